From an optimization exercise on the open Yosys and OpenROAD flow, aimed at small area, a short achievable clock period and few clock cycles per item; shortcuts taken in it are not production practice. Function was checked by simulation only, so behaviour that the tests miss may differ from the original. The runs stand in the order in which they began. Some may have run side by side, so a run need not build on the results above it, and the first need not be the original design. Some runs may be left out. An edit can pass the tests and still lose a function that they never use.

## flow/run.sh

```bash
#!/bin/bash
# synth_recipe.tcl (not shown) runs the flow's synth.tcl, then flattens the netlist and writes it again
# the make line also repeats each setting of config.mk as NAME=value (left out here)
make -C /OpenROAD-flow-scripts/flow DESIGN_CONFIG=/design/flow/config.mk WORK_HOME=/design/flow/orfs CLKGATE_MAP_FILE= SYNTH_SCRIPT=/design/flow/synth_recipe.tcl finish
```

## flow/config.mk

```make
export PLATFORM = sky130hd
export DESIGN_NAME = move_list_top
export DESIGN_NICKNAME = move_list_top
export VERILOG_FILES = /design/flow/design.v
export SDC_FILE = /design/flow/constraint.sdc
export NUM_CORES = 4
export LEC_CHECK = 0
export CAP_MARGIN = 20
export CORE_MARGIN = 2
export CORE_UTILIZATION = 30
export SLEW_MARGIN = 20
```

## flow/constraint.sdc

```tcl
create_clock -name core_clock -period 6.0 [get_ports {clk}]
set_input_delay 1.2000 -clock core_clock [delete_from_list [all_inputs] [get_ports {clk}]]
set_output_delay 1.2000 -clock core_clock [all_outputs]
set_load 0.01 [all_outputs]
```

## flow/design.v

```verilog
package move_sort_pkg;
   localparam int EVAL_WIDTH = 16;
   typedef logic [EVAL_WIDTH-1:0] eval_t;
   typedef logic [5:0] square_t;
   typedef struct packed {
      square_t from_sq;
      square_t to_sq;
      logic    white_in_check;
      logic    black_in_check;
      eval_t   eval;
   } move_entry_t;
   localparam int ENTRY_WIDTH = 2 * 6 + 2 + EVAL_WIDTH;
   typedef enum logic [2:0] {
      idle,
      outer_init,
      read_wait,
      compare,
      inner,
      outer_check,
      done
   } sort_state_t;
endpackage
`timescale 1ns/10ps
module move_ram #(
   parameter int MAX_POSITIONS_LOG2 = 6
) (
   input  logic                                 clk,
   input  logic                                 a_wr_en,
   input  logic [MAX_POSITIONS_LOG2-1:0]        a_addr,
   input  logic [move_sort_pkg::ENTRY_WIDTH-1:0] a_wr_data,
   input  logic                                 b_wr_en,
   input  logic [MAX_POSITIONS_LOG2-1:0]        b_addr,
   input  logic [move_sort_pkg::ENTRY_WIDTH-1:0] b_wr_data,
   output logic [move_sort_pkg::ENTRY_WIDTH-1:0] a_rd_data,
   output logic [move_sort_pkg::ENTRY_WIDTH-1:0] b_rd_data
);
   logic [move_sort_pkg::ENTRY_WIDTH-1:0] mem [0:(1 << MAX_POSITIONS_LOG2)-1];
   always_ff @(posedge clk)
   begin
      if (a_wr_en)
         mem[a_addr] <= a_wr_data;
      if (b_wr_en)
         mem[b_addr] <= b_wr_data;
      a_rd_data <= mem[a_addr];
      b_rd_data <= mem[b_addr];
   end
endmodule
`timescale 1ns/10ps
module move_sort #(
   parameter int MAX_POSITIONS_LOG2 = 6
) (
   input  logic                           clk,
   input  logic                           reset,
   input  logic                           sort_start,
   input  logic                           sort_clear,
   input  logic                           white_to_move,
   input  logic                           ram_wr_addr_init,
   input  logic                           ram_wr,
   input  move_sort_pkg::move_entry_t     ram_wr_data,
   input  logic [MAX_POSITIONS_LOG2-1:0]  ram_rd_addr,
   output move_sort_pkg::move_entry_t     ram_rd_data,
   output logic [MAX_POSITIONS_LOG2-1:0]  ram_wr_addr,
   output logic                           sort_complete
);
   move_sort_pkg::sort_state_t state;
   logic sort_start_z;
   logic start_edge;
   logic sort_active;
   logic b_first;
   logic [MAX_POSITIONS_LOG2-1:0] n;
   logic [MAX_POSITIONS_LOG2-1:0] newn;
   logic [MAX_POSITIONS_LOG2-1:0] port_a_addr;
   logic                          port_a_wr_en;
   move_sort_pkg::move_entry_t    port_a_wr_data;
   logic [MAX_POSITIONS_LOG2-1:0] port_b_addr;
   logic                          port_b_wr_en;
   move_sort_pkg::move_entry_t    port_b_wr_data;
   logic [MAX_POSITIONS_LOG2-1:0] ram_a_addr;
   logic                          ram_a_wr_en;
   move_sort_pkg::move_entry_t    ram_a_wr_data;
   logic [MAX_POSITIONS_LOG2-1:0] ram_b_addr;
   logic                          ram_b_wr_en;
   move_sort_pkg::move_entry_t    ent_a;
   move_sort_pkg::move_entry_t    ent_b;
   assign start_edge = sort_start && !sort_start_z;
   assign sort_active = (state != move_sort_pkg::idle) && (state != move_sort_pkg::done);
   assign ram_a_addr    = sort_active ? port_a_addr : ram_wr_addr;
   assign ram_a_wr_en   = sort_active ? port_a_wr_en : ram_wr;
   assign ram_a_wr_data = sort_active ? port_a_wr_data : ram_wr_data;
   assign ram_b_addr    = sort_active ? port_b_addr : ram_rd_addr;
   assign ram_b_wr_en   = sort_active && port_b_wr_en;
   assign ram_rd_data = ent_b;
   always_comb
   begin
      if (white_to_move)
         b_first = ($signed(ent_b.eval) > $signed(ent_a.eval)) ||
                   (ent_b.eval == ent_a.eval && ent_b.black_in_check &&
                    !ent_a.black_in_check);
      else
         b_first = ($signed(ent_b.eval) < $signed(ent_a.eval)) ||
                   (ent_b.eval == ent_a.eval && ent_b.white_in_check &&
                    !ent_a.white_in_check);
   end
   always_ff @(posedge clk)
   begin
      if (reset)
         ram_wr_addr <= '0;
      else if (ram_wr_addr_init)
         ram_wr_addr <= '0;
      else if (ram_wr)
         ram_wr_addr <= ram_wr_addr + 1'b1;
   end
   always_ff @(posedge clk)
   begin
      if (reset)
      begin
         state         <= move_sort_pkg::idle;
         sort_start_z  <= 1'b0;
         sort_complete <= 1'b0;
         port_a_wr_en  <= 1'b0;
         port_b_wr_en  <= 1'b0;
      end
      else
      begin
         sort_start_z <= sort_start;
         case (state)
            move_sort_pkg::idle:
            begin
               port_a_wr_en <= 1'b0;
               port_b_wr_en <= 1'b0;
               n            <= ram_wr_addr;
               if (start_edge)
               begin
                  if (ram_wr_addr <= 1)
                     state <= move_sort_pkg::done;
                  else
                     state <= move_sort_pkg::outer_init;
               end
            end
            move_sort_pkg::outer_init:
            begin
               newn        <= '0;
               port_a_addr <= '0;
               port_b_addr <= 1;
               state       <= move_sort_pkg::read_wait;
            end
            move_sort_pkg::read_wait:
               state <= move_sort_pkg::compare;
            move_sort_pkg::compare:
            begin
               if (b_first)
               begin
                  port_a_wr_en   <= 1'b1;
                  port_b_wr_en   <= 1'b1;
                  port_a_wr_data <= ent_b;
                  port_b_wr_data <= ent_a;
                  newn           <= port_b_addr;
                  state          <= move_sort_pkg::inner;
               end
               else
               begin
                  port_a_addr <= port_a_addr + 1'b1;
                  port_b_addr <= port_b_addr + 1'b1;
                  if (port_b_addr == n - 1'b1)
                     state <= move_sort_pkg::outer_check;
                  else
                     state <= move_sort_pkg::read_wait;
               end
            end
            move_sort_pkg::inner:
            begin
               port_a_wr_en <= 1'b0;
               port_b_wr_en <= 1'b0;
               port_a_addr  <= port_a_addr + 1'b1;
               port_b_addr  <= port_b_addr + 1'b1;
               if (port_b_addr == n - 1'b1)
                  state <= move_sort_pkg::outer_check;
               else
                  state <= move_sort_pkg::read_wait;
            end
            move_sort_pkg::outer_check:
            begin
               n <= newn;
               if (newn > 1)
                  state <= move_sort_pkg::outer_init;
               else
                  state <= move_sort_pkg::done;
            end
            move_sort_pkg::done:
            begin
               sort_complete <= 1'b1;
               if (sort_clear)
               begin
                  sort_complete <= 1'b0;
                  state         <= move_sort_pkg::idle;
               end
            end
            default:
               state <= move_sort_pkg::idle;
         endcase
      end
   end
   move_ram #(
      .MAX_POSITIONS_LOG2 (MAX_POSITIONS_LOG2)
   ) u_move_ram (
      .clk       (clk),
      .a_wr_en   (ram_a_wr_en),
      .a_addr    (ram_a_addr),
      .a_wr_data (ram_a_wr_data),
      .b_wr_en   (ram_b_wr_en),
      .b_addr    (ram_b_addr),
      .b_wr_data (port_b_wr_data),
      .a_rd_data (ent_a),
      .b_rd_data (ent_b)
   );
endmodule
`timescale 1ns/10ps
module move_collector #(
   parameter int MAX_POSITIONS_LOG2 = 6
) (
   input  logic                           clk,
   input  logic                           reset,
   input  logic                           list_open,
   input  logic                           list_close,
   input  logic                           move_valid,
   input  move_sort_pkg::move_entry_t     move_in,
   input  logic [MAX_POSITIONS_LOG2-1:0]  ram_wr_addr,
   input  logic                           sort_complete,
   output logic                           ram_wr_addr_init,
   output logic                           ram_wr,
   output move_sort_pkg::move_entry_t     ram_wr_data,
   output logic                           sort_start,
   output logic                           overflow
);
   localparam logic [MAX_POSITIONS_LOG2-1:0] CAPACITY = '1;
   logic                          list_is_open;
   logic                          close_seen;
   logic                          accept;
   logic [MAX_POSITIONS_LOG2-1:0] fill;
   assign ram_wr_addr_init = list_open;
   assign accept           = list_is_open && move_valid;
   assign fill = ram_wr_addr + MAX_POSITIONS_LOG2'(ram_wr);
   always_ff @(posedge clk)
   begin
      if (reset)
      begin
         list_is_open <= 1'b0;
         close_seen   <= 1'b0;
         ram_wr       <= 1'b0;
         sort_start   <= 1'b0;
         overflow     <= 1'b0;
      end
      else
      begin
         ram_wr     <= accept && fill != CAPACITY;
         close_seen <= list_close && list_is_open;
         if (list_open)
         begin
            list_is_open <= 1'b1;
            overflow     <= 1'b0;
         end
         else if (list_close)
            list_is_open <= 1'b0;
         if (accept && fill == CAPACITY)
            overflow <= 1'b1;
         if (close_seen)
            sort_start <= 1'b1;
         else if (sort_complete)
            sort_start <= 1'b0;
      end
   end
   always_ff @(posedge clk)
   begin
      if (accept)
         ram_wr_data <= move_in;
   end
endmodule
`timescale 1ns/10ps
module move_reader #(
   parameter int MAX_POSITIONS_LOG2 = 6
) (
   input  logic                           clk,
   input  logic                           reset,
   input  logic                           sort_complete,
   input  logic [MAX_POSITIONS_LOG2-1:0]  count,
   input  move_sort_pkg::move_entry_t     ram_rd_data,
   output logic [MAX_POSITIONS_LOG2-1:0]  ram_rd_addr,
   output logic                           sort_clear,
   output logic                           out_valid,
   output move_sort_pkg::move_entry_t     out_entry,
   output logic                           out_last,
   output logic                           list_done
);
   typedef enum logic [1:0] {
      rd_idle,
      rd_issue,
      rd_wait
   } rd_state_t;
   rd_state_t state;
   logic [MAX_POSITIONS_LOG2-1:0] rd_addr;
   logic start;
   logic issue;
   logic issue_last;
   logic data_valid;
   logic data_last;
   logic empty_done;
   assign start       = (state == rd_idle) && sort_complete;
   assign issue       = (start && count != '0) || (state == rd_issue);
   assign issue_last  = issue && (rd_addr == count - 1'b1);
   assign ram_rd_addr = rd_addr;
   always_ff @(posedge clk)
   begin
      if (reset)
      begin
         state      <= rd_idle;
         rd_addr    <= '0;
         data_valid <= 1'b0;
         data_last  <= 1'b0;
         out_valid  <= 1'b0;
         out_last   <= 1'b0;
         empty_done <= 1'b0;
         list_done  <= 1'b0;
         sort_clear <= 1'b0;
      end
      else
      begin
         data_valid <= issue;
         data_last  <= issue_last;
         out_valid  <= data_valid;
         out_last   <= data_last;
         empty_done <= start && count == '0;
         list_done  <= out_last || empty_done;
         sort_clear <= out_last || empty_done;
         case (state)
            rd_idle:
            begin
               if (start)
               begin
                  if (count == '0 || issue_last)
                     state <= rd_wait;
                  else
                  begin
                     state   <= rd_issue;
                     rd_addr <= rd_addr + 1'b1;
                  end
               end
            end
            rd_issue:
            begin
               if (issue_last)
               begin
                  state   <= rd_wait;
                  rd_addr <= '0;
               end
               else
                  rd_addr <= rd_addr + 1'b1;
            end
            rd_wait:
            begin
               if (!sort_complete)
                  state <= rd_idle;
            end
            default:
               state <= rd_idle;
         endcase
      end
   end
   always_ff @(posedge clk)
   begin
      if (data_valid)
         out_entry <= ram_rd_data;
   end
endmodule
`timescale 1ns/10ps
module move_list_top (
   input  logic                        clk,
   input  logic                        reset,
   input  logic                        list_open,
   input  logic                        list_close,
   input  logic                        move_valid,
   input  logic [29:0]                 move_in,
   input  logic                        white_to_move,
   output logic                        out_valid,
   output logic [29:0]                 out_entry,
   output logic                        out_last,
   output logic                        list_done,
   output logic                        overflow
);
   localparam int MAX_POSITIONS_LOG2 = 5;
   logic                          ram_wr_addr_init;
   logic                          ram_wr;
   move_sort_pkg::move_entry_t    ram_wr_data;
   logic                          sort_start;
   logic [MAX_POSITIONS_LOG2-1:0] ram_wr_addr;
   logic                          sort_complete;
   move_sort_pkg::move_entry_t    ram_rd_data;
   logic [MAX_POSITIONS_LOG2-1:0] ram_rd_addr;
   logic                          sort_clear;
   move_collector #(
      .MAX_POSITIONS_LOG2 (MAX_POSITIONS_LOG2)
   ) u_move_collector (
      .clk              (clk),
      .reset            (reset),
      .list_open        (list_open),
      .list_close       (list_close),
      .move_valid       (move_valid),
      .move_in          (move_in),
      .ram_wr_addr      (ram_wr_addr),
      .sort_complete    (sort_complete),
      .ram_wr_addr_init (ram_wr_addr_init),
      .ram_wr           (ram_wr),
      .ram_wr_data      (ram_wr_data),
      .sort_start       (sort_start),
      .overflow         (overflow)
   );
   move_sort #(
      .MAX_POSITIONS_LOG2 (MAX_POSITIONS_LOG2)
   ) u_move_sort (
      .clk              (clk),
      .reset            (reset),
      .sort_start       (sort_start),
      .sort_clear       (sort_clear),
      .white_to_move    (white_to_move),
      .ram_wr_addr_init (ram_wr_addr_init),
      .ram_wr           (ram_wr),
      .ram_wr_data      (ram_wr_data),
      .ram_rd_addr      (ram_rd_addr),
      .ram_rd_data      (ram_rd_data),
      .ram_wr_addr      (ram_wr_addr),
      .sort_complete    (sort_complete)
   );
   move_reader #(
      .MAX_POSITIONS_LOG2 (MAX_POSITIONS_LOG2)
   ) u_move_reader (
      .clk           (clk),
      .reset         (reset),
      .sort_complete (sort_complete),
      .count         (ram_wr_addr),
      .ram_rd_data   (ram_rd_data),
      .ram_rd_addr   (ram_rd_addr),
      .sort_clear    (sort_clear),
      .out_valid     (out_valid),
      .out_entry     (out_entry),
      .out_last      (out_last),
      .list_done     (list_done)
   );
endmodule
```

==> key figures, run 1 <==
Outcome
  – Status: no timing/DRC/antenna violations

Worst setup path
  – Worst R2R Start: u_move_sort.state[2]
  – Startpoint Class: flop
  – Reg2Reg Depth: 9
  – WP data required: 6.64 ns
  – CP Data Arrival Time: approximately 5.4 ns
  – Worst reg2reg setup slack: 1.23 ns
  – Capture point of the worst reg-to-reg path: u_move_sort.u_move_ram.b_rd_data[10]
  – Worst-path cell chain: xnor2_1, nand2_1, mux2i_4, buf_12, buf_12, mux2i_1, o22ai_1, nor4_1, nand2_1
  – Max incr delay on CP: roughly 0.74 ns
  – WS Path Type: reg -> reg
  – Crit-path leading delay family: simple AND/OR/NAND/NOR gates
  – Slowest stage cell, crit path: xnor2_1
  – Crit-path max FO: 45
  – Crit. End Element: flop
  – Critical path buffers and inverters: 2

GRT
  – Largest net degree at the start of global routing: approximately 120
  – GRT Overall Usage: a little under a quarter
  – Vias in the first global route: 47,400
  – Initial antenna violation count: 7
  – GRT overflow: 0
  – First-pass GRT wire length: approximately 360,000 um

Cells and area
  – Layout Area Growth over Synthesis: 14.5%
  – Nets: 5,701
  – Fill cells: 20,400
  – Commonest non-fill, non-tap cells in the layout: edfxtp_1, nor2_1, a21oi_1
  – Commonest non-fill, non-tap cell in the layout: edfxtp_1
  – Share of cells above drive strength 1: 9.89%
  – Cell Count, Final, Fillers Out: 8,459

Route
  – Post-DR vias/cell: just over 6
  – Vias: 51,600
  – Drt total wl: approximately 260,000 um
  – Post-DRT Antenna Nets: 0
  – DRT Pass-1 Iters: 7
  – Residual DRC count: 0
  – WL/cell: 31.1 um
  – 1st-iter DRT viols: 9,362

Place
  – I/O Buffers: 69
  – HPWL Detailed: 149,000 um
  – Placed instance count: 8,192
  – Routability Congestion: around 0.93

Clock tree
  – CTS Root Cell: clkbuf_16
  – Clock latency (worst-skew pair): between 0.8 and 0.9 ns
  – CTS clk-pin slew, worst paths: 0.06 ns
  – Number of setup buffers added after CTS: 0
  – Hold_buf cts: 0
  – CTS tree: done
  – CTS Buffer Depth: 3
  – Resize count post-CTS: 0
  – Clk sinks: 1,189
  – H-Tree Depth: 4
  – Num CTS Buffers: 136

STA
  – Setup TNS Final: 0 ns
  – Unrepaired setup endpoints after global routing: false
  – Peak Freq: 210 MHz
  – Final Cycle Share: approximately four fifths
  – Fin. max-slew vios: 0
  – Final setup vio count: 0
  – Final Hold Viols: 0
  – Tightest Pin Transition: 1.26 ns
  – Min cycle time layout: 4.77 ns
  – Worst rel slew slack: between 15 and 20%
  – Clock Skew: 0.0464 ns

Synthesis
  – Avg Cell Area, Syn: about 11 sq um
  – FFs w/ async S/R, synth: 0%
  – Post-Syn Instances: roughly 6,000
  – YS warnings: 4
  – Post-synth EDFFs: around 1,100
  – Register area share after synthesis: 55.9%
  – Synthesized flop and latch total: 1,189
  – Syn_nets: about 5,900
  – Post-Synthesis Cell Area: approximately 0.062 sq mm
  – Main synth FF type: edfxtp_1
  – Yosys cell types: just under 60

Floorplanning
  – I/O pin total: 70
  – Row Count: 167
  – Initial Utilization: a little under a third
  – Core area: 0.207 sq mm
  – Die Wd: 460 um
  – Die ar.: 0.211 sq mm
  – Chip height: 460 um

Flow run
  – Max_cap viols: 0

Min path
  – Worst Hold Depth: 0
  – Hold endpoint: u_move_sort.port_b_wr_data[23]
  – Hold Crit Class: reg -> reg
  – HP Start: u_move_sort.u_move_ram.a_rd_data[23]
==> worst max-delay path by stage <==
stage / end / cells past startpoint / startpoint
2_1_floorplan: u_move_sort.port_a_wr_data[0] / 10 / u_move_sort.u_move_ram.a_rd_data[1]
3_3_place_gp: u_move_sort.u_move_ram.a_rd_data[8] / 7 / u_move_sort.state[2]
3_5_place_dp: u_move_sort.u_move_ram.mem[23][22] / 8 / u_move_sort.state[2]
4_1_cts: u_move_sort.u_move_ram.mem[23][23] / 8 / u_move_sort.state[2]
5_1_grt: u_move_sort.u_move_ram.a_rd_data[28] / 9 / u_move_sort.state[2]
6_report: u_move_sort.u_move_ram.b_rd_data[10] / 9 / u_move_sort.state[2]
==> per-layer routing <==
| layer | GRT usage [%] | vias up | routed length (um) |
|---|---|---|---|
| met5 | 0 | - | 63 |
| met3 | 6.47 | 913 | 35800 |
| met1 | 31.1 | 25100 | 96500 |
| li1 | - | 21300 | - |
| met4 | 13.4 | 8 | 16800 |
| met2 | 36.0 | 4262 | 114000 |
==> area by class of cell <==
cell class / count / area [sq um] / share of cell area (%)
multi-input cells: 3998 / 25900 / 36.2
flip-flops and latches: 1189 / 34800 / 48.8
clock inverters: 69 / 696 / 0.975
inverters: 32 / 120 / 0.168
diodes: 4 / 10.0 / 0.0140
well taps: 2704 / 3380 / 4.74
repair buffers: 283 / 2750 / 3.85
clock buffers: 180 / 3710 / 5.20
==> per-stage QoR <==
stage	setup WS [ns]	util (%)	area (sq um)	hold slack [ns]
floorplan	1.19	-	62300	0.386
global placement	1.26	32.2	66600	0.386
detailed placement	1.42	32.2	66700	0.391
CTS	1.42	34.4	71100	0.401
global route	1.09	34.5	71300	0.405
finish	1.23	34.5	71300	0.403
==> Yosys cell counts (all sizes together) (6+ instances only) <==
cell    number  area (sq um)
edfxtp    1100         33000
nor2      1006          3780
a21oi      987          4940
mux2i      973          9740
o22ai      467          2920
clkbuf     433          1630
buf        181           850
nand2      145           544
nor4       121           757
dfxtp       89          1780
o21ai       48           240
inv         32           120
nand3       30           155
ha          25           313
nand2b      18           113
xor2        18           165
nor3        14          70.1
xnor2       13           114
and2        12          75.1
nor2b       12          75.1
mux2        11           124
nand4       10          62.6
or2         10          62.6
or4          8          60.1
nor3b        7          52.6
and3         6          37.5
o211ai       6          45.0
==> state kept, by name (all words and copies together) (netlist names), 2 cells and up <==
name                              flops
u_move_collector.ram_wr_data         30
u_move_reader.out_entry              30
u_move_reader.rd_addr                 5
u_move_reader.state                   2
u_move_sort.n                         5
u_move_sort.newn                      5
u_move_sort.port_a_addr               5
u_move_sort.port_a_wr_data           30
u_move_sort.port_b_addr               5
u_move_sort.port_b_wr_data           30
u_move_sort.ram_wr_addr               5
u_move_sort.state                     3
u_move_sort.u_move_ram.a_rd_data     30
u_move_sort.u_move_ram.b_rd_data     30
u_move_sort.u_move_ram.mem          960
==> logic make-up after synthesis <==
group,after synthesis,synth area share (%)
xor+xnor,31,0.448
buf+inv,646,4.16
fa+ha+maj,25,0.502
flops,1189,55.9
simple gates,1408,9.49
compound gates,1546,13.6
mux,988,16.0
Testbench counts, summed over its fixed seeds: cycles 86,707, lists 160.
Power of run 1 is not shown: the default activity estimate is doubtful for this run.
==> inputs of run 2 (changes only) <==
==> flow/design.v (replaced) <==
package move_sort_pkg;
   localparam int EVAL_WIDTH = 16;
   typedef logic [EVAL_WIDTH-1:0] eval_t;
   typedef logic [5:0] square_t;
   typedef struct packed {
      square_t from_sq;
      square_t to_sq;
      logic    white_in_check;
      logic    black_in_check;
      eval_t   eval;
   } move_entry_t;
   localparam int ENTRY_WIDTH = 2 * 6 + 2 + EVAL_WIDTH;
   typedef enum logic [2:0] {
      idle,
      outer_init,
      read_wait,
      compare,
      inner,
      outer_check,
      done
   } sort_state_t;
endpackage
`timescale 1ns/10ps
module move_list_top (
   input  logic        clk,
   input  logic        reset,
   input  logic        list_open,
   input  logic        list_close,
   input  logic        move_valid,
   input  logic [29:0] move_in,
   input  logic        white_to_move,
   output logic        out_valid,
   output logic [29:0] out_entry,
   output logic        out_last,
   output logic        list_done,
   output logic        overflow
);
   localparam int N = 31;
   logic              list_is_open;
   logic              closed;
   logic [4:0]        fill;
   logic              white;
   logic              pv;
   logic [29:0]       p;
   logic [29:0]       e [0:N-1];
   logic [N-1:0]      v;
   logic [N-1:0]      c;
   logic              accept;
   logic              draining;
   logic [29:0]       tin;
   assign accept   = list_is_open && move_valid;
   assign draining = closed && !pv;
   always_comb
   begin
      tin[29:18] = move_in[29:18];
      tin[17]    = white_to_move ? move_in[17] : move_in[16];
      tin[16]    = white_to_move ? move_in[16] : move_in[17];
      tin[15:0]  = move_in[15:0] ^ (white_to_move ? 16'h8000 : 16'h7fff);
   end
   always_ff @(posedge clk)
   begin
      if (reset)
      begin
         list_is_open <= 1'b0;
         closed       <= 1'b0;
         fill         <= '0;
         overflow     <= 1'b0;
         pv           <= 1'b0;
      end
      else
      begin
         pv <= accept && fill != 5'(N);
         if (accept && fill != 5'(N))
            fill <= fill + 1'b1;
         if (accept && fill == 5'(N))
            overflow <= 1'b1;
         if (list_open)
         begin
            list_is_open <= 1'b1;
            fill         <= '0;
            overflow     <= 1'b0;
         end
         else if (list_close && list_is_open)
         begin
            list_is_open <= 1'b0;
            closed       <= 1'b1;
         end
         if (list_done)
            closed <= 1'b0;
      end
   end
   always_ff @(posedge clk)
   begin
      if (list_open)
         white <= white_to_move;
      if (accept)
         p <= tin;
   end
   function automatic logic key_gt(input logic [16:0] a, input logic [16:0] b);
      logic [16:0] gt0, ge0;
      logic [8:0] gt1, ge1;
      logic [4:0] gt2, ge2;
      logic [2:0] gt3, ge3;
      logic [1:0] gt4, ge4;
      logic [0:0] gt5, ge5;
      gt0 = a & ~b;
      ge0 = a | ~b;
      gt1[1] = gt0[2] | (ge0[2] & gt0[1]);
      ge1[1] = gt0[2] | (ge0[2] & ge0[1]);
      gt1[2] = gt0[4] | (ge0[4] & gt0[3]);
      ge1[2] = gt0[4] | (ge0[4] & ge0[3]);
      gt1[3] = gt0[6] | (ge0[6] & gt0[5]);
      ge1[3] = gt0[6] | (ge0[6] & ge0[5]);
      gt1[4] = gt0[8] | (ge0[8] & gt0[7]);
      ge1[4] = gt0[8] | (ge0[8] & ge0[7]);
      gt1[5] = gt0[10] | (ge0[10] & gt0[9]);
      ge1[5] = gt0[10] | (ge0[10] & ge0[9]);
      gt1[6] = gt0[12] | (ge0[12] & gt0[11]);
      ge1[6] = gt0[12] | (ge0[12] & ge0[11]);
      gt1[7] = gt0[14] | (ge0[14] & gt0[13]);
      ge1[7] = gt0[14] | (ge0[14] & ge0[13]);
      gt1[8] = gt0[16] | (ge0[16] & gt0[15]);
      ge1[8] = gt0[16] | (ge0[16] & ge0[15]);
      gt1[0] = gt0[0];
      ge1[0] = ge0[0];
      gt2[1] = gt1[2] | (ge1[2] & gt1[1]);
      ge2[1] = gt1[2] | (ge1[2] & ge1[1]);
      gt2[2] = gt1[4] | (ge1[4] & gt1[3]);
      ge2[2] = gt1[4] | (ge1[4] & ge1[3]);
      gt2[3] = gt1[6] | (ge1[6] & gt1[5]);
      ge2[3] = gt1[6] | (ge1[6] & ge1[5]);
      gt2[4] = gt1[8] | (ge1[8] & gt1[7]);
      ge2[4] = gt1[8] | (ge1[8] & ge1[7]);
      gt2[0] = gt1[0];
      ge2[0] = ge1[0];
      gt3[1] = gt2[2] | (ge2[2] & gt2[1]);
      ge3[1] = gt2[2] | (ge2[2] & ge2[1]);
      gt3[2] = gt2[4] | (ge2[4] & gt2[3]);
      ge3[2] = gt2[4] | (ge2[4] & ge2[3]);
      gt3[0] = gt2[0];
      ge3[0] = ge2[0];
      gt4[1] = gt3[2] | (ge3[2] & gt3[1]);
      ge4[1] = gt3[2] | (ge3[2] & ge3[1]);
      gt4[0] = gt3[0];
      ge4[0] = ge3[0];
      gt5[0] = gt4[1] | (ge4[1] & gt4[0]);
      ge5[0] = gt4[1] | (ge4[1] & ge4[0]);
      key_gt = gt5[0];
   endfunction
   always_comb
   begin
      for (int i = 0; i < N; i++)
         c[i] = !v[i] || key_gt({p[15:0], p[16]}, {e[i][15:0], e[i][16]});
   end
   always_ff @(posedge clk)
   begin
      if (reset)
         v <= '0;
      else if (draining)
         v <= {1'b0, v[N-1:1]};
      else if (pv)
         v <= {v[N-2:0], 1'b1};
   end
   always_ff @(posedge clk)
   begin
      for (int i = 0; i < N; i++)
      begin
         if (draining)
         begin
            if (i < N - 1)
               e[i] <= e[i+1];
         end
         else if (pv && c[i])
         begin
            if (i > 0 && c[i-1])
               e[i] <= e[i-1];
            else
               e[i] <= p;
         end
      end
   end
   assign out_valid = draining && v[0];
   assign out_last  = draining && v[0] && !v[1];
   assign list_done = draining && !v[1];
   always_comb
   begin
      out_entry[29:18] = e[0][29:18];
      out_entry[17]    = white ? e[0][17] : e[0][16];
      out_entry[16]    = white ? e[0][16] : e[0][17];
      out_entry[15:0]  = e[0][15:0] ^ (white ? 16'h8000 : 16'h7fff);
   end
endmodule
==> key figures, run 2 <==
Flow run
  – Max_cap viols: 0 (unchanged)

Synthesis
  – Top cells by area, synth: edfxtp_1, mux2i_1, maj3_1, o21ai_1, nand2_1
  – Area share of the largest cell type after synthesis: 46.0% (-7.0 points)
  – Syn_nets: 6,403 (+8.6%)
  – Synth cell count leaders: edfxtp_1, mux2i_1, nand2_1
  – Most frequent cell after synthesis: edfxtp_1
  – FFs w/ async S/R, synth: 0% (unchanged)
  – Yosys cell types: 72 (+24%)
  – Leading area contributor after synthesis: edfxtp_1
  – Post-Synthesis Cell Area: 0.0628 sq mm (+0.71%)
  – Avg Cell Area, Syn: 9.86 sq um (-7.7%)
  – Register area share after synthesis: 47.2% (-8.6 points)
  – YS warnings: 3 (-1)
  – Post-Syn Instances: 6,365 (+9.1%)
  – Post-synth EDFFs: 961 (-13%)
  – Main synth FF type: edfxtp_1
  – Synthesized flop and latch total: 1,001 (-16%)

Clock tree
  – CTS clk-pin slew, worst paths: 0.06 ns (about the same)
  – H-Tree Depth: 3 (-1)
  – CTS Root Cell: clkbuf_16
  – Clk sinks: 1,001 (-16%)
  – Clock latency (worst-skew pair): 0.77 ns (-0.05 ns)
  – CTS tree: done
  – CTS Buffer Depth: 3 (unchanged)
  – Num CTS Buffers: 109 (-20%)
  – Hold_buf cts: 0 (unchanged)
  – Resize count post-CTS: 0 (unchanged)
  – Number of setup buffers added after CTS: 0 (unchanged)

Place
  – Routability Congestion: 0.891 (-4.0%)
  – HPWL Detailed: 149,000 um (-0.46%)
  – I/O Buffers: 69 (unchanged)

STA
  – Final Hold Viols: 0 (unchanged)
  – Worst rel slew slack: 17.3% (+0.95 points)
  – Min cycle time layout: 4.62 ns (-0.155 ns)
  – Final setup vio count: 0 (unchanged)
  – Clock Skew: 0.0353 ns (-0.0110 ns)
  – Tightest Pin Transition: 1.23 ns (-0.0230 ns)
  – Setup TNS Final: 0 ns (unchanged)
  – Peak Freq: 217 MHz (+3.4%)
  – Final Cycle Share: 76.9% (-2.6 points)
  – Unrepaired setup endpoints after global routing: false
  – Fin. max-slew vios: 0 (unchanged)

Cells and area
  – Top Registers: e: 930 flops, v: 31 flops, p: 30 flops
  – Nets: 6,159 (+8.0%)
  – Max reg flops: 930 (-3.1%)
  – Largest Register: e
  – Share of cells above drive strength 1: 7.11% (-2.8 points)
  – Commonest non-fill, non-tap cell in the layout: edfxtp_1
  – Commonest non-fill, non-tap cells in the layout: edfxtp_1, mux2i_1, nand2_1
  – Fill cells: 21,000 (+3.1%)
  – Ant diodes: 0 (-4)
  – Layout Area Growth over Synthesis: 11.6%

Worst setup path
  – Capture point of the worst reg-to-reg path: e[26][21]
  – WP data required: 4.80 ns (-1.84 ns)
  – WS Path Type: reg -> out
  – Startpoint Class: flop
  – CP Data Arrival Time: 3.42 ns (-1.99 ns)
  – Reg2Reg Depth: 9 (unchanged)
  – Worst R2R Start: p[8]
  – Crit. End Element: output port
  – Crit-path max FO: 50 (+11%)
  – Worst reg2reg setup slack: 1.60 ns (+0.37 ns)

GRT
  – Initial antenna violation count: 1 (-6)
  – GRT overflow: 0 (unchanged)
  – GRT Overall Usage: 19.6% (-4.3 points)
  – Largest net degree at the start of global routing: 244 (+110%)
  – Vias in the first global route: 48,500 (+2.3%)
  – First-pass GRT wire length: 319,000 um (-12%)

Floorplanning
  – I/O pin total: 70 (unchanged)
  – Initial Utilization: 30.3% (+0.12 points)
  – Row Count: 167 (unchanged)
  – Core area: 0.207 sq mm (+0.30%)
  – Chip height: 461 um (+0.35%)
  – Die Wd: 461 um (+0.35%)
  – Die ar.: 0.213 sq mm (+0.71%)

Outcome
  – Status: no timing/DRC/antenna violations

Route
  – Vias: 50,300 (-2.5%)
  – Post-DR vias/cell: 5.59 (-8.4%)
  – 1st-iter DRT viols: 5,563 (-41%)
  – Drt total wl: 216,000 um (-18%)
  – DRT Pass-1 Iters: 9 (+2)
  – WL/cell: 24.0 um (-23%)
  – Post-DRT Antenna Nets: 0 (unchanged)
  – Residual DRC count: 0 (unchanged)

Min path
  – Hold endpoint: fill[4]
  – Hold Crit Class: reg -> reg
  – Worst Hold Depth: 2 (+2)
  – HP Start: fill[4]
[run 2: changes by cell type after synthesis, moves of 139 or more]
cell | previous run | this run
nor3_1 | 14 | 190
nor2b_1 | 12 | 282
nand2b_1 | 18 | 197
nor2_1 | 1006 | 420
maj3_1 | 0 | 358
a21oi_1 | 987 | 410
mux2i_1 | 973 | 765
edfxtp_1 | 1100 | 961
o21ai_1 | 2 | 582
nand2_1 | 145 | 758
o22ai_1 | 467 | 20
[run 2: through the flow]
stage / std cells / setup WS, ns / hold WS [ns] / instance area (sq um) / util (%)
after global placement: 8786 / 1.43 / 0.448 / 66100 / 31.9
after detailed placement: 8792 / 1.56 / 0.465 / 66300 / 32.0
after floorplan: 6365 / 1.75 / 0.441 / 62800 / -
after global routing: 9002 / 1.20 / 0.489 / 70100 / 33.8
final: 9002 / 1.38 / 0.467 / 70100 / 33.8
after CTS: 8996 / 1.23 / 0.473 / 69900 / 33.7
[run 2: cell type report]
type,count,area (sq um),area share [%]
inverter,108,405,0.579
clock buffer,146,2920,4.16
multi-input combinational,4667,30500,43.6
clock inverter,58,693,0.989
tap,2788,3490,4.98
sequential,1001,29700,42.3
timing repair buffer,234,2360,3.36
[run 2: worst max path at each step]
stage                    end  slack [ns]  cells after the start    from
CTS                 out_last        1.23                      4  closed
global route        out_last        1.20                      4  closed
detailed placement  e[29][6]        1.56                      9    p[2]
finish              out_last        1.38                      4  closed
floorplan           e[23][0]        1.75                     10    p[4]
global placement     e[0][0]        1.43                      9   p[16]
[run 2: cell families after synthesis]
group / Yosys count / synth area share [%]
mux: 796 / 12.8
simple gates: 1936 / 14.3
fa+ha+maj: 376 / 6.04
flops: 1001 / 47.2
compound gates: 1524 / 14.3
buf+inv: 697 / 4.90
xor+xnor: 35 / 0.488
[run 2: worst max-delay path, cell delays in order, from the launching register on]
cell and delay (ns):
dfxtp_2 0.87, nand2_4 0.50, nor2_1 0.52, and2_1 0.20, clkdlybuf4s50_1 0.53
[run 2: metal layers]
metal	vias up	wire, um	global-route usage, %
met5	-	0	0
met4	0	8150	6.98
met3	377	17500	3.24
met2	2221	97000	30.8
met1	25000	92900	27.2
li1	22700	-	-
Testbench counts for the RTL of run 2, summed over its fixed seeds: cycles 6,154, lists 160.
Power of run 2 is not shown: the default activity estimate is doubtful for this run.
==> inputs of run 3 (changes only) <==
--- a/flow/design.v
+++ b/flow/design.v
@@ -42,60 +42,19 @@
    logic              white;
    logic              pv;
    logic [29:0]       p;
+   logic              qv;
+   logic [29:0]       q;
+   logic [N-1:0]      cq;
    logic [29:0]       e [0:N-1];
    logic [N-1:0]      v;
-   logic [N-1:0]      c;
    logic              accept;
-   logic              draining;
-   logic [29:0]       tin;
-   assign accept   = list_is_open && move_valid;
-   assign draining = closed && !pv;
-   always_comb
-   begin
-      tin[29:18] = move_in[29:18];
-      tin[17]    = white_to_move ? move_in[17] : move_in[16];
-      tin[16]    = white_to_move ? move_in[16] : move_in[17];
-      tin[15:0]  = move_in[15:0] ^ (white_to_move ? 16'h8000 : 16'h7fff);
-   end
-   always_ff @(posedge clk)
-   begin
-      if (reset)
-      begin
-         list_is_open <= 1'b0;
-         closed       <= 1'b0;
-         fill         <= '0;
-         overflow     <= 1'b0;
-         pv           <= 1'b0;
-      end
-      else
-      begin
-         pv <= accept && fill != 5'(N);
-         if (accept && fill != 5'(N))
-            fill <= fill + 1'b1;
-         if (accept && fill == 5'(N))
-            overflow <= 1'b1;
-         if (list_open)
-         begin
-            list_is_open <= 1'b1;
-            fill         <= '0;
-            overflow     <= 1'b0;
-         end
-         else if (list_close && list_is_open)
-         begin
-            list_is_open <= 1'b0;
-            closed       <= 1'b1;
-         end
-         if (list_done)
-            closed <= 1'b0;
-      end
-   end
-   always_ff @(posedge clk)
-   begin
-      if (list_open)
-         white <= white_to_move;
-      if (accept)
-         p <= tin;
-   end
+   logic              keep;
+   function automatic logic [29:0] xf(input logic [29:0] m, input logic w);
+      xf[29:18] = m[29:18];
+      xf[17]    = w ? m[17] : m[16];
+      xf[16]    = w ? m[16] : m[17];
+      xf[15:0]  = m[15:0] ^ (w ? 16'h8000 : 16'h7fff);
+   endfunction
    function automatic logic key_gt(input logic [16:0] a, input logic [16:0] b);
       logic [16:0] gt0, ge0;
       logic [8:0] gt1, ge1;
@@ -147,46 +106,167 @@
       ge5[0] = gt4[1] | (ge4[1] & ge4[0]);
       key_gt = gt5[0];
    endfunction
-   always_comb
-   begin
-      for (int i = 0; i < N; i++)
-         c[i] = !v[i] || key_gt({p[15:0], p[16]}, {e[i][15:0], e[i][16]});
+   function automatic logic [16:0] key(input logic [29:0] m);
+      key = {m[15:0], m[16]};
+   endfunction
+   assign accept   = list_is_open && move_valid;
+   assign keep     = accept && fill != 5'(N);
+   logic closed_nx;
+   logic pv_nx;
+   logic qv_nx;
+   logic draining;
+   logic drain_nx;
+   logic first;
+   logic [4:0]   rp;
+   logic [N-1:0] rsel;
+   always_comb
+   begin
+      closed_nx = closed;
+      if (list_close && list_is_open)
+         closed_nx = 1'b1;
+      if (list_done)
+         closed_nx = 1'b0;
+      pv_nx    = keep;
+      qv_nx    = pv;
+      drain_nx = closed_nx && !pv_nx && !qv_nx;
+      first    = drain_nx && !draining;
    end
    always_ff @(posedge clk)
    begin
       if (reset)
+      begin
+         list_is_open <= 1'b0;
+         closed       <= 1'b0;
+         draining     <= 1'b0;
+         fill         <= '0;
+         overflow     <= 1'b0;
+         pv           <= 1'b0;
+         qv           <= 1'b0;
+      end
+      else
+      begin
+         pv       <= pv_nx;
+         qv       <= qv_nx;
+         closed   <= closed_nx;
+         draining <= drain_nx;
+         if (keep)
+            fill <= fill + 1'b1;
+         if (accept && fill == 5'(N))
+            overflow <= 1'b1;
+         if (list_open)
+         begin
+            list_is_open <= 1'b1;
+            fill         <= '0;
+            overflow     <= 1'b0;
+         end
+         else if (list_close)
+            list_is_open <= 1'b0;
+      end
+   end
+   always_ff @(posedge clk)
+   begin
+      if (list_open)
+         white <= white_to_move;
+      if (accept)
+         p <= xf(move_in, white_to_move);
+      q <= p;
+   end
+   logic [N-1:0] dd;
+   logic         x;
+   logic [N-1:0] c_nx;
+   always_comb
+   begin
+      for (int i = 0; i < N; i++)
+         dd[i] = !v[i] || key_gt(key(p), key(e[i]));
+      x = key_gt(key(p), key(q));
+      for (int i = 0; i < N; i++)
+      begin
+         if (qv && cq[i] && (i > 0 ? cq[i-1] : 1'b0))
+            c_nx[i] = dd[i > 0 ? i - 1 : 0];
+         else if (qv && cq[i])
+            c_nx[i] = x;
+         else
+            c_nx[i] = dd[i];
+      end
+   end
+   always_ff @(posedge clk)
+      cq <= c_nx;
+   logic [N-1:0] sel_l;
+   logic [N-1:0] sel_p;
+   logic [N-1:0] sel_h;
+   logic [29:0]  e_nx [0:N-1];
+   always_comb
+   begin
+      for (int i = 0; i < N; i++)
+      begin
+         sel_l[i] = qv && cq[i] && (i > 0 ? cq[i-1] : 1'b0);
+         sel_p[i] = qv && cq[i] && !(i > 0 ? cq[i-1] : 1'b0);
+         sel_h[i] = !(sel_l[i] || sel_p[i]);
+         e_nx[i]  = ({30{sel_l[i]}} & (i > 0 ? e[i-1] : '0)) |
+                    ({30{sel_p[i]}} & q) |
+                    ({30{sel_h[i]}} & e[i]);
+      end
+   end
+   always_ff @(posedge clk)
+   begin
+      if (reset || list_open)
          v <= '0;
-      else if (draining)
-         v <= {1'b0, v[N-1:1]};
-      else if (pv)
+      else if (qv)
          v <= {v[N-2:0], 1'b1};
    end
    always_ff @(posedge clk)
    begin
       for (int i = 0; i < N; i++)
-      begin
-         if (draining)
-         begin
-            if (i < N - 1)
-               e[i] <= e[i+1];
-         end
-         else if (pv && c[i])
-         begin
-            if (i > 0 && c[i-1])
-               e[i] <= e[i-1];
-            else
-               e[i] <= p;
-         end
-      end
-   end
-   assign out_valid = draining && v[0];
-   assign out_last  = draining && v[0] && !v[1];
-   assign list_done = draining && !v[1];
-   always_comb
-   begin
-      out_entry[29:18] = e[0][29:18];
-      out_entry[17]    = white ? e[0][17] : e[0][16];
-      out_entry[16]    = white ? e[0][16] : e[0][17];
-      out_entry[15:0]  = e[0][15:0] ^ (white ? 16'h8000 : 16'h7fff);
+         e[i] <= e_nx[i];
+   end
+   logic [29:0] rd;
+   always_comb
+   begin
+      rd = '0;
+      for (int i = 1; i < N; i++)
+         rd = rd | ({30{rsel[i]}} & e[i]);
+      if (first)
+         rd = e_nx[0];
+   end
+   always_ff @(posedge clk)
+   begin
+      out_entry <= xf(rd, white);
+      if (first)
+      begin
+         rp   <= 5'd1;
+         rsel <= N'(2);
+      end
+      else
+      begin
+         rp   <= rp + 1'b1;
+         rsel <= {rsel[N-2:0], 1'b0};
+      end
+   end
+   always_ff @(posedge clk)
+   begin
+      if (reset)
+      begin
+         out_valid <= 1'b0;
+         out_last  <= 1'b0;
+         list_done <= 1'b0;
+      end
+      else if (first)
+      begin
+         out_valid <= fill != 5'd0;
+         out_last  <= fill == 5'd1;
+         list_done <= fill <= 5'd1;
+      end
+      else if (draining && !list_done)
+      begin
+         out_valid <= rp < fill;
+         out_last  <= rp == fill - 1'b1;
+         list_done <= rp >= fill - 1'b1;
+      end
+      else
+      begin
+         out_valid <= 1'b0;
+         out_last  <= 1'b0;
+         list_done <= 1'b0;
+      end
    end
 endmodule
--- a/flow/config.mk
+++ b/flow/config.mk
@@ -8,4 +8,5 @@
 export CAP_MARGIN = 20
 export CORE_MARGIN = 2
 export CORE_UTILIZATION = 30
+export SETUP_SLACK_MARGIN = 3.2
 export SLEW_MARGIN = 20
==> key figures, run 3 <==
Synthesis
  – Area share of the largest cell type after synthesis: 37.4% (-8.6 points)
  – Post-synth EDFFs: 31 (-97%)
  – Main synth FF type: dfxtp_1
  – Top cells by area, synth: dfxtp_1, mux2i_1, a21oi_1, nor2_1, a22oi_1
  – Most frequent cell after synthesis: a21oi_1
  – Register area share after synthesis: 38.9% (-8.3 points)
  – Post-Syn Instances: 7,074 (+11%)
  – Synthesized flop and latch total: 1,132 (+13%)
  – Leading area contributor after synthesis: dfxtp_1
  – FFs w/ async S/R, synth: 0% (unchanged)
  – YS warnings: 3 (unchanged)
  – Synth cell count leaders: a21oi_1, dfxtp_1, nor2_1
  – Syn_nets: 7,126 (+11%)
  – Yosys cell types: 65 (-9.7%)
  – Post-Synthesis Cell Area: 0.0590 sq mm (-6.0%)
  – Avg Cell Area, Syn: 8.34 sq um (-15%)

STA
  – Unrepaired setup endpoints after global routing: true
  – Worst rel slew slack: 17.6% (+0.34 points)
  – Min cycle time layout: 3.04 ns (-1.58 ns)
  – Final setup vio count: 0 (unchanged)
  – Clock Skew: 0.0309 ns (-0.00444 ns)
  – Final Hold Viols: 0 (unchanged)
  – Peak Freq: 329 MHz (+52%)
  – Final Cycle Share: 50.7% (-26 points)
  – Tightest Pin Transition: 1.24 ns (+0.00382 ns)
  – Fin. max-slew vios: 0 (unchanged)
  – Setup TNS Final: 0 ns (unchanged)

Worst setup path
  – Slowest stage cell, crit path: nor4_1
  – WS Path Type: reg -> reg
  – Max incr delay on CP: 0.92 ns (+0.05 ns)
  – Crit-path max FO: 18 (-64%)
  – Startpoint Class: flop
  – WP data required: 6.64 ns (+1.84 ns)
  – Critical path buffers and inverters: 1 (unchanged)
  – Capture point of the worst reg-to-reg path: out_entry[4]
  – Reg2Reg Depth: 6 (-3)
  – Crit. End Element: flop
  – Worst reg2reg setup slack: 2.96 ns (+1.36 ns)
  – Worst-path cell chain: buf_4, a22oi_1, nand4_1, nor4_1, a21oi_1, xnor2_1
  – Worst R2R Start: rsel[6]
  – CP Data Arrival Time: 3.68 ns (+0.26 ns)
  – Crit-path leading delay family: simple AND/OR/NAND/NOR gates

Floorplanning
  – Row Count: 162 (-3.0%)
  – Initial Utilization: 30.2% (-0.036 points)
  – Die ar.: 0.200 sq mm (-6.0%)
  – I/O pin total: 70 (unchanged)
  – Die Wd: 447 um (-3.0%)
  – Chip height: 447 um (-3.0%)
  – Core area: 0.195 sq mm (-5.9%)

GRT
  – GRT overflow: 0 (unchanged)
  – Initial antenna violation count: 10 (+9)
  – Vias in the first global route: 52,300 (+7.9%)
  – First-pass GRT wire length: 395,000 um (+24%)
  – Largest net degree at the start of global routing: 65 (-73%)
  – GRT Overall Usage: 27.3% (+7.7 points)

Cells and area
  – Share of cells above drive strength 1: 8.47% (+1.4 points)
  – Fill cells: 20,000 (-4.5%)
  – Largest Register: e
  – Max reg flops: 930 (unchanged)
  – Cell Count, Final, Fillers Out: 9,491 (+5.4%)
  – Commonest non-fill, non-tap cell in the layout: a21oi_1
  – Top Registers: e: 930 flops, cq: 31 flops, v: 31 flops
  – Commonest non-fill, non-tap cells in the layout: a21oi_1, dfxtp_1, nor2_1
  – Nets: 6,810 (+11%)
  – Layout Area Growth over Synthesis: 12.2%

Outcome
  – Status: no timing/DRC/antenna violations

Route
  – Drt total wl: 287,000 um (+33%)
  – Residual DRC count: 0 (unchanged)
  – Post-DRT Antenna Nets: 0 (unchanged)
  – Vias: 58,400 (+16%)
  – 1st-iter DRT viols: 9,969 (+79%)
  – WL/cell: 30.3 um (+26%)
  – Post-DR vias/cell: 6.16 (+10%)
  – DRT Pass-1 Iters: 13 (+4)

Clock tree
  – Clock latency (worst-skew pair): 0.79 ns (+0.02 ns)
  – CTS Buffer Depth: 3 (unchanged)
  – Num CTS Buffers: 120 (+10%)
  – CTS clk-pin slew, worst paths: 0.06 ns (about the same)
  – CTS tree: done
  – Clk sinks: 1,132 (+13%)
  – H-Tree Depth: 3 (unchanged)
  – CTS Root Cell: clkbuf_16

Place
  – I/O Buffers: 69 (unchanged)
  – HPWL Detailed: 181,000 um (+22%)
  – Routability Congestion: 1.01 (+13%)
  – Placed instance count: 9,232 (+5.0%)

Min path
  – Worst Hold Depth: 0 (-2)
  – Hold Crit Class: reg -> reg
  – HP Start: p[26]
  – Hold endpoint: q[26]

Flow run
  – Max_cap viols: 0 (unchanged)
==> run 3: cell count changes in the layout (fill, tap and decap cells not counted), sizes merged, moves of 116 or more <==
| cell | previous run | this run |
|---|---|---|
| dfxtp | 40 | 1101 |
| edfxtp | 961 | 31 |
| a21oi | 410 | 1122 |
| nand2 | 758 | 132 |
| nor2 | 420 | 1017 |
| o21ai | 713 | 189 |
| a22oi | 14 | 437 |
| maj3 | 374 | 41 |
| nor2b | 282 | 64 |
| mux2i | 765 | 932 |
| nor3 | 195 | 61 |
| a21o | 9 | 125 |
==> run 3: per-layer routing <==
layer	vias up	share of wire [%]	track usage, %
met4	8	7.9	17.5
met5	-	0.075	0
met3	1180	14	8.50
li1	25000	-	-
met1	27700	38	35.6
met2	4532	40	38.9
==> run 3: cell type report <==
cell class              instances  area, sq um  area share, %
well taps                    2624         3280           4.96
clock buffers                 178         3540           5.35
inverters                     155          598          0.903
diodes                          4         10.0         0.0151
clock inverters                49          532          0.803
multi-input cells            5104        33000           49.9
repair inverters                1         7.51         0.0113
flip-flops and latches       1132        23100           34.9
repair buffers                244         2130           3.22
==> run 3: cell families (layout without fill, tap and decap cells) <==
kind of cell	after synthesis	after routing	synth area share, %
flip-flops	1132	1132	38.9
AND/OR/NAND/NOR	1729	1732	13.3
buffers and inverters	841	627	5.42
XOR/XNOR	41	41	0.609
multiplexers	963	963	16.4
AO/OA/AOI/OAI	2311	2311	24.3
other	0	4	0
adder cells (fa/ha/maj)	57	57	1.04
==> run 3: how the worst max path moves through the flow <==
stage,start,to,slack [ns],cells after the start
6_report,rsel[6],out_entry[4],2.96,6
5_1_grt,p[0],cq[5],3.12,9
3_5_place_dp,move_valid,out_entry[19],2.03,7
3_3_place_gp,move_valid,out_entry[22],2.10,7
4_1_cts,out_entry[29],out_entry[29],2.99,1
2_1_floorplan,list_close,out_entry[6],3.21,8
==> run 3: through the flow <==
stage	hold slack [ns]	worst slack (ns)	instance area, sq um	utilization, %
2_1_floorplan	0.323	3.21	59000	-
3_3_place_gp	0.325	2.10	61600	31.6
3_5_place_dp	0.327	2.03	61600	31.6
4_1_cts	0.342	2.99	66000	33.8
5_1_grt	0.351	3.12	66200	33.9
6_report	0.340	2.96	66200	33.9
==> run 3: timing repair <==
action / in CTS / in global routing
gates cloned: 4 / 1
setup endpoints to repair: 141 / 102
hold buffers: 0 / 0
resized for setup: 85 / 43
setup buffers: 14 / 8
pin swaps: 16 / 24
Testbench counts for the RTL of run 3, summed over its fixed seeds: cycles 6,314, lists 160.
Power of run 3 is not shown: the default activity estimate is doubtful for this run.
==> inputs of run 4 (changes only) <==
--- a/flow/design.v
+++ b/flow/design.v
@@ -40,7 +40,6 @@
    logic              closed;
    logic [4:0]        fill;
    logic              white;
-   logic              pv;
    logic [29:0]       p;
    logic              qv;
    logic [29:0]       q;
@@ -112,7 +111,6 @@
    assign accept   = list_is_open && move_valid;
    assign keep     = accept && fill != 5'(N);
    logic closed_nx;
-   logic pv_nx;
    logic qv_nx;
    logic draining;
    logic drain_nx;
@@ -126,9 +124,8 @@
          closed_nx = 1'b1;
       if (list_done)
          closed_nx = 1'b0;
-      pv_nx    = keep;
-      qv_nx    = pv;
-      drain_nx = closed_nx && !pv_nx && !qv_nx;
+      qv_nx    = keep;
+      drain_nx = closed_nx && !qv_nx;
       first    = drain_nx && !draining;
    end
    always_ff @(posedge clk)
@@ -140,12 +137,10 @@
          draining     <= 1'b0;
          fill         <= '0;
          overflow     <= 1'b0;
-         pv           <= 1'b0;
          qv           <= 1'b0;
       end
       else
       begin
-         pv       <= pv_nx;
          qv       <= qv_nx;
          closed   <= closed_nx;
          draining <= drain_nx;
@@ -167,10 +162,10 @@
    begin
       if (list_open)
          white <= white_to_move;
-      if (accept)
-         p <= xf(move_in, white_to_move);
-      q <= p;
-   end
+      if (keep)
+         q <= p;
+   end
+   assign p = xf(move_in, white);
    logic [N-1:0] dd;
    logic         x;
    logic [N-1:0] c_nx;
==> key figures, run 4 <==
GRT
  – GRT overflow: 0 (unchanged)
  – Initial antenna violation count: 13 (+3)
  – Vias in the first global route: 57,500 (+9.9%)
  – GRT Overall Usage: 31.0% (+3.6 points)
  – Largest net degree at the start of global routing: 94 (+45%)
  – First-pass GRT wire length: 457,000 um (+15%)

Route
  – WL/cell: 33.8 um (+12%)
  – Residual DRC count: 0 (unchanged)
  – Drt total wl: 337,000 um (+17%)
  – DRT Pass-1 Iters: 8 (-5)
  – Post-DRT Antenna Nets: 0 (unchanged)
  – Vias: 64,800 (+11%)
  – 1st-iter DRT viols: 11,500 (+15%)
  – Post-DR vias/cell: 6.50 (+5.6%)

Cells and area
  – Multi-input gate area: 0.0371 sq mm (+12%)
  – Share of cells above drive strength 1: 13.2% (+4.7 points)
  – Fill cells: 20,600 (+2.6%)
  – Largest Register: e
  – Commonest non-fill, non-tap cell in the layout: a21oi_1
  – Layout Area Growth over Synthesis: 17.4%
  – Nets: 7,226 (+6.1%)
  – Commonest non-fill, non-tap cells in the layout: a21oi_1, nor2_1, dfxtp_1
  – Max reg flops: 930 (unchanged)
  – Top Registers: e: 930 flops, cq: 31 flops, v: 31 flops
  – Register Area: 0.0225 sq mm (-2.7%)

Synthesis
  – Post-synth EDFFs: 31 (unchanged)
  – Synth cell count leaders: a21oi_1, nor2_1, dfxtp_1
  – FFs w/ async S/R, synth: 0% (unchanged)
  – Adder-cell share of the synthesized area: 2.08% (+1.0 points)
  – Simple-gate share of the synthesized area: 12.1% (-1.2 points)
  – Post-Synthesis Cell Area: 0.0608 sq mm (+3.1%)
  – Leading area contributor after synthesis: dfxtp_1
  – Syn_nets: 7,506 (+5.3%)
  – Yosys cell types: 80 (+23%)
  – Xor/xnor share of the synthesized area: 0.646% (+0.037 points)
  – Mux contribution to synthesized area: 16.5% (+0.086 points)
  – Avg Cell Area, Syn: 8.16 sq um (-2.2%)
  – Area share of the largest cell type after synthesis: 35.2% (-2.1 points)
  – Post-Syn Instances: 7,454 (+5.4%)
  – Main synth FF type: dfxtp_1
  – Top cells by area, synth: dfxtp_1, mux2i_1, a21oi_1, nor2_1, a22oi_1
  – Compound-Gate Fraction of Synth Area: 26.4% (+2.2 points)
  – YS warnings: 3 (unchanged)
  – Register area share after synthesis: 36.8% (-2.2 points)
  – Most frequent cell after synthesis: a21oi_1
  – Synthesized flop and latch total: 1,101 (-2.7%)
  – Largest family of logic cells by synthesized area: compound AO/OA/AOI/OAI gates

Min path
  – HP Start: rp[0]
  – Hold Crit Class: reg -> reg
  – Worst Hold Depth: 1 (+1)
  – Hold endpoint: rp[0]

Worst setup path
  – WP data required: 6.70 ns (+0.06 ns)
  – Slowest stage cell, crit path: xor2_4
  – Max incr delay on CP: 0.51 ns (-0.41 ns)
  – Capture point of the worst reg-to-reg path: cq[29]
  – Crit-path max FO: 8 (-10)
  – Crit-path leading delay family: buffers and inverters
  – Worst-path cell chain: buf_8, buf_16, buf_12, xor2_4, buf_6, o31ai_2, nand2_1, maj3_2, maj3_2, a21oi_2, o31a_1, mux2_4, mux2_4
  – Startpoint Class: flop
  – Worst reg2reg setup slack: 2.47 ns (-0.49 ns)
  – WS Path Type: reg -> reg
  – Reg2Reg Depth: 13 (+7)
  – Critical path buffers and inverters: 4 (+3)
  – CP Data Arrival Time: 4.23 ns (+0.55 ns)
  – Crit. End Element: flop
  – Worst R2R Start: white

Place
  – HPWL Detailed: 207,000 um (+15%)
  – I/O Buffers: 69 (unchanged)
  – Routability Congestion: 1.09 (+7.6%)

Floorplanning
  – Die ar.: 0.206 sq mm (+3.1%)
  – Row Count: 165 (+1.9%)
  – Die Wd: 454 um (+1.5%)
  – Initial Utilization: 30.1% (-0.10 points)
  – Core area: 0.202 sq mm (+3.4%)
  – I/O pin total: 70 (unchanged)
  – Chip height: 454 um (+1.5%)

STA
  – Peak Freq: 283 MHz (-14%)
  – Final setup vio count: 0 (unchanged)
  – Final Hold Viols: 0 (unchanged)
  – Clock Skew: 0.0393 ns (+0.00838 ns)
  – Worst rel slew slack: 18.6% (+0.99 points)
  – Unrepaired setup endpoints after global routing: true
  – Fin. max-slew vios: 0 (unchanged)
  – Tightest Pin Transition: 1.22 ns (-0.0149 ns)
  – Setup TNS Final: 0 ns (unchanged)
  – Min cycle time layout: 3.53 ns (+0.489 ns)
  – Final Cycle Share: 58.8% (+8.2 points)

Clock tree
  – CTS Root Cell: clkbuf_16
  – Num CTS Buffers: 130 (+8.3%)
  – CTS Buffer Depth: 3 (unchanged)
  – Clock latency (worst-skew pair): 0.82 ns (+0.03 ns)
  – H-Tree Depth: 4 (+1)
  – CTS clk-pin slew, worst paths: 0.06 ns (about the same)
  – CTS tree: done
  – Hold_buf cts: 0 (unchanged)
  – Clk sinks: 1,101 (-2.7%)

Outcome
  – Status: no timing/DRC/antenna violations

Flow run
  – Max_cap viols: 0 (unchanged)
run 4: how the worst max path moves through the flow:
| stage | start | to | slack, ns | cells past startpoint |
|---|---|---|---|---|
| 2_1_floorplan | move_in[2] | cq[18] | 2.67 | 11 |
| 3_3_place_gp | move_in[17] | cq[28] | 0.53 | 10 |
| 3_5_place_dp | move_in[17] | cq[28] | 0.51 | 10 |
| 4_1_cts | white | cq[26] | 2.62 | 15 |
| 5_1_grt | white | cq[29] | 2.52 | 13 |
| 6_report | white | cq[29] | 2.47 | 13 |
run 4: area by class of cell:
type                       instances  area share (%)
antenna                            6          0.0210
timing repair buffer             364            5.02
clock buffer                     188            5.36
timing repair inverter             1         0.00701
sequential                      1101            31.5
inverter                          65           0.412
clock inverter                    51            1.03
multi-input combinational       5511            52.0
tap                             2672            4.68
run 4: metrics by stage:
stage                     cells  hold slack [ns]  cell area [sq um]  utilization (%)  setup slack (ns)
after detailed placement   9595            0.414              64000             31.7             0.507
after global placement     9595            0.400              64000             31.7             0.528
final                      9959            0.427              71400             35.3              2.47
after CTS                  9929            0.427              70800             35.0              2.62
after floorplan            7454            0.388              61600                -              2.67
after global routing       9954            0.454              71400             35.3              2.52
run 4: cell families (layout without fill, tap and decap cells):
group,Yosys count,count (layout)
fa+ha+maj,121,121
mux,996,997
simple gates,1715,1720
other cells,0,6
xor+xnor,41,45
buf+inv,852,669
flops,1101,1101
compound gates,2628,2628
run 4: timing repair:
action | CTS | global route
endpoints found under the setup margin | 261 | 141
setup buffers | 81 | 17
pin swaps | 54 | 33
gates resized for setup | 348 | 72
cloned | 14 | 5
run 4: per-layer routing:
| layer | wire [um] | GRT usage (%) |
|---|---|---|
| met5 | 55 | 0.0700 |
| met4 | 31500 | 22.8 |
| met3 | 51400 | 11.1 |
| met2 | 131000 | 42.9 |
| met1 | 123000 | 39.2 |
Testbench counts for the RTL of run 4, summed over its fixed seeds: cycles 6,154, lists 160.
Power of run 4 is not shown: the default activity estimate is doubtful for this run.
==> inputs of run 5 (changes only) <==
--- a/flow/design.v
+++ b/flow/design.v
@@ -40,10 +40,12 @@
    logic              closed;
    logic [4:0]        fill;
    logic              white;
+   logic              pv;
    logic [29:0]       p;
    logic              qv;
    logic [29:0]       q;
-   logic [N-1:0]      cq;
+   logic [N-1:0]      sl;
+   logic [N-1:0]      sp;
    logic [29:0]       e [0:N-1];
    logic [N-1:0]      v;
    logic              accept;
@@ -111,6 +113,7 @@
    assign accept   = list_is_open && move_valid;
    assign keep     = accept && fill != 5'(N);
    logic closed_nx;
+   logic pv_nx;
    logic qv_nx;
    logic draining;
    logic drain_nx;
@@ -124,8 +127,9 @@
          closed_nx = 1'b1;
       if (list_done)
          closed_nx = 1'b0;
-      qv_nx    = keep;
-      drain_nx = closed_nx && !qv_nx;
+      pv_nx    = keep;
+      qv_nx    = pv;
+      drain_nx = closed_nx && !pv_nx && !qv_nx;
       first    = drain_nx && !draining;
    end
    always_ff @(posedge clk)
@@ -137,10 +141,12 @@
          draining     <= 1'b0;
          fill         <= '0;
          overflow     <= 1'b0;
+         pv           <= 1'b0;
          qv           <= 1'b0;
       end
       else
       begin
+         pv       <= pv_nx;
          qv       <= qv_nx;
          closed   <= closed_nx;
          draining <= drain_nx;
@@ -162,10 +168,10 @@
    begin
       if (list_open)
          white <= white_to_move;
-      if (keep)
-         q <= p;
-   end
-   assign p = xf(move_in, white);
+      if (accept)
+         p <= xf(move_in, white_to_move);
+      q <= p;
+   end
    logic [N-1:0] dd;
    logic         x;
    logic [N-1:0] c_nx;
@@ -176,29 +182,31 @@
       x = key_gt(key(p), key(q));
       for (int i = 0; i < N; i++)
       begin
-         if (qv && cq[i] && (i > 0 ? cq[i-1] : 1'b0))
+         if (sl[i])
             c_nx[i] = dd[i > 0 ? i - 1 : 0];
-         else if (qv && cq[i])
+         else if (sp[i])
             c_nx[i] = x;
          else
             c_nx[i] = dd[i];
       end
    end
    always_ff @(posedge clk)
-      cq <= c_nx;
-   logic [N-1:0] sel_l;
-   logic [N-1:0] sel_p;
+   begin
+      for (int i = 0; i < N; i++)
+      begin
+         sl[i] <= pv && c_nx[i] && (i > 0 ? c_nx[i-1] : 1'b0);
+         sp[i] <= pv && c_nx[i] && !(i > 0 ? c_nx[i-1] : 1'b0);
+      end
+   end
    logic [N-1:0] sel_h;
    logic [29:0]  e_nx [0:N-1];
    always_comb
    begin
       for (int i = 0; i < N; i++)
       begin
-         sel_l[i] = qv && cq[i] && (i > 0 ? cq[i-1] : 1'b0);
-         sel_p[i] = qv && cq[i] && !(i > 0 ? cq[i-1] : 1'b0);
-         sel_h[i] = !(sel_l[i] || sel_p[i]);
-         e_nx[i]  = ({30{sel_l[i]}} & (i > 0 ? e[i-1] : '0)) |
-                    ({30{sel_p[i]}} & q) |
+         sel_h[i] = !(sl[i] || sp[i]);
+         e_nx[i]  = ({30{sl[i]}} & (i > 0 ? e[i-1] : '0)) |
+                    ({30{sp[i]}} & q) |
                     ({30{sel_h[i]}} & e[i]);
       end
    end
==> key figures, run 5 <==
Outcome
  – Status: no timing/DRC/antenna violations

Route
  – Post-DRT Antenna Nets: 0 (unchanged)
  – DRT Pass-1 Iters: 7 (-1)
  – 1st-iter DRT viols: 11,500 (+0.29%)
  – WL/cell: 35.5 um (+4.9%)
  – Residual DRC count: 0 (unchanged)
  – Vias: 63,900 (-1.4%)
  – Drt total wl: 342,000 um (+1.6%)
  – Post-DR vias/cell: 6.62 (+1.8%)

Worst setup path
  – CP Data Arrival Time: 3.66 ns (-0.57 ns)
  – Worst path most repeated cell: buf_6
  – WP data required: 6.68 ns (-0.02 ns)
  – Capture point of the worst reg-to-reg path: sp[9]
  – Worst setup path endpoint: sp[9]
  – Crit-path max FO: 5 (-3)
  – Reg2Reg Depth: 10 (-3)
  – Worst setup path start: p[16]
  – Max incr delay on CP: 0.49 ns (-0.02 ns)
  – Startpoint Class: flop
  – Worst reg2reg setup slack: 3.02 ns (+0.55 ns)
  – Slowest stage cell, crit path: edfxtp_1
  – Worst R2R Start: p[16]
  – Crit. End Element: flop
  – WS Path Type: reg -> reg
  – Worst-path cell chain: buf_6, buf_6, nor2b_4, maj3_2, a221o_1, a211o_1, a2111oi_4, or3_4, a221oi_2, and2_1

Floorplanning
  – Core area: 0.188 sq mm (-7.0%)
  – Chip height: 439 um (-3.4%)
  – Die ar.: 0.193 sq mm (-6.6%)
  – Initial Utilization: 30.2% (+0.11 points)
  – Row Count: 159 (-3.6%)
  – Die Wd: 439 um (-3.4%)
  – I/O pin total: 70 (unchanged)

Clock tree
  – Clock latency (worst-skew pair): 0.81 ns (about the same)
  – H-Tree Depth: 4 (unchanged)
  – CTS clk-pin slew, worst paths: 0.06 ns (about the same)
  – CTS Buffer Depth: 3 (unchanged)
  – CTS Root Cell: clkbuf_16
  – Num CTS Buffers: 133 (+2.3%)
  – CTS tree: done
  – Clk sinks: 1,162 (+5.5%)
  – Hold_buf cts: 0 (unchanged)

STA
  – Fin. max-slew vios: 0 (unchanged)
  – Worst rel slew slack: 28.2% (+9.6 points)
  – Final Cycle Share: 49.7% (-9.1 points)
  – Final setup vio count: 0 (unchanged)
  – Setup TNS Final: 0 ns (unchanged)
  – Final Hold Viols: 0 (unchanged)
  – Clock Skew: 0.0372 ns (-0.00207 ns)
  – Peak Freq: 335 MHz (+18%)
  – Tightest Pin Transition: 1.08 ns (-0.144 ns)
  – Unrepaired setup endpoints after global routing: true
  – Min cycle time layout: 2.98 ns (-0.547 ns)

Cells and area
  – Nets: 7,080 (-2.0%)
  – Fill cells: 19,300 (-6.2%)
  – Share of cells above drive strength 1: 13.5% (+0.34 points)
  – Largest Register: e
  – Commonest non-fill, non-tap cells in the layout: nand2_1, a22oi_1, dfxtp_1
  – Top Registers: e: 930 flops, sp: 31 flops, v: 31 flops
  – Commonest non-fill, non-tap cell in the layout: nand2_1
  – Max reg flops: 930 (unchanged)
  – Layout Area Growth over Synthesis: 18.6%

Synthesis
  – Post-Syn Instances: 7,162 (-3.9%)
  – Avg Cell Area, Syn: 7.93 sq um (-2.9%)
  – Leading area contributor after synthesis: dfxtp_1
  – YS warnings: 3 (unchanged)
  – Post-synth EDFFs: 31 (unchanged)
  – Post-Synthesis Cell Area: 0.0568 sq mm (-6.7%)
  – Synth cell count leaders: nand2_1, a22oi_1, dfxtp_1
  – Area share of the largest cell type after synthesis: 39.9% (+4.7 points)
  – Most frequent cell after synthesis: nand2_1
  – Syn_nets: 7,214 (-3.9%)
  – Top cells by area, synth: dfxtp_1, a22oi_1, nand2_1, clkbuf_1, a21oi_1
  – Synthesized flop and latch total: 1,162 (+5.5%)
  – Register area share after synthesis: 41.5% (+4.8 points)
  – FFs w/ async S/R, synth: 0% (unchanged)
  – Main synth FF type: dfxtp_1
  – Yosys cell types: 92 (+15%)

GRT
  – Initial antenna violation count: 29 (+16)
  – First-pass GRT wire length: 458,000 um (+0.37%)
  – Largest net degree at the start of global routing: 57 (-39%)
  – Vias in the first global route: 57,400 (-0.22%)
  – GRT Overall Usage: 33.5% (+2.5 points)
  – GRT overflow: 0 (unchanged)

Flow run
  – Max_cap viols: 0 (unchanged)

Place
  – Routability Congestion: 1.06 (-2.9%)
  – I/O Buffers: 69 (unchanged)
  – HPWL Detailed: 220,000 um (+5.9%)

Min path
  – Hold Crit Class: reg -> reg
  – HP Start: p[21]
  – Worst Hold Depth: 0 (-1)
-- run 5: cell types whose count changed in the layout (fill, tap and decap cells not counted), moves of 38 or more --
cell / change
nand2_1: +1651
a21oi_1: -919
mux2i_1: -914
nor2_1: -912
a22oi_1: +817
inv_1: +77
nor2b_1: +77
nand2b_1: +67
o21ai_0: -67
buf_4: +55
a31oi_1: -52
dfxtp_2: +48
a22o_1: +45
o22ai_1: -38
-- run 5: logic make-up (layout without fill, tap and decap cells) --
| kind of cell | count (synthesis) | in the layout | share of synthesized area (%) |
|---|---|---|---|
| buf+inv | 826 | 797 | 5.75 |
| simple gates | 2639 | 2640 | 19.7 |
| other cells | 0 | 14 | 0 |
| compound gates | 2348 | 2349 | 29.6 |
| fa+ha+maj | 80 | 80 | 1.50 |
| mux | 66 | 66 | 1.24 |
| xor+xnor | 41 | 41 | 0.633 |
| flops | 1162 | 1162 | 41.5 |
-- run 5: area by class of cell --
| class | count | area, sq um | share of cell area (%) |
|---|---|---|---|
| Timing Repair Buffer | 412 | 4020 | 5.97 |
| Multi-Input combinational cell | 5176 | 31400 | 46.6 |
| Tap cell | 2495 | 3120 | 4.64 |
| Antenna cell | 14 | 35.0 | 0.0520 |
| Clock inverter | 42 | 494 | 0.734 |
| Inverter | 143 | 618 | 0.918 |
| Sequential cell | 1162 | 23700 | 35.3 |
| Clock buffer | 200 | 3920 | 5.81 |
-- run 5: stage by stage --
stage          worst slack [ns]  cell area, sq um  cells  utilization, %  hold slack, ns
3_5_place_dp               1.98             60000   9262            31.9           0.327
6_report                   3.02             67300   9644            35.9           0.335
5_1_grt                    3.02             67300   9631            35.8           0.351
2_1_floorplan              3.20             56800   7162               -           0.323
4_1_cts                    3.01             65700   9562            35.0           0.334
3_3_place_gp               1.93             59900   9259            31.9           0.329
-- run 5: worst min path at each step --
stage               endpoint  slack, ns
floorplan              q[17]       0.32
global placement       q[26]       0.33
detailed placement     q[25]       0.33
CTS                    q[21]       0.33
global route           q[24]       0.35
finish                 q[21]       0.34
-- run 5: metal layers --
metal,global-route usage (%),up-vias,part of all wire (%)
li1,-,25700,-
met1,40.9,30300,36
met2,46.7,6018,39
met3,13.5,1826,16
met4,25.7,18,9.5
met5,0.0993,-,0.080
-- run 5: repair_timing --
| action | CTS | global route |
|---|---|---|
| pin swaps | 36 | 72 |
| endpoints found under the setup margin | 159 | 74 |
| hold endpoints to repair | 0 | 0 |
| resized for setup | 220 | 184 |
| cloned | 4 | 15 |
| setup buffers | 54 | 53 |
-- run 5: critical path, delay by kind of cell, from the launching register on --
family / cells / cell delay [ns]
compound gates: 4 / 1.17
simple gates: 3 / 0.53
flops: 1 / 0.49
fa+ha+maj: 1 / 0.35
buf+inv: 2 / 0.31
Testbench counts for the RTL of run 5, summed over its fixed seeds: cycles 6,314, lists 160.
Power of run 5 is not shown: the default activity estimate is doubtful for this run.
==> inputs of run 6 (changes only) <==
--- a/flow/config.mk
+++ b/flow/config.mk
@@ -7,6 +7,6 @@
 export LEC_CHECK = 0
 export CAP_MARGIN = 20
 export CORE_MARGIN = 2
-export CORE_UTILIZATION = 30
+export CORE_UTILIZATION = 50
 export SETUP_SLACK_MARGIN = 3.2
 export SLEW_MARGIN = 20
==> key figures, run 6 <==
Outcome
  – Status: no timing/DRC/antenna violations

Floorplanning
  – Core area: 0.112 sq mm (-40%)
  – I/O pin total: 70 (unchanged)
  – Chip height: 341 um (-22%)
  – Row Count: 123 (-23%)
  – Die ar.: 0.116 sq mm (-40%)
  – Initial Utilization: 50.5% (+20 points)
  – Die Wd: 341 um (-22%)

Min path
  – HP Start: p[24]
  – Worst Hold Depth: 0 (unchanged)
  – Hold Crit Class: reg -> reg
  – Hold endpoint: q[24]

Clock tree
  – CTS clk-pin slew, worst paths: 0.06 ns (about the same)
  – CTS Root Cell: clkbuf_16
  – Num CTS Buffers: 132 (-0.75%)
  – Clk sinks: 1,162 (unchanged)
  – CTS Buffer Depth: 3 (unchanged)
  – CTS tree: done
  – H-Tree Depth: 4 (unchanged)
  – Clock latency (worst-skew pair): 0.81 ns (about the same)

Synthesis
  – Leading area contributor after synthesis: dfxtp_1
  – Most frequent cell after synthesis: nand2_1
  – Register area share after synthesis: 41.5% (unchanged)
  – Yosys cell types: 92 (unchanged)
  – Syn_nets: 7,214 (unchanged)
  – YS warnings: 3 (unchanged)
  – Synth cell count leaders: nand2_1, a22oi_1, dfxtp_1
  – Avg Cell Area, Syn: 7.93 sq um (unchanged)
  – Main synth FF type: dfxtp_1
  – Synthesized flop and latch total: 1,162 (unchanged)
  – Post-Syn Instances: 7,162 (unchanged)
  – FFs w/ async S/R, synth: 0% (unchanged)
  – Post-Synthesis Cell Area: 0.0568 sq mm (unchanged)
  – Post-synth EDFFs: 31 (unchanged)
  – Area share of the largest cell type after synthesis: 39.9% (unchanged)
  – Top cells by area, synth: dfxtp_1, a22oi_1, nand2_1, clkbuf_1, a21oi_1

Place
  – I/O Buffers: 69 (unchanged)
  – Routability Congestion: 1.11 (+5.1%)
  – HPWL Detailed: 219,000 um (-0.37%)

STA
  – Setup TNS Final: 0 ns (unchanged)
  – Peak Freq: 313 MHz (-6.6%)
  – Final Cycle Share: 53.2% (+3.5 points)
  – Clock Skew: 0.0329 ns (-0.00432 ns)
  – Fin. max-slew vios: 0 (unchanged)
  – Tightest Pin Transition: 1.27 ns (+0.189 ns)
  – Final setup vio count: 0 (unchanged)
  – Final Hold Viols: 0 (unchanged)
  – Min cycle time layout: 3.19 ns (+0.212 ns)
  – Worst rel slew slack: 14.7% (-13 points)
  – Unrepaired setup endpoints after global routing: true

Worst setup path
  – Crit-path max FO: 7 (+2)
  – Reg2Reg Depth: 10 (unchanged)
  – Worst R2R Start: p[3]
  – Capture point of the worst reg-to-reg path: sl[14]
  – Worst reg2reg setup slack: 2.81 ns (-0.21 ns)
  – Startpoint Class: flop
  – WP data required: 6.71 ns (+0.03 ns)
  – Crit. End Element: flop
  – WS Path Type: reg -> reg
  – CP Data Arrival Time: 3.90 ns (+0.24 ns)

Route
  – Post-DR vias/cell: 7.55 (+14%)
  – Post-DRT Antenna Nets: 0 (unchanged)
  – Drt total wl: 354,000 um (+3.4%)
  – 1st-iter DRT viols: 13,600 (+18%)
  – WL/cell: 40.9 um (+15%)
  – Vias: 65,300 (+2.2%)
  – DRT Pass-1 Iters: 12 (+5)
  – Residual DRC count: 0 (unchanged)

Cells and area
  – Share of cells above drive strength 1: 13.4% (-0.077 points)
  – Nets: 7,076 (-0.056%)
  – Max reg flops: 930 (unchanged)
  – Largest Register: e
  – Commonest non-fill, non-tap cell in the layout: nand2_1
  – Top Registers: e: 930 flops, sp: 31 flops, v: 31 flops
  – Layout Area Growth over Synthesis: 16.7%
  – Commonest non-fill, non-tap cells in the layout: nand2_1, a22oi_1, dfxtp_1

GRT
  – GRT overflow: 0 (unchanged)
  – Vias in the first global route: 58,300 (+1.7%)
  – GRT Overall Usage: 58.4% (+25 points)
  – Largest net degree at the start of global routing: 57 (unchanged)
  – First-pass GRT wire length: 475,000 um (+3.7%)
  – Initial antenna violation count: 24 (-17%)

Flow run
  – Max_cap viols: 0 (unchanged)
==> run 6: cells by family (layout without fill, tap and decap cells) <==
group / count (synthesis) / after routing / share of synthesized area [%]
buffers and inverters: 826 / 793 / 5.75
AOI/OAI and AO/OA: 2348 / 2350 / 29.6
other: 0 / 19 / 0
and+or+nand+nor: 2639 / 2639 / 19.7
adders and majority gates: 80 / 80 / 1.50
DFF: 1162 / 1162 / 41.5
muxes: 66 / 66 / 1.24
xor gates and xnor gates: 41 / 41 / 0.633
==> run 6: worst max path at each step <==
stage | from | end | slack, ns
after floorplan | list_close | out_entry[16] | 3.20
after global placement | list_close | out_entry[3] | 1.92
after detailed placement | list_close | out_entry[0] | 1.91
after CTS | p[0] | sp[30] | 2.99
after global routing | p[3] | sl[14] | 2.89
final | p[3] | sl[14] | 2.81
==> run 6: repair_timing <==
item,CTS,global route
gates cloned,9,12
setup buffers,48,46
pin swaps,38,61
endpoints found under the hold margin,0,0
hold buffers,0,0
gates resized for setup,267,153
endpoints found under the setup margin,117,80
==> run 6: layout make-up <==
cell class                      count  area, sq um
Fill cell                       10300        46300
Multi-Input combinational cell   5176        31400
Sequential cell                  1162        23700
Timing Repair Buffer              407         3930
Clock buffer                      191         3890
Tap cell                         1500         1880
Clock inverter                     50          701
Inverter                          143          631
Antenna cell                       19         47.5
Timing Repair inverter              2         27.5
==> run 6: worst max-delay path: stages, from the launching register on <==
cell and delay [ns]:
edfxtp_1 0.37, buf_6 0.11, buf_12 0.14, clkinv_16 0.08
buf_12 0.13, a222oi_1 0.43, nand3b_1 0.13, o211ai_1 0.81
a211oi_4 0.25, a221oi_4 0.40, nor3b_2 0.21
==> run 6: layer usage <==
metal / vias up / GRT usage, % / wire length [um]
met3: 2168 / 32.6 / 65300
li1: 25600 / - / -
met4: 41 / 49.2 / 39600
met1: 30600 / 69.6 / 120000
met5: - / 3.43 / 740
met2: 6868 / 74.4 / 128000
==> run 6: stage by stage <==
| stage | worst slack (ns) | instance area (sq um) | utilization [%] | std cells | hold WS, ns |
|---|---|---|---|---|---|
| after floorplan | 3.20 | 56800 | - | 7162 | 0.323 |
| after global placement | 1.92 | 58700 | 52.2 | 8273 | 0.326 |
| after detailed placement | 1.91 | 58700 | 52.2 | 8273 | 0.329 |
| after CTS | 2.99 | 64800 | 57.6 | 8571 | 0.343 |
| after global routing | 2.89 | 66200 | 58.8 | 8632 | 0.346 |
| final | 2.81 | 66200 | 58.9 | 8650 | 0.342 |
Power of run 6 is not shown: the default activity estimate is doubtful for this run.
==> inputs of run 7 (changes only) <==
--- a/flow/design.v
+++ b/flow/design.v
@@ -168,8 +168,7 @@
    begin
       if (list_open)
          white <= white_to_move;
-      if (accept)
-         p <= xf(move_in, white_to_move);
+      p <= xf(move_in, white_to_move);
       q <= p;
    end
    logic [N-1:0] dd;
@@ -210,12 +209,18 @@
                     ({30{sel_h[i]}} & e[i]);
       end
    end
+   logic [4:0] used;
    always_ff @(posedge clk)
    begin
       if (reset || list_open)
-         v <= '0;
+         used <= '0;
       else if (qv)
-         v <= {v[N-2:0], 1'b1};
+         used <= used + 1'b1;
+   end
+   always_comb
+   begin
+      for (int i = 0; i < N; i++)
+         v[i] = 5'(i) < used;
    end
    always_ff @(posedge clk)
    begin
==> flow/flow/run.sh (new file) <==
#!/bin/bash
# The standard layout (standard.sh: the standard synthesis and the ORFS
# flow), with one change: the input and output port buffers are buf_4 cells
# rather than the delay-cell buffer that buffer_ports picks by default.
# The full tool output goes to standard.log in this folder.
set -uo pipefail
bash standard.sh BUFFER_PORTS_ARGS="-buffer_cell sky130_fd_sc_hd__buf_4" finish > standard.log 2>&1
status=$?
tail -40 standard.log
exit $status
==> flow/standard.sh (new file) <==
#!/bin/bash
# synth_recipe.tcl (not shown) runs the flow's synth.tcl, then flattens the netlist and writes it again
# the make line also repeats each setting of config.mk as NAME=value (left out here)
make -C /OpenROAD-flow-scripts/flow DESIGN_CONFIG=/design/flow/config.mk WORK_HOME=/design/flow/orfs CLKGATE_MAP_FILE= SYNTH_SCRIPT=/design/flow/synth_recipe.tcl "${@:-finish}"
--- a/flow/config.mk
+++ b/flow/config.mk
@@ -7,6 +7,6 @@
 export LEC_CHECK = 0
 export CAP_MARGIN = 20
 export CORE_MARGIN = 2
-export CORE_UTILIZATION = 50
-export SETUP_SLACK_MARGIN = 3.2
+export CORE_UTILIZATION = 30
+export SETUP_SLACK_MARGIN = 3.4
 export SLEW_MARGIN = 20
removed: flow/run.sh
==> key figures, run 7 <==
Outcome
  – Status: no timing/DRC/antenna violations

Worst setup path
  – WP data required: 6.73 ns (+0.02 ns)
  – Worst R2R Start: p[12]
  – Reg2Reg Depth: 10 (unchanged)
  – Crit. End Element: flop
  – Crit-path max FO: 5 (-2)
  – Capture point of the worst reg-to-reg path: sl[29]
  – WS Path Type: reg -> reg
  – Worst reg2reg setup slack: 2.90 ns (+0.09 ns)
  – CP Data Arrival Time: 3.83 ns (-0.07 ns)
  – Startpoint Class: flop

Cells and area
  – Share of cells above drive strength 1: 15.1% (+1.7 points)
  – Cell area after layout: 0.0657 sq mm (-0.74%)
  – Register Area: 0.0230 sq mm (-3.2%)
  – Max reg flops: 930 (unchanged)
  – Multi-input gate area: 0.0309 sq mm (-1.5%)
  – Layout Area Growth over Synthesis: 19.0%
  – Top Registers: e: 930 flops, sp: 31 flops
  – Commonest non-fill, non-tap cell in the layout: nand2_1
  – Nets: 6,946 (-1.8%)
  – Largest Register: e
  – Commonest non-fill, non-tap cells in the layout: nand2_1, a22oi_1, dfxtp_1
  – Fill cells: 19,000 (+85%)

STA
  – Peak Freq: 322 MHz (+3.0%)
  – Worst rel slew slack: 13.8% (-0.94 points)
  – Final Hold Viols: 0 (unchanged)
  – Fin. max-slew vios: 0 (unchanged)
  – Setup TNS Final: 0 ns (unchanged)
  – Unrepaired setup endpoints after global routing: true
  – Tightest Pin Transition: 1.29 ns (+0.0275 ns)
  – Min cycle time layout: 3.10 ns (-0.0917 ns)
  – Final Cycle Share: 51.7% (-1.5 points)
  – Final setup vio count: 0 (unchanged)
  – Clock Skew: 0.0771 ns (+0.0442 ns)

Synthesis
  – Synth cell count leaders: nand2_1, a22oi_1, dfxtp_1
  – Syn_nets: 7,089 (-1.7%)
  – Avg Cell Area, Syn: 7.85 sq um (-0.96%)
  – Register area share after synthesis: 41.2% (-0.33 points)
  – Area share of the largest cell type after synthesis: 41.1% (+1.3 points)
  – Most frequent cell after synthesis: nand2_1
  – Leading area contributor after synthesis: dfxtp_1
  – Yosys cell types: 83 (-9.8%)
  – YS warnings: 3 (unchanged)
  – Post-synth EDFFs: 1 (-97%)
  – Post-Syn Instances: 7,036 (-1.8%)
  – FFs w/ async S/R, synth: 0% (unchanged)
  – Top cells by area, synth: dfxtp_1, a22oi_1, nand2_1, clkbuf_1, o21ai_0
  – Synthesized flop and latch total: 1,136 (-2.2%)
  – Post-Synthesis Cell Area: 0.0552 sq mm (-2.7%)
  – Main synth FF type: dfxtp_1

GRT
  – GRT Overall Usage: 37.0% (-21 points)
  – Largest net degree at the start of global routing: 61 (+7.0%)
  – Vias in the first global route: 58,200 (-0.19%)
  – GRT overflow: 0 (unchanged)
  – Initial antenna violation count: 21 (-13%)
  – First-pass GRT wire length: 486,000 um (+2.2%)

Route
  – Drt total wl: 363,000 um (+2.4%)
  – Met2 WL post-DR: 140,000 um (+8.7%)
  – 1st-iter DRT viols: 12,100 (-11%)
  – Post-DRT Antenna Nets: 0 (unchanged)
  – Residual DRC count: 0 (unchanged)
  – Post-DR vias/cell: 6.75 (-11%)
  – Vias: 64,000 (-2.0%)
  – Highest metal used: met5
  – DRT Pass-1 Iters: 8 (-4)
  – Met1 WL: 130,000 um (+8.2%)
  – WL/cell: 38.3 um (-6.5%)
  – Met3 routed WL: 58,400 um (-11%)

Floorplanning
  – Die Wd: 433 um (+27%)
  – Initial Utilization: 30.2% (-20 points)
  – Die ar.: 0.188 sq mm (+61%)
  – Row Count: 157 (+28%)
  – I/O pin total: 70 (unchanged)
  – Chip height: 433 um (+27%)
  – Core area: 0.183 sq mm (+63%)

Place
  – HPWL Detailed: 234,000 um (+7.2%)
  – DP Area: 0.0585 sq mm (-0.38%)
  – I/O Buffers: 69 (unchanged)
  – Routability Congestion: 1.08 (-3.0%)

Flow run
  – Max_cap viols: 0 (unchanged)

Clock tree
  – CTS Root Cell: clkbuf_16
  – Clk sinks: 1,136 (-2.2%)
  – Num CTS Buffers: 121 (-8.3%)
  – CTS clk-pin slew, worst paths: 0.07 ns (about the same)
  – CTS Buffer Depth: 3 (unchanged)
  – H-Tree Depth: 3 (-1)
  – Clock latency (worst-skew pair): 0.85 ns (+0.04 ns)
  – CTS tree: done

Min path
  – Hold Crit Class: reg -> reg
  – Hold endpoint: q[26]
  – Worst Hold Depth: 0 (unchanged)
  – HP Start: p[26]
## run 7: cell types whose count changed in the layout (fill, tap and decap cells not counted), sizes merged, moves of 16 or more
cell	delta
a21oi	-17
clkbuf	-27
edfxtp	-30
nor2	-51
o21ai	+27
clkdlybuf4s50	-35
buf	+82
nor2b	-50
nand2b	-46
maj3	+24
dlygate4sd2	-34
a21o	+16
## run 7: cell families (layout without fill, tap and decap cells)
| kind of cell | count (synthesis) | after routing | synth area share (%) |
|---|---|---|---|
| xor+xnor | 45 | 45 | 0.714 |
| compound gates | 2375 | 2375 | 30.5 |
| simple gates | 2483 | 2484 | 18.6 |
| fa+ha+maj | 105 | 105 | 1.99 |
| buf+inv | 834 | 793 | 5.79 |
| flops | 1136 | 1136 | 41.2 |
| mux | 58 | 58 | 1.15 |
| other cells | 0 | 17 | 0 |
## run 7: critical path, stage by stage (launching register included)
cell,delay (ns)
dfxtp_4,0.37
or3b_1,0.34
and4_1,0.17
a222oi_1,0.64
o2bb2ai_4,0.23
a311oi_4,0.09
or2_4,0.32
buf_8,0.16
mux2_4,0.27
mux2_4,0.29
nor3_2,0.10
## run 7: worst max-delay path by stage
stage | slack [ns] | cells after the start | endpoint | startpoint
2_1_floorplan | 3.31 | 8 | out_entry[15] | list_close
3_3_place_gp | 1.30 | 10 | sp[24] | p[16]
3_5_place_dp | 1.31 | 10 | sl[26] | p[16]
4_1_cts | 2.98 | 10 | sl[29] | p[12]
5_1_grt | 2.89 | 10 | sl[29] | p[12]
6_report | 2.90 | 10 | sl[29] | p[12]
## run 7: final cells by class
| class | instances | share of cell area [%] |
|---|---|---|
| clock buffer | 170 | 5.43 |
| clock inverter | 56 | 1.08 |
| timing repair buffer | 415 | 5.80 |
| timing repair inverter | 2 | 0.0228 |
| inverter | 150 | 0.946 |
| multi-input combinational | 5067 | 47.0 |
| sequential | 1136 | 34.9 |
| tap | 2464 | 4.69 |
| antenna | 17 | 0.0647 |
## run 7: timing repair
item / 4_1_cts / 5_1_grt
pin swaps: 61 / 52
setup endpoints to repair: 124 / 77
setup buffers: 68 / 20
gates resized for setup: 329 / 104
hold buffers: 0 / 0
gates cloned: 10 / 3
## run 7: per-stage QoR
stage          hold WS, ns  setup WS (ns)  std cells  utilization, %
5_1_grt              0.329           2.89       9462            35.9
6_report             0.326           2.90       9477            35.9
3_5_place_dp         0.313           1.31       9132            31.9
4_1_cts              0.328           2.98       9436            35.5
2_1_floorplan        0.310           3.31       7036               -
3_3_place_gp         0.313           1.30       9131            31.9
## run 7: layer usage
layer | track usage (%) | vias up
met1 | 45.4 | 30600
met4 | 27.8 | 24
met3 | 16.2 | 1870
li1 | - | 25200
met2 | 50.5 | 6251
met5 | 0.546 | -
Testbench counts for the RTL of run 7, summed over its fixed seeds: cycles 6,314, lists 160.
Power of run 7 is not shown: the default activity estimate is doubtful for this run.
==> inputs of run 8 (changes only) <==
--- a/flow/design.v
+++ b/flow/design.v
@@ -44,8 +44,6 @@
    logic [29:0]       p;
    logic              qv;
    logic [29:0]       q;
-   logic [N-1:0]      sl;
-   logic [N-1:0]      sp;
    logic [29:0]       e [0:N-1];
    logic [N-1:0]      v;
    logic              accept;
@@ -57,55 +55,11 @@
       xf[15:0]  = m[15:0] ^ (w ? 16'h8000 : 16'h7fff);
    endfunction
    function automatic logic key_gt(input logic [16:0] a, input logic [16:0] b);
-      logic [16:0] gt0, ge0;
-      logic [8:0] gt1, ge1;
-      logic [4:0] gt2, ge2;
-      logic [2:0] gt3, ge3;
-      logic [1:0] gt4, ge4;
-      logic [0:0] gt5, ge5;
-      gt0 = a & ~b;
-      ge0 = a | ~b;
-      gt1[1] = gt0[2] | (ge0[2] & gt0[1]);
-      ge1[1] = gt0[2] | (ge0[2] & ge0[1]);
-      gt1[2] = gt0[4] | (ge0[4] & gt0[3]);
-      ge1[2] = gt0[4] | (ge0[4] & ge0[3]);
-      gt1[3] = gt0[6] | (ge0[6] & gt0[5]);
-      ge1[3] = gt0[6] | (ge0[6] & ge0[5]);
-      gt1[4] = gt0[8] | (ge0[8] & gt0[7]);
-      ge1[4] = gt0[8] | (ge0[8] & ge0[7]);
-      gt1[5] = gt0[10] | (ge0[10] & gt0[9]);
-      ge1[5] = gt0[10] | (ge0[10] & ge0[9]);
-      gt1[6] = gt0[12] | (ge0[12] & gt0[11]);
-      ge1[6] = gt0[12] | (ge0[12] & ge0[11]);
-      gt1[7] = gt0[14] | (ge0[14] & gt0[13]);
-      ge1[7] = gt0[14] | (ge0[14] & ge0[13]);
-      gt1[8] = gt0[16] | (ge0[16] & gt0[15]);
-      ge1[8] = gt0[16] | (ge0[16] & ge0[15]);
-      gt1[0] = gt0[0];
-      ge1[0] = ge0[0];
-      gt2[1] = gt1[2] | (ge1[2] & gt1[1]);
-      ge2[1] = gt1[2] | (ge1[2] & ge1[1]);
-      gt2[2] = gt1[4] | (ge1[4] & gt1[3]);
-      ge2[2] = gt1[4] | (ge1[4] & ge1[3]);
-      gt2[3] = gt1[6] | (ge1[6] & gt1[5]);
-      ge2[3] = gt1[6] | (ge1[6] & ge1[5]);
-      gt2[4] = gt1[8] | (ge1[8] & gt1[7]);
-      ge2[4] = gt1[8] | (ge1[8] & ge1[7]);
-      gt2[0] = gt1[0];
-      ge2[0] = ge1[0];
-      gt3[1] = gt2[2] | (ge2[2] & gt2[1]);
-      ge3[1] = gt2[2] | (ge2[2] & ge2[1]);
-      gt3[2] = gt2[4] | (ge2[4] & gt2[3]);
-      ge3[2] = gt2[4] | (ge2[4] & ge2[3]);
-      gt3[0] = gt2[0];
-      ge3[0] = ge2[0];
-      gt4[1] = gt3[2] | (ge3[2] & gt3[1]);
-      ge4[1] = gt3[2] | (ge3[2] & ge3[1]);
-      gt4[0] = gt3[0];
-      ge4[0] = ge3[0];
-      gt5[0] = gt4[1] | (ge4[1] & gt4[0]);
-      ge5[0] = gt4[1] | (ge4[1] & ge4[0]);
-      key_gt = gt5[0];
+      logic c;
+      c = 1'b0;
+      for (int k = 0; k < 17; k++)
+         c = (a[k] & ~b[k]) | (a[k] & c) | (~b[k] & c);
+      key_gt = c;
    endfunction
    function automatic logic [16:0] key(input logic [29:0] m);
       key = {m[15:0], m[16]};
@@ -116,7 +70,6 @@
    logic pv_nx;
    logic qv_nx;
    logic draining;
-   logic drain_nx;
    logic first;
    logic [4:0]   rp;
    logic [N-1:0] rsel;
@@ -129,8 +82,7 @@
          closed_nx = 1'b0;
       pv_nx    = keep;
       qv_nx    = pv;
-      drain_nx = closed_nx && !pv_nx && !qv_nx;
-      first    = drain_nx && !draining;
+      first    = closed && !pv && !draining;
    end
    always_ff @(posedge clk)
    begin
@@ -149,7 +101,10 @@
          pv       <= pv_nx;
          qv       <= qv_nx;
          closed   <= closed_nx;
-         draining <= drain_nx;
+         if (list_done)
+            draining <= 1'b0;
+         else if (first)
+            draining <= 1'b1;
          if (keep)
             fill <= fill + 1'b1;
          if (accept && fill == 5'(N))
@@ -173,29 +128,45 @@
    end
    logic [N-1:0] dd;
    logic         x;
-   logic [N-1:0] c_nx;
+   logic [N-1:0] ddr;
+   logic         xr;
    always_comb
    begin
       for (int i = 0; i < N; i++)
          dd[i] = !v[i] || key_gt(key(p), key(e[i]));
       x = key_gt(key(p), key(q));
-      for (int i = 0; i < N; i++)
-      begin
-         if (sl[i])
-            c_nx[i] = dd[i > 0 ? i - 1 : 0];
-         else if (sp[i])
-            c_nx[i] = x;
+   end
+   always_ff @(posedge clk)
+   begin
+      ddr <= dd;
+      xr  <= x;
+   end
+   logic [N-1:0] c;
+   logic [N-1:0] sl;
+   logic [N-1:0] sp;
+   logic [N-1:0] slr;
+   logic [N-1:0] spr;
+   always_comb
+   begin
+      for (int i = 0; i < N; i++)
+      begin
+         if (slr[i])
+            c[i] = ddr[i > 0 ? i - 1 : 0];
+         else if (spr[i])
+            c[i] = xr;
          else
-            c_nx[i] = dd[i];
-      end
-   end
-   always_ff @(posedge clk)
-   begin
-      for (int i = 0; i < N; i++)
-      begin
-         sl[i] <= pv && c_nx[i] && (i > 0 ? c_nx[i-1] : 1'b0);
-         sp[i] <= pv && c_nx[i] && !(i > 0 ? c_nx[i-1] : 1'b0);
-      end
+            c[i] = ddr[i];
+      end
+      for (int i = 0; i < N; i++)
+      begin
+         sl[i] = qv && c[i] && (i > 0 ? c[i-1] : 1'b0);
+         sp[i] = qv && c[i] && !(i > 0 ? c[i-1] : 1'b0);
+      end
+   end
+   always_ff @(posedge clk)
+   begin
+      slr <= sl;
+      spr <= sp;
    end
    logic [N-1:0] sel_h;
    logic [29:0]  e_nx [0:N-1];
==> key figures, run 8 <==
Outcome
  – Status: no timing/DRC/antenna violations

Worst setup path
  – Max incr delay on CP: 0.64 ns (about the same)
  – WS Path Type: reg -> reg
  – WP data required: 6.68 ns (-0.05 ns)
  – Crit. End Element: flop
  – Slowest stage cell, crit path: a221oi_1
  – CP Data Arrival Time: 3.41 ns (-0.42 ns)
  – Worst-path cell chain: buf_4, a22o_1, a221oi_1, nand4_1, o22a_1, xnor2_1
  – Crit-path max FO: 19 (+14)
  – Startpoint Class: flop

Cells and area
  – Layout Area Growth over Synthesis: 14.6%
  – Largest Register: e
  – Nets: 6,470 (-6.9%)
  – Top Registers: e: 930 flops, ddr: 31 flops, spr: 31 flops
  – Share of cells above drive strength 1: 10.5% (-4.6 points)
  – Cell area after layout: 0.0656 sq mm (-0.19%)
  – Commonest non-fill, non-tap cells in the layout: dfxtp_1, nand2_1, o21ai_0
  – Cell Count, Final, Fillers Out: 9,045 (-4.6%)
  – Max reg flops: 930 (unchanged)
  – Commonest non-fill, non-tap cell in the layout: dfxtp_1

Flow run
  – Max_cap viols: 0 (unchanged)

GRT
  – GRT Overall Usage: 28.7% (-8.3 points)
  – Top Usage Layer GRT: met2
  – Met3 GRT Util: 9.37% (-6.8 points)
  – First-pass GRT wire length: 399,000 um (-18%)
  – Largest net degree at the start of global routing: 63 (+3.3%)
  – Met1 Use GR: 36.5% (-8.9 points)
  – Initial antenna violation count: 13 (-38%)
  – M2 GR Usage: 41.7% (-8.8 points)
  – Vias in the first global route: 51,100 (-12%)
  – GRT overflow: 0 (unchanged)

Place
  – Routability Congestion: 1.04 (-3.4%)
  – Placed instance count: 8,763 (-4.0%)
  – HPWL Detailed: 189,000 um (-19%)
  – I/O Buffers: 69 (unchanged)
  – DP Area: 0.0602 sq mm (+3.1%)

STA
  – Unrepaired setup endpoints after global routing: true
  – Peak Freq: 366 MHz (+14%)
  – Clock Skew: 0.0344 ns (-0.0426 ns)
  – Final Cycle Share: 45.5% (-6.2 points)
  – Final Hold Viols: 0 (unchanged)
  – Worst rel slew slack: 25.2% (+11 points)
  – Fin. max-slew vios: 0 (unchanged)
  – Setup TNS Final: 0 ns (unchanged)
  – Min cycle time layout: 2.73 ns (-0.371 ns)
  – Final setup vio count: 0 (unchanged)
  – Tightest Pin Transition: 1.12 ns (-0.172 ns)

Clock tree
  – CTS clk-pin slew, worst paths: 0.06 ns (about the same)
  – CTS Root Cell: clkbuf_16
  – Num CTS Buffers: 131 (+8.3%)
  – Clk sinks: 1,168 (+2.8%)
  – CTS tree: done
  – Clock latency (worst-skew pair): 0.82 ns (-0.03 ns)
  – H-Tree Depth: 4 (+1)
  – CTS Buffer Depth: 3 (unchanged)

Synthesis
  – Main synth FF type: dfxtp_1
  – Post-Synthesis Cell Area: 0.0572 sq mm (+3.6%)
  – Top cells by area, synth: dfxtp_1, mux2i_1, o21ai_0, nand2_1, a221oi_1
  – Register area share after synthesis: 40.9% (-0.32 points)
  – Most frequent cell after synthesis: dfxtp_1
  – Syn_nets: 6,693 (-5.6%)
  – Yosys cell types: 71 (-14%)
  – YS warnings: 3 (unchanged)
  – Post-synth EDFFs: 1 (unchanged)
  – Avg Cell Area, Syn: 8.62 sq um (+9.8%)
  – FFs w/ async S/R, synth: 0% (unchanged)
  – Post-Syn Instances: 6,640 (-5.6%)
  – Synthesized flop and latch total: 1,168 (+2.8%)
  – Area share of the largest cell type after synthesis: 40.8% (-0.32 points)
  – Synth cell count leaders: dfxtp_1, nand2_1, o21ai_0
  – Leading area contributor after synthesis: dfxtp_1

Floorplanning
  – Die ar.: 0.194 sq mm (+3.6%)
  – Core area: 0.190 sq mm (+3.7%)
  – I/O pin total: 70 (unchanged)
  – Chip height: 441 um (+1.8%)
  – Die Wd: 441 um (+1.8%)
  – Row Count: 160 (+1.9%)
  – Initial Utilization: 30.2% (about the same)

Route
  – Post-DR vias/cell: 6.19 (-8.2%)
  – WL/cell: 32.3 um (-16%)
  – Drt total wl: 292,000 um (-20%)
  – Vias: 56,000 (-12%)
  – DRT Pass-1 Iters: 10 (+2)
  – Residual DRC count: 0 (unchanged)
  – Post-DRT Antenna Nets: 0 (unchanged)
  – 1st-iter DRT viols: 8,556 (-30%)

Min path
  – Hold Crit Class: reg -> reg
run 8: changes by cell type in the layout (fill, tap and decap cells not counted), sizes merged, moves of 44 or more:
cell	previous run	this run
a22oi	1281	58
mux2i	18	901
nand2	1905	1042
o21ai	261	986
a221oi	67	262
a22o	78	219
buf	404	263
a21oi	253	170
nand3	84	21
nor2b	46	105
a21o	73	16
o22ai	83	127
run 8: cells by family after synthesis:
logic type / share of synthesized area [%]
compound gates: 23.4
simple gates: 11.4
flops: 40.9
mux: 15.9
buf+inv: 5.10
fa+ha+maj: 2.63
xor+xnor: 0.689
run 8: final timing paths:
kind | start | end | slack [ns] | cells past startpoint
setup / recovery | rsel[3] | out_entry[13] | 3.27 | 6
hold / removal | p[22] | q[22] | 0.32 | 0
setup reg to reg | rsel[3] | out_entry[13] | 3.27 | 6
hold reg to reg | p[22] | q[22] | 0.32 | 0
run 8: through the flow:
step                      util [%]  hold slack [ns]  setup slack [ns]
after detailed placement      31.7            0.312              2.52
after floorplan                  -            0.310              3.72
after global placement        31.7            0.312              2.51
after CTS                     34.4            0.325              3.28
final                         34.6            0.325              3.27
after global routing          34.6            0.330              3.37
run 8: timing repair:
action,in CTS,in global routing
setup endpoints to repair,607,100
setup buffers,18,9
gates resized for setup,130,42
hold buffers,0,0
pin swaps,3,3
gates cloned,1,3
run 8: final cells by class:
class / instances / area, sq um
antenna: 13 / 32.5
timing repair buffer: 265 / 2260
fill: 19400 / 124000
clock inverter: 55 / 711
timing repair inverter: 2 / 16.3
sequential: 1168 / 23500
tap: 2511 / 3140
inverter: 144 / 603
clock buffer: 182 / 3690
multi-input combinational: 4705 / 31700
run 8: critical path: cells and delay by family, from the launching register on:
| family | cells | cell delay, ns |
|---|---|---|
| compound gates | 3 | 1.15 |
| buf+inv | 1 | 0.45 |
| simple gates | 1 | 0.24 |
| flops | 1 | 0.59 |
| xor+xnor | 1 | 0.13 |
run 8: routing by layer:
metal,vias to the layer above,routed length [um]
li1,23700,-
met1,26900,113000
met2,4193,120000
met3,1159,37400
met4,12,21800
met5,-,80
Testbench counts for the RTL of run 8, summed over its fixed seeds: cycles 6,314, lists 160.
Power of run 8 is not shown: the default activity estimate is doubtful for this run.
==> inputs of run 9 (changes only) <==
--- a/flow/design.v
+++ b/flow/design.v
@@ -42,6 +42,7 @@
    logic              white;
    logic              pv;
    logic [29:0]       p;
+   logic [16:0]       pkn;
    logic              qv;
    logic [29:0]       q;
    logic [29:0]       e [0:N-1];
@@ -124,6 +125,7 @@
       if (list_open)
          white <= white_to_move;
       p <= xf(move_in, white_to_move);
+      pkn <= ~key(xf(move_in, white_to_move));
       q <= p;
    end
    logic [N-1:0] dd;
@@ -133,7 +135,7 @@
    always_comb
    begin
       for (int i = 0; i < N; i++)
-         dd[i] = !v[i] || key_gt(key(p), key(e[i]));
+         dd[i] = !v[i] || key_gt(i < N / 2 ? key(p) : ~pkn, key(e[i]));
       x = key_gt(key(p), key(q));
    end
    always_ff @(posedge clk)
==> key figures, run 9 <==
Worst setup path
  – Crit. End Element: flop
  – Critical path buffers and inverters: 1 (unchanged)
  – Capture point of the worst reg-to-reg path: out_entry[15]
  – CP Data Arrival Time: 3.38 ns (-0.03 ns)
  – Reg2Reg Depth: 6 (unchanged)
  – Slowest stage cell, crit path: dfxtp_2
  – Crit-path leading delay family: flip-flops
  – Worst-path cell chain: buf_4, a22o_1, a221oi_1, nand4_1, o22a_1, xor2_1
  – Worst R2R Start: rsel[11]
  – WP data required: 6.69 ns (about the same)
  – WS Path Type: reg -> reg
  – Max incr delay on CP: 0.95 ns (+0.31 ns)
  – Crit-path max FO: 17 (-2)
  – Startpoint Class: flop
  – Worst reg2reg setup slack: 3.31 ns (+0.04 ns)

Clock tree
  – CTS Buffer Depth: 3 (unchanged)
  – Hold_buf cts: 0 (unchanged)
  – CTS clk-pin slew, worst paths: 0.06 ns (about the same)
  – CTS Root Cell: clkbuf_16
  – H-Tree Depth: 4 (unchanged)
  – Clk sinks: 1,185 (+1.5%)
  – Num CTS Buffers: 134 (+2.3%)
  – Clock latency (worst-skew pair): 0.83 ns (about the same)
  – CTS tree: done

Synthesis
  – Area share of the largest cell type after synthesis: 41.3% (+0.52 points)
  – Main synth FF type: dfxtp_1
  – Post-synth EDFFs: 1 (unchanged)
  – Register area share after synthesis: 41.4% (+0.52 points)
  – Top cells by area, synth: dfxtp_1, mux2i_1, o21ai_0, nand2_1, a221oi_1
  – FFs w/ async S/R, synth: 0% (unchanged)
  – Leading area contributor after synthesis: dfxtp_1
  – Synth cell count leaders: dfxtp_1, nand2_1, o21ai_0
  – Most frequent cell after synthesis: dfxtp_1
  – Yosys cell types: 63 (-11%)
  – Synthesized flop and latch total: 1,185 (+1.5%)
  – YS warnings: 3 (unchanged)
  – Syn_nets: 6,687 (-0.090%)
  – Post-Syn Instances: 6,634 (-0.090%)
  – Post-Synthesis Cell Area: 0.0573 sq mm (+0.19%)
  – Avg Cell Area, Syn: 8.64 sq um (+0.28%)

Cells and area
  – Final Core Density: 34.7% (+0.11 points)
  – Max reg flops: 930 (unchanged)
  – Top Registers: e: 930 flops, ddr: 31 flops, spr: 31 flops
  – Largest Register: e
  – Share of cells above drive strength 1: 10.6% (+0.13 points)
  – Nets: 6,470 (unchanged)
  – Commonest non-fill, non-tap cells in the layout: dfxtp_1, nand2_1, o21ai_0
  – Commonest non-fill, non-tap cell in the layout: dfxtp_1
  – Layout Area Growth over Synthesis: 14.9%

STA
  – Worst rel slew slack: 21.6% (-3.5 points)
  – Unrepaired setup endpoints after global routing: true
  – Min cycle time layout: 2.69 ns (-0.0433 ns)
  – Tightest Pin Transition: 1.17 ns (+0.0528 ns)
  – Final Hold Viols: 0 (unchanged)
  – Setup TNS Final: 0 ns (unchanged)
  – Fin. max-slew vios: 0 (unchanged)
  – Final setup vio count: 0 (unchanged)
  – Final Cycle Share: 44.8% (-0.72 points)
  – Clock Skew: 0.0338 ns (-0.000589 ns)
  – Peak Freq: 372 MHz (+1.6%)

Route
  – Vias: 55,900 (-0.24%)
  – Post-DR vias/cell: 6.18 (-0.20%)
  – 1st-iter DRT viols: 8,490 (-0.77%)
  – Drt total wl: 308,000 um (+5.6%)
  – DRT Pass-1 Iters: 8 (-2)
  – Residual DRC count: 0 (unchanged)
  – WL/cell: 34.1 um (+5.6%)
  – Post-DRT Antenna Nets: 0 (unchanged)

Flow run
  – Max_cap viols: 0 (unchanged)

Place
  – I/O Buffers: 69 (unchanged)
  – Routability Congestion: 1.03 (-1.2%)
  – HPWL Detailed: 197,000 um (+4.2%)

Min path
  – Hold Crit Class: reg -> reg
  – HP Start: p[24]
  – Worst Hold Depth: 0 (unchanged)
  – Hold endpoint: q[24]

Floorplanning
  – Chip height: 441 um (about the same)
  – Die Wd: 441 um (about the same)
  – Core area: 0.190 sq mm (+0.11%)
  – Initial Utilization: 30.2% (about the same)
  – Die ar.: 0.195 sq mm (+0.18%)
  – Row Count: 160 (unchanged)
  – I/O pin total: 70 (unchanged)

GRT
  – GRT Overall Usage: 30.4% (+1.6 points)
  – Vias in the first global route: 51,100 (+0.076%)
  – Largest net degree at the start of global routing: 63 (unchanged)
  – First-pass GRT wire length: 418,000 um (+4.6%)
  – GRT overflow: 0 (unchanged)
  – Initial antenna violation count: 11 (-2)

Outcome
  – Status: no timing/DRC/antenna violations
## run 9: cell types whose count changed after synthesis, moves of 13 or more
cell      before   now
a21oi_1      170   183
clkbuf_1     562   575
dfxtp_1     1167  1184
inv_1        137   123
maj3_2        19     6
nand2b_1      80    54
nor2_1       170   183
nor2b_1      105    80
o31ai_1        7    22
or2_2          5    20
## run 9: how the worst max path moves through the flow
stage	from	end	slack [ns]	depth (start not counted)
2_1_floorplan	white_to_move	pkn[10]	3.62	4
3_3_place_gp	xr	e[7][28]	2.68	8
3_5_place_dp	xr	e[7][23]	2.68	8
4_1_cts	used[1]	ddr[26]	3.40	6
5_1_grt	rsel[23]	out_entry[2]	3.33	6
6_report	rsel[11]	out_entry[15]	3.31	6
## run 9: cell type report
type	count	area, sq um
timing repair inverter	3	15.0
antenna	8	20.0
timing repair buffer	261	2130
clock inverter	56	781
inverter	127	510
clock buffer	186	3820
sequential	1185	23800
tap	2511	3140
fill	19200	124000
multi-input combinational	4705	31600
## run 9: metrics by stage
| stage | hold WS, ns | cells | cell area, sq um | worst slack (ns) |
|---|---|---|---|---|
| 3_5_place_dp | 0.312 | 8761 | 60400 | 2.68 |
| 3_3_place_gp | 0.311 | 8761 | 60400 | 2.68 |
| 4_1_cts | 0.329 | 9014 | 65400 | 3.40 |
| 2_1_floorplan | 0.310 | 6634 | 57300 | 3.62 |
| 5_1_grt | 0.333 | 9039 | 65900 | 3.33 |
| 6_report | 0.326 | 9042 | 65900 | 3.31 |
## run 9: what timing repair did
action | CTS | global route
pin swaps | 2 | 5
hold endpoints to repair | 0 | 0
endpoints found under the setup margin | 708 | 214
cloned | 6 | 4
resized for setup | 87 | 55
setup buffers | 5 | 16
## run 9: logic make-up after synthesis
kind of cell | Yosys count | share of synthesized area, %
DFF | 1185 | 41.4
buffers and inverters | 749 | 4.92
muxes | 908 | 15.9
adders and majority gates | 129 | 2.34
AOI/OAI and AO/OA | 2097 | 23.6
and+or+nand+nor | 1521 | 11.2
xor gates and xnor gates | 45 | 0.687
## run 9: worst register-to-register path, delay by kind of cell (launching register included)
family | cells | cell delay [ns]
xor+xnor | 1 | 0.32
flops | 1 | 0.95
simple gates | 1 | 0.18
buf+inv | 1 | 0.54
compound gates | 3 | 0.57
## run 9: routing by layer
metal,GRT usage [%],part of all wire [%],up-vias
met5,0,0.020,-
met2,44.0,41,4225
met3,8.81,12,1137
met4,19.9,8.0,10
met1,39.1,39,26800
li1,-,-,23700
Testbench counts for the RTL of run 9, summed over its fixed seeds: cycles 6,314, lists 160.
Power of run 9 is not shown: the default activity estimate is doubtful for this run.
==> inputs of run 10 (changes only) <==
--- a/flow/design.v
+++ b/flow/design.v
@@ -200,27 +200,36 @@
       for (int i = 0; i < N; i++)
          e[i] <= e_nx[i];
    end
-   logic [29:0] rd;
-   always_comb
-   begin
-      rd = '0;
+   logic [29:0]  rd;
+   logic [N-1:0] rseln;
+   always_comb
+   begin
+      rd = {30{first}} & e_nx[0];
       for (int i = 1; i < N; i++)
-         rd = rd | ({30{rsel[i]}} & e[i]);
-      if (first)
-         rd = e_nx[0];
+      begin
+         rd[14:0]  = rd[14:0]  | ({15{rsel[i]}} & e[i][14:0]);
+         rd[29:15] = rd[29:15] | ({15{~rseln[i]}} & e[i][29:15]);
+      end
    end
    always_ff @(posedge clk)
    begin
       out_entry <= xf(rd, white);
       if (first)
       begin
-         rp   <= 5'd1;
-         rsel <= N'(2);
+         rp    <= 5'd1;
+         rsel  <= N'(2);
+         rseln <= {{(N-2){1'b1}}, 2'b01};
+      end
+      else if (draining)
+      begin
+         rp    <= rp + 1'b1;
+         rsel  <= {rsel[N-2:0], 1'b0};
+         rseln <= {rseln[N-2:0], 1'b1};
       end
       else
       begin
-         rp   <= rp + 1'b1;
-         rsel <= {rsel[N-2:0], 1'b0};
+         rsel  <= '0;
+         rseln <= '1;
       end
    end
    always_ff @(posedge clk)
==> key figures, run 10 <==
Outcome
  – Status: no timing/DRC/antenna violations

Floorplanning
  – Die Wd: 447 um (+1.2%)
  – Row Count: 162 (+1.3%)
  – I/O pin total: 70 (unchanged)
  – Die ar.: 0.199 sq mm (+2.5%)
  – Initial Utilization: 30.2% (about the same)
  – Core area: 0.195 sq mm (+2.5%)
  – Chip height: 447 um (+1.2%)

Min path
  – Worst Hold Depth: 0 (unchanged)
  – Hold endpoint: q[28]
  – Hold Crit Class: reg -> reg
  – HP Start: p[28]

Worst setup path
  – Worst-path cell chain: inv_1, a22o_1, a221oi_1, o2111ai_1, o211ai_1
  – Worst R2R Start: p[13]
  – Crit-path leading delay family: compound AO/OA/AOI/OAI gates
  – Critical path buffers and inverters: 1 (unchanged)
  – Crit-path max FO: 9 (-8)
  – Worst reg2reg setup slack: 3.27 ns (-0.05 ns)
  – Reg2Reg Depth: 5 (-1)
  – Capture point of the worst reg-to-reg path: ddr[11]
  – Startpoint Class: flop
  – WP data required: 6.74 ns (+0.05 ns)
  – Max incr delay on CP: 0.76 ns (-0.19 ns)
  – Slowest stage cell, crit path: a221oi_1
  – Crit. End Element: flop
  – CP Data Arrival Time: 3.47 ns (+0.09 ns)
  – WS Path Type: reg -> reg

Synthesis
  – Top cells by area, synth: dfxtp_1, mux2i_1, o21ai_0, nand2_1, clkbuf_1
  – Post-synth EDFFs: 1 (unchanged)
  – Synth cell count leaders: dfxtp_1, nand2_1, o21ai_0
  – Main synth FF type: dfxtp_1
  – Post-Syn Instances: 6,768 (+2.0%)
  – Syn_nets: 6,821 (+2.0%)
  – Register area share after synthesis: 41.4% (about the same)
  – YS warnings: 3 (unchanged)
  – Avg Cell Area, Syn: 8.68 sq um (+0.45%)
  – FFs w/ async S/R, synth: 0% (unchanged)
  – Area share of the largest cell type after synthesis: 41.4% (about the same)
  – Yosys cell types: 74 (+17%)
  – Post-Synthesis Cell Area: 0.0588 sq mm (+2.5%)
  – Synthesized flop and latch total: 1,215 (+2.5%)
  – Most frequent cell after synthesis: dfxtp_1
  – Leading area contributor after synthesis: dfxtp_1

Cells and area
  – Fill cells: 19,900 (+3.7%)
  – Cell Count, Final, Fillers Out: 9,299 (+2.8%)
  – Max reg flops: 930 (unchanged)
  – Commonest non-fill, non-tap cells in the layout: dfxtp_1, nand2_1, o21ai_0
  – Commonest non-fill, non-tap cell in the layout: dfxtp_1
  – Layout Area Growth over Synthesis: 15.0% (about the same)
  – Nets: 6,616 (+2.3%)
  – Largest Register: e
  – Share of cells above drive strength 1: 10.5% (-0.10 points)
  – Top Registers: e: 930 flops, ddr: 31 flops, spr: 31 flops

Route
  – Vias: 56,100 (+0.47%)
  – Post-DR vias/cell: 6.04 (-2.3%)
  – DRT Pass-1 Iters: 9 (+1)
  – 1st-iter DRT viols: 8,621 (+1.5%)
  – Post-DRT Antenna Nets: 0 (unchanged)
  – Drt total wl: 292,000 um (-5.3%)
  – WL/cell: 31.4 um (-7.9%)
  – Residual DRC count: 0 (unchanged)

GRT
  – Vias in the first global route: 51,300 (+0.47%)
  – GRT Overall Usage: 28.1% (-2.3 points)
  – Initial antenna violation count: 12 (+1)
  – First-pass GRT wire length: 402,000 um (-3.8%)
  – Largest net degree at the start of global routing: 66 (+4.8%)
  – GRT overflow: 0 (unchanged)

Clock tree
  – CTS Root Cell: clkbuf_16
  – Clock latency (worst-skew pair): 0.84 ns (about the same)
  – CTS Buffer Depth: 3 (unchanged)
  – Num CTS Buffers: 141 (+5.2%)
  – CTS tree: done
  – CTS clk-pin slew, worst paths: 0.06 ns (about the same)
  – Clk sinks: 1,215 (+2.5%)
  – H-Tree Depth: 4 (unchanged)

STA
  – Clock Skew: 0.0508 ns (+0.0169 ns)
  – Setup TNS Final: 0 ns (unchanged)
  – Fin. max-slew vios: 0 (unchanged)
  – Unrepaired setup endpoints after global routing: true
  – Final Hold Viols: 0 (unchanged)
  – Final Cycle Share: 45.6% (+0.77 points)
  – Peak Freq: 366 MHz (-1.7%)
  – Tightest Pin Transition: 1.24 ns (+0.0638 ns)
  – Final setup vio count: 0 (unchanged)
  – Min cycle time layout: 2.73 ns (+0.0460 ns)
  – Worst rel slew slack: 17.5% (-4.1 points)
  – Hold Slack: 0.326 ns (-0.000189 ns)

Place
  – Placed instance count: 9,018 (+2.9%)
  – HPWL Detailed: 194,000 um (-1.5%)
  – I/O Buffers: 69 (unchanged)
  – Routability Congestion: 1.05 (+2.4%)

Flow run
  – Max_cap viols: 0 (unchanged)
run 10: cell count changes after synthesis, sizes merged, moves of 34 or more:
cell / change
buf: +136
clkbuf: -134
a22oi: +133
a221oi: -102
maj3: -54
a22o: -53
and2: +44
a31oi: +34
run 10: logic make-up (layout without fill, tap and decap cells):
| kind of cell | Yosys count | after routing | share of synthesized area (%) |
|---|---|---|---|
| other | 0 | 2 | 0 |
| buffers and inverters | 776 | 677 | 5.30 |
| DFF | 1215 | 1215 | 41.4 |
| adders and majority gates | 75 | 75 | 1.35 |
| AOI/OAI and AO/OA | 2142 | 2142 | 23.6 |
| xor gates and xnor gates | 45 | 45 | 0.671 |
| muxes | 928 | 928 | 15.9 |
| and+or+nand+nor | 1587 | 1591 | 11.7 |
run 10: how the worst max path moves through the flow:
stage	endpoint	slack, ns	start	depth (start not counted)
after floorplan	pkn[10]	3.62	white_to_move	4
after global placement	e[1][6]	2.45	xr	7
after detailed placement	e[1][10]	2.43	xr	7
after CTS	out_entry[12]	3.35	out_entry[12]	1
after global routing	out_entry[26]	3.37	rseln[27]	7
final	ddr[11]	3.27	p[13]	5
run 10: layout make-up:
cell class / instances / area, sq um / area share, %
multi-input combinational: 4781 / 32000 / 47.4
sequential: 1215 / 24400 / 36.1
clock buffer: 193 / 3990 / 5.91
tap: 2624 / 3280 / 4.86
timing repair buffer: 270 / 2270 / 3.35
clock inverter: 60 / 973 / 1.44
inverter: 152 / 602 / 0.891
timing repair inverter: 2 / 10.0 / 0.0148
antenna: 2 / 5.00 / 0.00741
run 10: what timing repair did:
action / CTS / global route
resized for setup: 120 / 48
cloned: 5 / 1
endpoints found under the setup margin: 729 / 232
setup buffers: 7 / 13
hold buffers: 0 / 0
pin swaps: 6 / 7
run 10: through the flow:
stage               setup WS (ns)  utilization (%)  area [sq um]
finish                       3.27             34.7         67600
floorplan                    3.62                -         58800
global placement             2.45             31.7         61800
CTS                          3.35             34.5         67300
detailed placement           2.43             31.7         61800
global route                 3.37             34.7         67600
run 10: metal layers:
layer	GRT usage, %	vias to the layer above	share of wire (%)
li1	-	24200	-
met1	36.7	27300	40
met2	40.7	3704	41
met3	7.95	939	12
met4	17.5	14	7.2
met5	0	-	0.029
Testbench counts for the RTL of run 10, summed over its fixed seeds: cycles 6,314, lists 160.
Power of run 10 is not shown: the default activity estimate is doubtful for this run.
==> inputs of run 11 (changes only) <==
--- a/flow/design.v
+++ b/flow/design.v
@@ -200,36 +200,27 @@
       for (int i = 0; i < N; i++)
          e[i] <= e_nx[i];
    end
-   logic [29:0]  rd;
-   logic [N-1:0] rseln;
-   always_comb
-   begin
-      rd = {30{first}} & e_nx[0];
+   logic [29:0] rd;
+   always_comb
+   begin
+      rd = '0;
       for (int i = 1; i < N; i++)
-      begin
-         rd[14:0]  = rd[14:0]  | ({15{rsel[i]}} & e[i][14:0]);
-         rd[29:15] = rd[29:15] | ({15{~rseln[i]}} & e[i][29:15]);
-      end
+         rd = rd | ({30{rsel[i]}} & e[i]);
+      if (first)
+         rd = e_nx[0];
    end
    always_ff @(posedge clk)
    begin
       out_entry <= xf(rd, white);
       if (first)
       begin
-         rp    <= 5'd1;
-         rsel  <= N'(2);
-         rseln <= {{(N-2){1'b1}}, 2'b01};
-      end
-      else if (draining)
-      begin
-         rp    <= rp + 1'b1;
-         rsel  <= {rsel[N-2:0], 1'b0};
-         rseln <= {rseln[N-2:0], 1'b1};
+         rp   <= 5'd1;
+         rsel <= N'(2);
       end
       else
       begin
-         rsel  <= '0;
-         rseln <= '1;
+         rp   <= rp + 1'b1;
+         rsel <= {rsel[N-2:0], 1'b0};
       end
    end
    always_ff @(posedge clk)
--- a/flow/config.mk
+++ b/flow/config.mk
@@ -8,5 +8,7 @@
 export CAP_MARGIN = 20
 export CORE_MARGIN = 2
 export CORE_UTILIZATION = 30
+export CTS_CLUSTER_DIAMETER = 60
+export CTS_CLUSTER_SIZE = 24
 export SETUP_SLACK_MARGIN = 3.4
 export SLEW_MARGIN = 20
==> key figures, run 11 <==
Route
  – Residual DRC count: 0 (unchanged)
  – Drt total wl: 306,000 um (+4.7%)
  – Vias: 55,700 (-0.79%)
  – WL/cell: 33.9 um (+7.9%)
  – 1st-iter DRT viols: 8,347 (-3.2%)
  – Post-DRT Antenna Nets: 0 (unchanged)
  – Post-DR vias/cell: 6.17 (+2.3%)
  – DRT Pass-1 Iters: 10 (+1)

Worst setup path
  – Crit. End Element: flop
  – Crit-path max FO: 19 (+10)
  – Reg2Reg Depth: 5 (unchanged)
  – Startpoint Class: flop
  – Capture point of the worst reg-to-reg path: out_entry[15]
  – Worst reg2reg setup slack: 3.31 ns (+0.04 ns)
  – Worst R2R Start: rsel[6]
  – WS Path Type: reg -> reg
  – WP data required: 6.67 ns (-0.07 ns)
  – CP Data Arrival Time: 3.36 ns (-0.11 ns)

Synthesis
  – Largest family of logic cells by synthesized area: compound AO/OA/AOI/OAI gates
  – FFs w/ async S/R, synth: 0% (unchanged)
  – Main synth FF type: dfxtp_1
  – Adder-cell share of the synthesized area: 2.34% (+0.99 points)
  – Post-synth EDFFs: 1 (unchanged)
  – Synth cell count leaders: dfxtp_1, nand2_1, o21ai_0
  – Leading area contributor after synthesis: dfxtp_1
  – Syn_nets: 6,687 (-2.0%)
  – Register area share after synthesis: 41.4% (about the same)
  – Mux contribution to synthesized area: 15.9% (-0.062 points)
  – Compound-Gate Fraction of Synth Area: 23.6% (-0.078 points)
  – Top cells by area, synth: dfxtp_1, mux2i_1, o21ai_0, nand2_1, a221oi_1
  – Avg Cell Area, Syn: 8.64 sq um (-0.45%)
  – Synthesized flop and latch total: 1,185 (-2.5%)
  – Xor/xnor share of the synthesized area: 0.687% (+0.017 points)
  – Simple-gate share of the synthesized area: 11.2% (-0.47 points)
  – YS warnings: 3 (unchanged)
  – Area share of the largest cell type after synthesis: 41.3% (about the same)
  – Post-Synthesis Cell Area: 0.0573 sq mm (-2.4%)
  – Most frequent cell after synthesis: dfxtp_1
  – Yosys cell types: 63 (-15%)
  – Post-Syn Instances: 6,634 (-2.0%)

STA
  – Final setup vio count: 0 (unchanged)
  – Clock Skew: 0.0352 ns (-0.0156 ns)
  – Worst rel slew slack: 19.3% (+1.8 points)
  – Peak Freq: 372 MHz (+1.6%)
  – Final Hold Viols: 0 (unchanged)
  – Fin. max-slew vios: 0 (unchanged)
  – Unrepaired setup endpoints after global routing: true
  – Final Cycle Share: 44.8% (-0.71 points)
  – Min cycle time layout: 2.69 ns (-0.0424 ns)
  – Tightest Pin Transition: 1.21 ns (-0.0273 ns)
  – Setup TNS Final: 0 ns (unchanged)
  – Setup slack after layout: 3.31 ns (+0.0424 ns)

Cells and area
  – Cell Count, Final, Fillers Out: 9,020 (-3.0%)
  – Layout Area Growth over Synthesis: 14.3%
  – Commonest non-fill, non-tap cell in the layout: dfxtp_1
  – Max reg flops: 930 (unchanged)
  – Commonest non-fill, non-tap cells in the layout: dfxtp_1, nand2_1, o21ai_0
  – Largest Register: e
  – Share of cells above drive strength 1: 10.8% (+0.22 points)
  – Nets: 6,456 (-2.4%)
  – Top Registers: e: 930 flops, ddr: 31 flops, spr: 31 flops
  – Cell area after layout: 0.0656 sq mm (-3.0%)

Clock tree
  – CTS clk-pin slew, worst paths: 0.09 ns (+0.03 ns)
  – H-Tree Depth: 3 (-1)
  – CTS Root Cell: clkbuf_16
  – CTS tree: done
  – Num CTS Buffers: 110 (-22%)
  – Clock latency (worst-skew pair): 0.79 ns (-0.05 ns)
  – Clk sinks: 1,185 (-2.5%)
  – CTS Buffer Depth: 3 (unchanged)

GRT
  – Largest net degree at the start of global routing: 63 (-4.5%)
  – Initial antenna violation count: 12 (unchanged)
  – GRT overflow: 0 (unchanged)
  – First-pass GRT wire length: 416,000 um (+3.6%)
  – Vias in the first global route: 50,800 (-0.98%)
  – GRT Overall Usage: 30.2% (+2.1 points)

Place
  – Routability Congestion: 1.03 (-2.4%)
  – HPWL Detailed: 197,000 um (+1.5%)
  – DP Area: 0.0604 sq mm (-2.2%)
  – I/O Buffers: 69 (unchanged)
  – Setup Slack @ Placement: 2.68 ns (+0.247 ns)
  – Placed instance count: 8,761 (-2.8%)

Min path
  – Hold endpoint: q[28]
  – HP Start: p[28]
  – Hold Crit Class: reg -> reg
  – Worst Hold Depth: 0 (unchanged)

Floorplanning
  – Initial Utilization: 30.2% (about the same)
  – Die Wd: 441 um (-1.2%)
  – Row Count: 160 (-1.2%)
  – Core area: 0.190 sq mm (-2.5%)
  – Die ar.: 0.195 sq mm (-2.4%)
  – Chip height: 441 um (-1.2%)
  – I/O pin total: 70 (unchanged)

Flow run
  – Max_cap viols: 0 (unchanged)

Outcome
  – Status: no timing/DRC/antenna violations
[run 11: through the flow]
step           utilization (%)  hold WS [ns]
4_1_cts                   34.2         0.332
3_3_place_gp              31.8         0.311
3_5_place_dp              31.8         0.312
2_1_floorplan                -         0.310
5_1_grt                   34.5         0.336
6_report                  34.5         0.329
[run 11: logic make-up after synthesis]
kind of cell,after synthesis
AO/OA/AOI/OAI,2097
XOR/XNOR,45
adder cells (fa/ha/maj),129
buffers and inverters,749
flip-flops,1185
multiplexers,908
AND/OR/NAND/NOR,1521
[run 11: worst max-delay path by stage]
| stage | startpoint | end | slack [ns] |
|---|---|---|---|
| 3_5_place_dp | xr | e[7][23] | 2.68 |
| 3_3_place_gp | xr | e[7][28] | 2.68 |
| 6_report | rsel[6] | out_entry[15] | 3.31 |
| 2_1_floorplan | white_to_move | pkn[10] | 3.62 |
| 4_1_cts | rsel[2] | out_entry[15] | 3.40 |
| 5_1_grt | pkn[0] | ddr[28] | 3.35 |
[run 11: what timing repair did]
| action | CTS | global route |
|---|---|---|
| gates cloned | 6 | 2 |
| resized for setup | 90 | 62 |
| endpoints found under the setup margin | 713 | 193 |
| setup buffers | 4 | 29 |
| hold endpoints to repair | 0 | 0 |
| pin swaps | 2 | 7 |
| hold buffers | 0 | 0 |
[run 11: cell type report]
type	count	area [sq um]
timing repair inverter	3	15.0
antenna	9	22.5
inverter	127	513
timing repair buffer	272	2250
multi-input combinational	4704	31600
sequential	1185	23800
clock inverter	93	1270
tap	2511	3140
clock buffer	116	2870
fill	19300	124000
[run 11: worst max-delay path: stages, from the launching register on]
cell,delay [ns]
dfxtp_2,0.57
buf_4,0.42
a221oi_2,0.72
nand4_1,0.24
o22a_1,0.28
xor2_1,0.29
[run 11: routing by layer]
metal	global-route usage (%)	vias to the layer above	routed length, um
met3	7.88	1086	36300
met5	0	-	68
li1	-	23800	-
met1	39.0	26700	120000
met2	44.1	4150	126000
met4	20.1	10	23400
Testbench counts for the RTL of run 11, summed over its fixed seeds: cycles 6,314, lists 160.
Power of run 11 is not shown: the default activity estimate is doubtful for this run.
==> inputs of run 12 (changes only) <==
--- a/flow/design.v
+++ b/flow/design.v
@@ -200,27 +200,36 @@
       for (int i = 0; i < N; i++)
          e[i] <= e_nx[i];
    end
-   logic [29:0] rd;
-   always_comb
-   begin
-      rd = '0;
+   logic [29:0]  rd;
+   logic [N-1:0] rseln;
+   always_comb
+   begin
+      rd = {30{first}} & e_nx[0];
       for (int i = 1; i < N; i++)
-         rd = rd | ({30{rsel[i]}} & e[i]);
-      if (first)
-         rd = e_nx[0];
+      begin
+         rd[14:0]  = rd[14:0]  | ({15{rsel[i]}} & e[i][14:0]);
+         rd[29:15] = rd[29:15] | ({15{~rseln[i]}} & e[i][29:15]);
+      end
    end
    always_ff @(posedge clk)
    begin
       out_entry <= xf(rd, white);
       if (first)
       begin
-         rp   <= 5'd1;
-         rsel <= N'(2);
+         rp    <= 5'd1;
+         rsel  <= N'(2);
+         rseln <= {{(N-2){1'b1}}, 2'b01};
+      end
+      else if (draining)
+      begin
+         rp    <= rp + 1'b1;
+         rsel  <= {rsel[N-2:0], 1'b0};
+         rseln <= {rseln[N-2:0], 1'b1};
       end
       else
       begin
-         rp   <= rp + 1'b1;
-         rsel <= {rsel[N-2:0], 1'b0};
+         rsel  <= '0;
+         rseln <= '1;
       end
    end
    always_ff @(posedge clk)
==> key figures, run 12 <==
Floorplanning
  – Core area: 0.195 sq mm (+2.5%)
  – Die ar.: 0.199 sq mm (+2.5%)
  – I/O pin total: 70 (unchanged)
  – Initial Utilization: 30.2% (about the same)
  – Die Wd: 447 um (+1.2%)
  – Row Count: 162 (+1.3%)
  – Chip height: 447 um (+1.2%)

Flow run
  – Max_cap viols: 0 (unchanged)

Synthesis
  – FFs w/ async S/R, synth: 0% (unchanged)
  – Post-synth EDFFs: 1 (unchanged)
  – Synthesized flop and latch total: 1,215 (+2.5%)
  – Yosys cell types: 74 (+17%)
  – Synth cell count leaders: dfxtp_1, nand2_1, o21ai_0
  – Register area share after synthesis: 41.4% (about the same)
  – Most frequent cell after synthesis: dfxtp_1
  – Avg Cell Area, Syn: 8.68 sq um (+0.45%)
  – Main synth FF type: dfxtp_1
  – YS warnings: 3 (unchanged)
  – Area share of the largest cell type after synthesis: 41.4% (about the same)
  – Post-Synthesis Cell Area: 0.0588 sq mm (+2.5%)
  – Post-Syn Instances: 6,768 (+2.0%)
  – Top cells by area, synth: dfxtp_1, mux2i_1, o21ai_0, nand2_1, clkbuf_1
  – Leading area contributor after synthesis: dfxtp_1
  – Syn_nets: 6,821 (+2.0%)

Outcome
  – Status: no timing/DRC/antenna violations

Cells and area
  – Share of cells above drive strength 1: 10.1% (-0.69 points)
  – Top Registers: e: 930 flops, ddr: 31 flops, spr: 31 flops
  – Max reg flops: 930 (unchanged)
  – Final Core Density: 34.1% (-0.39 points)
  – Commonest non-fill, non-tap cell in the layout: dfxtp_1
  – Largest Register: e
  – Nets: 6,583 (+2.0%)
  – Commonest non-fill, non-tap cells in the layout: dfxtp_1, nand2_1, o21ai_0
  – Fill cells: 20,000 (+3.9%)
  – Layout Area Growth over Synthesis: 13.1%

Worst setup path
  – Startpoint Class: flop
  – Crit-path max FO: 9 (-10)
  – Crit. End Element: flop
  – CP Data Arrival Time: 3.42 ns (+0.06 ns)
  – WS Path Type: reg -> reg
  – WP data required: 6.71 ns (+0.04 ns)

Clock tree
  – H-Tree Depth: 3 (unchanged)
  – CTS tree: done
  – Clk sinks: 1,215 (+2.5%)
  – CTS clk-pin slew, worst paths: 0.09 ns (about the same)
  – Clock latency (worst-skew pair): 0.79 ns (about the same)
  – CTS Root Cell: clkbuf_16
  – Num CTS Buffers: 110 (unchanged)
  – CTS Buffer Depth: 3 (unchanged)

STA
  – Clock Skew: 0.0548 ns (+0.0197 ns)
  – Fin. max-slew vios: 0 (unchanged)
  – Tightest Pin Transition: 1.28 ns (+0.0694 ns)
  – Unrepaired setup endpoints after global routing: true
  – Min cycle time layout: 2.71 ns (+0.0158 ns)
  – Final setup vio count: 0 (unchanged)
  – Setup TNS Final: 0 ns (unchanged)
  – Peak Freq: 369 MHz (-0.58%)
  – Final Cycle Share: 45.1% (+0.26 points)
  – Worst rel slew slack: 14.7% (-4.6 points)
  – Final Hold Viols: 0 (unchanged)

Route
  – Post-DR vias/cell: 6.03 (-2.4%)
  – 1st-iter DRT viols: 8,484 (+1.6%)
  – DRT Pass-1 Iters: 9 (-1)
  – Vias: 55,800 (+0.14%)
  – Drt total wl: 290,000 um (-5.0%)
  – Residual DRC count: 0 (unchanged)
  – Post-DRT Antenna Nets: 0 (unchanged)
  – WL/cell: 31.4 um (-7.4%)

Place
  – HPWL Detailed: 194,000 um (-1.5%)
  – I/O Buffers: 69 (unchanged)
  – Routability Congestion: 1.05 (+2.4%)

GRT
  – GRT overflow: 0 (unchanged)
  – GRT Overall Usage: 27.9% (-2.3 points)
  – Initial antenna violation count: 16 (+4)
  – First-pass GRT wire length: 399,000 um (-4.1%)
  – Largest net degree at the start of global routing: 66 (+4.8%)
  – Vias in the first global route: 50,900 (+0.17%)

Min path
  – Hold Crit Class: reg -> reg
-- run 12: cell types whose count changed after synthesis, sizes merged, moves of 30 or more --
cell    change
buf       +136
clkbuf    -134
dfxtp      +30
maj3       -54
nand3      +32
a22o       -53
a221oi    -102
a22oi     +133
a21oi      -30
a31oi      +34
and2       +44
-- run 12: routing by layer --
metal	wire (um)	GRT usage, %	up-vias
met4	20300	16.4	18
met1	115000	36.4	27000
li1	-	-	24100
met2	120000	40.7	3723
met5	319	0	-
met3	34600	7.75	897
-- run 12: critical path: stages, from the launching register on --
cell and delay, ns:
dfxtp_1 0.48, buf_4 0.30, a22o_1 0.22, a221oi_1 0.65
nand4_1 0.19, a2111oi_2 0.36, buf_4 0.23, xor2_1 0.18
-- run 12: kinds of logic (layout without fill, tap and decap cells) --
| group | count (synthesis) | count (layout) | synth area share [%] |
|---|---|---|---|
| multiplexers | 928 | 928 | 15.9 |
| AO/OA/AOI/OAI | 2142 | 2142 | 23.6 |
| AND/OR/NAND/NOR | 1587 | 1591 | 11.7 |
| other | 0 | 5 | 0 |
| buffers and inverters | 776 | 629 | 5.30 |
| XOR/XNOR | 45 | 45 | 0.671 |
| flip-flops | 1215 | 1215 | 41.4 |
| adder cells (fa/ha/maj) | 75 | 75 | 1.35 |
-- run 12: through the flow --
stage                     hold slack (ns)  worst slack [ns]  cells  area, sq um
after floorplan                     0.310              3.62   6768        58800
after global placement              0.311              2.45   9018        61800
after detailed placement            0.315              2.43   9018        61800
after CTS                           0.326              3.40   9235        66200
after global routing                0.340              3.35   9249        66500
final                               0.329              3.29   9254        66500
-- run 12: final timing paths --
check | from | to | slack [ns] | cells past startpoint
worst max-delay path | rsel[23] | out_entry[13] | 3.29 | 7
worst min-delay path | p[21] | q[21] | 0.33 | 0
worst max register to register | rsel[23] | out_entry[13] | 3.29 | 7
worst min register to register | p[21] | q[21] | 0.33 | 0
-- run 12: final cells by class --
class,count,area [sq um],area share (%)
antenna,5,12.5,0.0188
inverter,152,602,0.906
timing repair buffer,268,2230,3.35
clock inverter,88,1080,1.63
timing repair inverter,2,10.0,0.0151
clock buffer,119,2860,4.30
multi-input combinational,4781,32000,48.1
sequential,1215,24400,36.7
tap,2624,3280,4.94
-- run 12: what timing repair did --
| item | in CTS | in global routing |
|---|---|---|
| pin swaps | 6 | 7 |
| hold buffers | 0 | 0 |
| resized for setup | 106 | 41 |
| gates cloned | 3 | 3 |
| setup buffers | 7 | 11 |
| endpoints found under the setup margin | 741 | 267 |
Testbench counts for the RTL of run 12, summed over its fixed seeds: cycles 6,314, lists 160.
Power of run 12 is not shown: the default activity estimate is doubtful for this run.

[re-timing with driven ports]
No port has a modelled driver above. Below, the same layouts with a new extraction and two added sets of constraints. Step 1 sets driving cells, clkbuf_16 on the clock port and buf_2 on the other inputs (assumed; they add their load-dependent delay and slew). Step 2 adds t to the input delays and takes it off the output delays; t is the mean of the earliest and latest rising clock arrival at the registers after step 1. Input paths then give back, and output paths get back, about the clock's delay inside the block. Three values: ideal ports, drivers, drivers and shift; two values: the first two.
| run | t, ns | setup WS [ns] | worst hold slack (ns) | pins driven straight from the clock port |
|---|---|---|---|---|
| run 1 | 0.879 | 1.228 / 1.228 / 1.228 | 0.403 / 0.403 / 0.403 | 1 |
| run 2 | 0.830 | 1.384 / 1.308 / 1.601 | 0.467 / 0.467 / 0.467 | 1 |
| run 3 | 0.869 | 2.960 / 2.960 / 2.528 | 0.340 / 0.340 / 0.340 | 1 |
| run 4 | 0.887 | 2.471 / 2.471 / 1.651 | 0.427 / 0.427 / 0.427 | 1 |
| run 5 | 0.879 | 3.019 / 3.019 / 2.476 | 0.335 / 0.335 / 0.335 | 1 |
| run 6 | 0.877 | 2.807 / 2.807 / 2.356 | 0.342 / 0.342 / 0.342 | 1 |
| run 7 | 0.899 | 2.898 / 2.898 / 2.755 | 0.326 / 0.326 / 0.326 | 1 |
| run 8 | 0.889 | 3.269 / 3.269 / 3.269 | 0.325 / 0.325 / 0.325 | 1 |
| run 9 | 0.899 | 3.313 / 3.313 / 3.283 | 0.326 / 0.326 / 0.326 | 1 |
| run 10 | 0.901 | 3.267 / 3.267 / 3.267 | 0.326 / 0.326 / 0.326 | 1 |
| run 11 | 0.864 | 3.309 / 3.309 / 3.264 | 0.329 / 0.329 / 0.329 | 1 |
| run 12 | 0.851 | 3.293 / 3.293 / 3.262 | 0.329 / 0.329 / 0.329 | 1 |
After both steps setup and hold are still met in every run listed. For run 4, which loses most, drivers alone change the setup slack by 0.000 ns; drivers and shift together by -0.820 ns.
